What follows belongs to an exercise in optimizing a design on an open flow for small area; a production flow would make more cautious choices. RTL that was checked went through simulation tests only; none was proved equivalent to the original. Order is by start time. A run may have started before the one above it ended, and the first run may already hold edits. Not every run is shown, and edits may drop behaviour that the tests do not exercise. For run 15, only the layout was checked, not whether the RTL still works. Power and IR drop assume default switching activity. The clock port is modelled as an ideal driver; clocking choices that lean on that would not hold on a real chip.

$ cat flow/design.v
`timescale 1ns/1ns
package frame_loader_pkg;
    typedef struct packed {
        logic               req;
        logic [6-1:0] addr;
    } rd_req_t;
    typedef struct packed {
        logic [15:0] frame_count;
        logic [14:0] reserved;
        logic        ready;
    } status_t;
    typedef union packed {
        logic [32-1:0] raw;
        status_t            status;
    } rd_data_u;
    typedef struct packed {
        logic     ack;
        rd_data_u data;
    } rd_rsp_t;
    typedef struct packed {
        logic               valid;
        logic [6-1:0] index;
        logic [32-1:0] data;
    } word_wr_t;
endpackage
`timescale 1ns/1ns
module bit_deserializer
(
    input  logic               clk,
    input  logic               reset,
    input  logic               serial_in,
    input  logic               frame_end,
    output logic               word_valid,
    output logic [32-1:0] word_data,
    output logic               sync_hit
);
    logic [32-1:0] shift_q;
    logic [32-1:0] shift_next;
    logic               hunting;
    logic [4:0]         bit_cnt;
    assign shift_next = {shift_q[32-2:0], serial_in};
    assign word_data = shift_q;
    always_ff @(posedge clk or posedge reset)
    begin
        if (reset)
        begin
            shift_q    <= '0;
            hunting    <= 1'b1;
            bit_cnt    <= '0;
            sync_hit   <= 1'b0;
            word_valid <= 1'b0;
        end
        else
        begin
            shift_q    <= shift_next;
            sync_hit   <= 1'b0;
            word_valid <= 1'b0;
            if (frame_end)
            begin
                hunting <= 1'b1;
                bit_cnt <= '0;
            end
            else if (hunting)
            begin
                if (shift_next == 32'hF9A42BB1)
                begin
                    sync_hit <= 1'b1;
                    hunting  <= 1'b0;
                    bit_cnt  <= '0;
                end
            end
            else
            begin
                bit_cnt <= bit_cnt + 5'd1;
                if (bit_cnt == 5'd31)
                begin
                    word_valid <= 1'b1;
                end
            end
        end
    end
endmodule
`timescale 1ns/1ns
module frame_sequencer
(
    input  logic                       clk,
    input  logic                       reset,
    input  logic                       word_valid,
    input  logic [32-1:0]         word_data,
    input  logic                       sync_hit,
    output logic                       frame_end,
    output frame_loader_pkg::word_wr_t wr,
    output frame_loader_pkg::status_t  status
);
    logic [6-1:0] next_index;
    logic               last_word;
    logic               wr_valid_q;
    logic [6-1:0] wr_index_q;
    logic [32-1:0] wr_data_q;
    logic               ready_q;
    logic [15:0]        frame_count_q;
    assign last_word = (next_index == 6'(63));
    always_ff @(posedge clk or posedge reset)
    begin
        if (reset)
        begin
            next_index    <= 6'(1);
            wr_valid_q    <= 1'b0;
            frame_end     <= 1'b0;
            ready_q       <= 1'b0;
            frame_count_q <= '0;
        end
        else
        begin
            wr_valid_q <= word_valid;
            frame_end  <= word_valid && last_word;
            if (sync_hit)
            begin
                next_index <= 6'(1);
                ready_q    <= 1'b0;
            end
            else if (word_valid)
            begin
                if (last_word)
                begin
                    next_index    <= 6'(1);
                    ready_q       <= 1'b1;
                    frame_count_q <= frame_count_q + 16'd1;
                end
                else
                begin
                    next_index <= next_index + 6'(1);
                end
            end
        end
    end
    always_ff @(posedge clk)
    begin
        if (word_valid)
        begin
            wr_index_q <= next_index;
            wr_data_q  <= word_data;
        end
    end
    assign wr = {wr_valid_q, wr_index_q, wr_data_q};
    assign status = {frame_count_q, 15'd0, ready_q};
endmodule
`timescale 1ns/1ns
module word_store
(
    input  logic                       clk,
    input  logic                       reset,
    input  frame_loader_pkg::word_wr_t wr,
    input  frame_loader_pkg::status_t  status,
    input  frame_loader_pkg::rd_req_t  rd_req,
    output frame_loader_pkg::rd_rsp_t  rd_rsp
);
    logic [32-1:0] mem [1:63];
    logic               wr_in_range;
    frame_loader_pkg::rd_data_u rd_word;
    frame_loader_pkg::rd_data_u rd_data_q;
    logic               ack_q;
    logic               rd_start;
    assign wr_in_range = wr.valid && (wr.index != '0) && (wr.index <= 6'(63));
    always_ff @(posedge clk or posedge reset)
    begin
        if (reset)
        begin
            for (int i = 1; i <= 63; i++)
            begin
                mem[i] <= '0;
            end
        end
        else if (wr_in_range)
        begin
            mem[wr.index] <= wr.data;
        end
    end
    always_comb
    begin
        rd_word.raw = '0;
        if (rd_req.addr == '0)
        begin
            rd_word.status = status;
        end
        else if (rd_req.addr <= 6'(63))
        begin
            rd_word.raw = mem[rd_req.addr];
        end
    end
    assign rd_start = rd_req.req && !ack_q;
    always_ff @(posedge clk or posedge reset)
    begin
        if (reset)
        begin
            ack_q <= 1'b0;
        end
        else if (rd_start)
        begin
            ack_q <= 1'b1;
        end
        else if (!rd_req.req)
        begin
            ack_q <= 1'b0;
        end
    end
    always_ff @(posedge clk)
    begin
        if (rd_start)
        begin
            rd_data_q <= rd_word;
        end
    end
    assign rd_rsp = {ack_q, rd_data_q};
endmodule
`timescale 1ns/1ns
module frame_loader
(
    input  logic                      clk,
    input  logic                      reset,
    input  logic                      serial_in,
    input  logic                      rd_req_req,
    input  logic [6-1:0]        rd_req_addr,
    output logic                      rd_rsp_ack,
    output logic [32-1:0]        rd_rsp_data
);
    frame_loader_pkg::rd_req_t rd_req;
    frame_loader_pkg::rd_rsp_t rd_rsp;
    assign rd_req      = {rd_req_req, rd_req_addr};
    assign rd_rsp_ack  = rd_rsp.ack;
    assign rd_rsp_data = rd_rsp.data;
    logic               word_valid;
    logic [32-1:0] word_data;
    logic               sync_hit;
    logic               frame_end;
    frame_loader_pkg::word_wr_t wr;
    frame_loader_pkg::status_t  status;
    bit_deserializer i_deserializer
    (
        .clk        (clk),
        .reset      (reset),
        .serial_in  (serial_in),
        .frame_end  (frame_end),
        .word_valid (word_valid),
        .word_data  (word_data),
        .sync_hit   (sync_hit)
    );
    frame_sequencer i_sequencer
    (
        .clk        (clk),
        .reset      (reset),
        .word_valid (word_valid),
        .word_data  (word_data),
        .sync_hit   (sync_hit),
        .frame_end  (frame_end),
        .wr         (wr),
        .status     (status)
    );
    word_store i_store
    (
        .clk    (clk),
        .reset  (reset),
        .wr     (wr),
        .status (status),
        .rd_req (rd_req),
        .rd_rsp (rd_rsp)
    );
endmodule
$ cat flow/run.sh
#!/bin/bash
# synth_recipe.tcl (not shown) runs the flow's synth.tcl, then flattens the netlist and writes it again
# the make line also repeats each setting of config.mk as NAME=value (left out here)
make -C /OpenROAD-flow-scripts/flow DESIGN_CONFIG=/design/flow/config.mk WORK_HOME=/design/flow/orfs CLKGATE_MAP_FILE= SYNTH_SCRIPT=/design/flow/synth_recipe.tcl finish
$ cat flow/config.mk
export PLATFORM = sky130hd
export DESIGN_NAME = frame_loader
export DESIGN_NICKNAME = frame_loader
export VERILOG_FILES = /design/flow/design.v
export SDC_FILE = /design/flow/constraint.sdc
export NUM_CORES = 4
export LEC_CHECK = 0
export CAP_MARGIN = 20
export CORE_MARGIN = 2
export CORE_UTILIZATION = 40
export SLEW_MARGIN = 20
$ cat flow/constraint.sdc
create_clock -name core_clock -period 10.0 [get_ports {clk}]
set_input_delay 2.0000 -clock core_clock [delete_from_list [all_inputs] [get_ports {clk}]]
set_output_delay 2.0000 -clock core_clock [all_outputs]
set_load 0.01 [all_outputs]
==> flow_summary.ini, run 1 <==
[setup_path]
cp.required_ns = 10.75
r2r_setup_slack_ns = 6.43
r2r_end = i_store.mem[5][21]
cp_max_fo = 47
cp-end-kind = flop
cp_data_arrival_time_ns = 6.17
startpoint_type = input port
worstSetupPathType = input port to flop
r2r-start = i_sequencer.wr_index_q[0]
worstRegToRegCells = 6

[cts]
path_clk_slew_ns = 0.06
numCtsBuffers = 224
cts_buffer_depth = 3
cts_hold_buf = 0
tritoncts = built
ctsRootBufferMaster = clkbuf_16
cts-resized-gates = 0
post_cts_buffers = 0
clkLatencyLatePin_ns = 0.91
clkSinkCount = 2152
cts-htree-levels = 4

[timing]
finalSetupViolCount = 0
fmax_mhz = 185
layout_min_cycle_time_ns = 5.41
finalWorstSetupSlack_ns = 4.59
fin_crit_sh = 0.541
maxSlewHeadroom = 0.0821
worstMarginPinSlew_ns = 1.34
rsz0062_at_grt = no
finalHoldViolCount = 0
fin_skew_ns = 0.0516
drv_slew = 0
tns_ns = 0

[die]
die-area_um2 = 235000
die_x_um = 485
pin_count = 43
die_y_um = 485
start_util = 0.402
rows = 176
core_area_um2 = 230000

[global_routing]
grt_pass1_wl_um = 552000
overflow = 0
antenna_found_initial = 44
grt_usage = 0.339
grt_max_degree = 169
grt_pass1_vias = 65000

[placement]
port_buffers = 42
place_ws_ns = 3.91
routabilityCongestion = 0.893
dp_hpwl_um = 222000

[hold_path]
hold_end = i_deserializer.shift_q[29]
hold_class = flop to flop
min_from = i_deserializer.shift_q[28]
whs_path_depth = 0

[routing]
drc = 0
drtPass1Iterations = 6
routedWlPerCell_um = 41.2
ant_nets = 0
wl_um = 405000
via_per_inst = 6.82
vias = 67100
drt_iter0_markers = 11300

[logic_synthesis]
synth_comb_area_leader = multiplexers
synth_xor_area_frac = 0.00189
synth_nets = 6775
ys_warn_count = 4
synthSimpleGateAreaFrac = 0.0530
ys_types = 58
yosys.area_share.adder = 0.000541
synthFlopType = dfrtp_1
syn_avg_cell_area_um2 = 13.7
synth_compound_area_frac = 0.0804
synthMuxAreaShare = 0.250
async_flop_share = 0.967
synthCells = 6761
yosysSeqAreaShare = 0.585
synth_area_um2 = 92600
synth-edff-count = 70
ys_seq_elements = 2152

[power_and_ir_drop]
peakVddDrop_uv = 175
p_per_area_nw_per_um2 = 170
p_leak_nw = 51.4

[job]
maxCapViolCount = 0

[cells_and_area]
drive_gt1_frac = 0.408
finalNetCount = 6607
area_growth_pct = 12.6

[outcome]
status = timing/DRC/antenna clean
==> worst max-delay path, cell delays in order <==
cell and delay, ns:
buf_2 0.68, nor2b_4 0.55, buf_4 0.69, and2_2 0.72
buf_4 0.71, a22oi_1 0.24, nand4_1 0.18, nor4_1 0.07
a21oi_1 0.15
==> per-stage QoR <==
step / instance area [um^2] / instances / hold WS, ns / total power, W / utilization
after floorplan: 92600 / 6761 / 0.361 / 0.00916 / -
after global placement: 96700 / 9389 / 0.372 / 0.00935 / 0.420
after detailed placement: 96700 / 9391 / 0.380 / 0.00935 / 0.420
after CTS: 104000 / 9812 / 0.398 / 0.0177 / 0.453
after global routing: 104000 / 9815 / 0.410 / 0.0181 / 0.453
final: 104000 / 9839 / 0.398 / 0.0177 / 0.453
==> sequential cells by signal, indices dropped and copies added (netlist names), 5 cells and up <==
register,cells
i_store.mem,2016
i_deserializer.shift_q,32
i_sequencer.wr_data_q,32
i_store.rd_data_q,32
i_sequencer.frame_count_q,16
i_sequencer.next_index,6
i_sequencer.wr_index_q,6
i_deserializer.bit_cnt,5
==> synthesized netlist by cell type, types with 3 or more instances <==
| cell | count | share of area |
|---|---|---|
| dfrtp_1 | 2080 | 0.56 |
| a21oi_1 | 69 | 0.0037 |
| nand3_1 | 141 | 0.0076 |
| edfxtp_1 | 70 | 0.023 |
| and2_1 | 43 | 0.0029 |
| nor2_1 | 65 | 0.0026 |
| xor2_1 | 8 | 0.00076 |
| mux2i_1 | 27 | 0.0029 |
| and4b_1 | 5 | 0.00054 |
| nand4_1 | 136 | 0.0092 |
| nand2b_1 | 9 | 0.00061 |
| a222oi_1 | 16 | 0.0017 |
| a22oi_1 | 712 | 0.058 |
| or2_2 | 6 | 0.00041 |
| nor4bb_1 | 6 | 0.00065 |
| xnor2_1 | 12 | 0.0011 |
| o21ai_0 | 17 | 0.00092 |
| buf_1 | 180 | 0.0073 |
| o22ai_1 | 20 | 0.0014 |
| o22a_1 | 10 | 0.00095 |
| a22o_1 | 42 | 0.0040 |
| nor3_1 | 13 | 0.00070 |
| nor4_1 | 69 | 0.0047 |
| ha_1 | 4 | 0.00054 |
| buf_4 | 4 | 0.00032 |
| a2111oi_0 | 75 | 0.0071 |
| buf_2 | 76 | 0.0041 |
| nand2_1 | 85 | 0.0034 |
| nor2b_1 | 6 | 0.00041 |
| or4_1 | 7 | 0.00057 |
| a2bb2oi_1 | 10 | 0.00095 |
| nand4b_1 | 7 | 0.00066 |
| and3_1 | 234 | 0.016 |
| inv_1 | 3 | 0.00012 |
| o211ai_1 | 5 | 0.00041 |
| nor4b_1 | 7 | 0.00066 |
| nor3b_1 | 3 | 0.00024 |
| a221oi_1 | 5 | 0.00047 |
| mux2_2 | 2032 | 0.25 |
| a32oi_1 | 3 | 0.00028 |
| clkbuf_1 | 415 | 0.017 |
==> metal layers <==
metal	global-route usage	wire length (um)
met1	0.440	150000
met2	0.488	171000
met3	0.0957	50300
met4	0.235	33600
met5	0.00286	218
==> cell type report <==
class / instances / area [um^2]
Timing Repair Buffer: 281 / 2350
Multi-Input combinational cell: 3931 / 36400
Tap cell: 3026 / 3790
Clock inverter: 60 / 762
Antenna cell: 25 / 62.6
Clock buffer: 361 / 6690
Fill cell: 20400 / 126000
Inverter: 3 / 15.0
Sequential cell: 2152 / 54200
==> logic make-up (layout without fill, tap and decap cells) <==
group / after synthesis / after routing
multiplexers: 2059 / 2059
other: 0 / 25
buffers and inverters: 678 / 705
adder cells (fa/ha/maj): 4 / 4
AO/OA/AOI/OAI: 992 / 992
flip-flops: 2152 / 2152
AND/OR/NAND/NOR: 856 / 856
XOR/XNOR: 20 / 20
==> report_power, final <==
part / internal, W / switching (W) / total [W]
Sequential: 0.00876 / 0.0000126 / 0.00877
Combinational: 0.0000499 / 0.000385 / 0.000435
Clock: 0.00486 / 0.00366 / 0.00853
==> cell usage in the layout (no fill, tap or decap), types with 69 or more instances in the layout <==
cell          n
buf_4       223
nand3_1     141
clkbuf_1     82
and3_1      234
dfrtp_1    2079
a21oi_1      69
edfxtp_1     70
mux2_2     2032
nand4_1     136
a22oi_1     712
clkbuf_16   226
==> worst max-delay path by stage <==
stage	slack, ns	from	to	cells after the start
after floorplan	-20.91	reset	i_deserializer.bit_cnt[0]	1
final	4.59	rd_req_addr[4]	i_store.rd_data_q[12]	9
after detailed placement	3.91	rd_req_addr[4]	i_store.rd_data_q[2]	8
after global placement	3.84	rd_req_addr[0]	i_store.rd_data_q[13]	10
after global routing	4.77	rd_req_addr[4]	i_store.rd_data_q[13]	9
after CTS	4.86	rd_req_addr[4]	i_store.rd_data_q[2]	8
==> run 2: changes to the inputs <==
==> flow/design.v (replaced) <==
`timescale 1ns/1ns
module frame_loader
(
    input  logic                      clk,
    input  logic                      reset,
    input  logic                      serial_in,
    input  logic                      rd_req_req,
    input  logic [6-1:0]        rd_req_addr,
    output logic                      rd_rsp_ack,
    output logic [32-1:0]        rd_rsp_data
);
    localparam int NW = 63;
    logic [32-1:0] shift_q;
    logic               hunt;        
    logic               sync_q;      
    logic [4:0]         bit_cnt;     
    logic               wv;          
    logic               wv2;         
    logic [5:0]         rot;         
    logic [5:0]         cnt;         
    logic               ready;
    logic               full;        
    logic               pend;        
    logic [4:0]         wr_ph;       
    logic               wr_pt;       
    logic [15:0]        frame_count;
    logic [32-1:0] hold_q;
    logic [32-1:0] ring [0:NW-1];
    logic               ack_q;
    logic [32-1:0] rd_data_q;
    logic [32-1:0] shift_next;
    logic               match;
    logic               frame_end;
    logic               wr_a;
    logic               wr_b;
    assign shift_next = {shift_q[32-2:0], serial_in};
    assign match      = hunt && (shift_next == 32'hF9A42BB1);
    assign frame_end  = wv2 && (cnt == 6'd63);
    assign wr_a = pend && ((cnt == 6'd63) ? (rot == 6'd31) : (bit_cnt == wr_ph && !wr_pt));
    assign wr_b = pend && ((cnt == 6'd63) ? (rot == 6'd0)  : (bit_cnt == wr_ph &&  wr_pt));
    always_ff @(posedge clk or posedge reset)
    begin
        if (reset)
        begin
            shift_q     <= '0;
            hunt        <= 1'b1;
            sync_q      <= 1'b0;
            bit_cnt     <= '0;
            wv          <= 1'b0;
            wv2         <= 1'b0;
            rot         <= '0;
            cnt         <= '0;
            ready       <= 1'b0;
            full        <= 1'b0;
            pend        <= 1'b0;
            wr_ph       <= '0;
            wr_pt       <= 1'b0;
            frame_count <= '0;
        end
        else
        begin
            shift_q <= shift_next;
            sync_q  <= match;
            wv      <= !hunt && (bit_cnt == 5'd30);
            wv2     <= wv;
            rot     <= (rot == 6'd0) ? 6'd62 : rot - 6'd1;
            bit_cnt <= match ? 5'd31 : bit_cnt + 5'd1;
            pend    <= (pend && !wr_a && !wr_b) || wv;
            if (match)
                hunt <= 1'b0;
            else if (frame_end)
                hunt <= 1'b1;
            if (frame_end)
                full <= 1'b1;
            if (wv)
                cnt <= (cnt == 6'd63) ? 6'd1 : cnt + 6'd1;
            if (wv && (cnt == 6'd63 || cnt == 6'd0))
            begin
                wr_ph <= rot[4:0];
                wr_pt <= rot[5];
            end
            if (sync_q)
                ready <= 1'b0;
            else if (wv && cnt == 6'd62)
                ready <= 1'b1;
            if (wv && cnt == 6'd62)
                frame_count <= frame_count + 16'd1;
        end
    end
    always_ff @(posedge clk)
    begin
        if (wv)
            hold_q <= shift_q;
        for (int s = 0; s < NW; s++)
            ring[s] <= ring[(s + 1) % NW];
        if (wr_a)
            ring[30] <= hold_q;
        if (wr_b)
            ring[62] <= hold_q;
    end
    logic [5:0]         addr;
    logic [6:0]         sum;
    logic [5:0]         slot;
    logic               is_status;
    logic               addr_eq;
    logic               addr_lt;
    logic               sel_hold;
    logic               sel_ring;
    logic [32-1:0] rd_word;
    assign addr = rd_req_addr;
    assign sum  = {1'b0, addr[0], addr[5:1]} + {1'b0, rot};
    assign slot = (sum >= 7'd63) ? 6'(sum - 7'd63) : sum[5:0];
    assign is_status = (addr == '0);
    assign addr_eq   = (addr == cnt);
    assign addr_lt   = (addr < cnt);
    assign sel_hold  = !is_status && addr_eq && pend && !wv2;
    assign sel_ring  = !is_status && (addr_lt || (addr_eq && (!pend || (wv2 && full))) || (!addr_lt && !addr_eq && full));
    always_comb
    begin
        rd_word = '0;
        if (is_status)
            rd_word = {frame_count, 15'd0, ready};
        if (sel_hold)
            rd_word = rd_word | hold_q;
        for (int s = 0; s < NW; s++)
            if (sel_ring && slot == 6'(s))
                rd_word = rd_word | ring[s];
    end
    always_ff @(posedge clk or posedge reset)
    begin
        if (reset)
            ack_q <= 1'b0;
        else
            ack_q <= rd_req_req;
    end
    always_ff @(posedge clk)
    begin
        if (rd_req_req && !ack_q)
            rd_data_q <= rd_word;
    end
    assign rd_rsp_ack  = ack_q;
    assign rd_rsp_data = rd_data_q;
endmodule
==> run 2 against run 1 <==
Net effect:
- total power fell by 1.1%
- sequential share of layout area rose by 8.5 points
- fmax fell by 35%
==> flow_summary.ini, run 2 <==
[outcome]
status = timing/DRC/antenna clean

[setup_path]
startpoint_type = input port
worstRegToRegCells = 13
r2r_setup_slack_ns = 2.89
critical_path.slowest_cell = o31ai_4
cp_data_arrival_time_ns = 8.87
r2r-start = rot[0]
worstSetupPathType = input port to flop
max_stage_delay_ns = 0.94
cp-end-kind = flop
r2r_end = rd_data_q[22]
cp_max_fo = 18
cp.required_ns = 10.55
worstPathCellList = clkdlybuf4s50_1 -> ha_1 -> inv_1 -> fa_1 -> nor2b_1 -> o211ai_1 -> o31ai_4 -> mux2i_4 -> buf_4 -> nor4b_1 -> a2111oi_1 -> nand3_1 -> a2111oi_0 -> nand4_1

[cells_and_area]
largest_reg_flops = 2016
ff_latch_area_um2 = 44300
num-fill-cells = 13100
multi_input_comb_area_um2 = 16500
stdcell_count = 7074
final_cell_mix = dfxtp_1, a22oi_1, buf_4, nand2_1, clkbuf_16
fin_area_um2 = 73200
area_growth_pct = 19.0
finalNetCount = 4893
drive_gt1_frac = 0.161
largest_register = ring
finish.utilization = 0.481
layout_commonest_cell = dfxtp_1

[die]
die-area_um2 = 157000
die_x_um = 396
die_y_um = 396
pin_count = 43
start_util = 0.404
rows = 143
core_area_um2 = 152000

[cts]
cts-htree-levels = 4
clkLatencyLatePin_ns = 0.89
cts_buffer_depth = 3
cts_hold_buf = 0
cts-resized-gates = 0
path_clk_slew_ns = 0.06
numCtsBuffers = 200
post_cts_buffers = 0
ctsRootBufferMaster = clkbuf_16
clkSinkCount = 2159
tritoncts = built

[logic_synthesis]
synth_top_cell_by_area = dfxtp_1
synth_nets = 4651
synth-edff-count = 64
yosysTopAreaCellShare = 0.657
synth_most_common_cell = dfxtp_1
ys_types = 100
synthCells = 4619
synth_common_cells = dfxtp_1, a22oi_1, nand2_1
synth_area_um2 = 61500
yosysSeqAreaShare = 0.720
ys_seq_elements = 2159
synthFlopType = dfxtp_1
async_flop_share = 0.0366
synth_area_leaders = dfxtp_1, a22oi_1, dfrtp_1
ys_warn_count = 2
syn_avg_cell_area_um2 = 13.3

[job]
maxCapViolCount = 0

[timing]
maxSlewHeadroom = 0.102
finalSetupViolCount = 0
fmax_mhz = 120
fin_skew_ns = 0.0705
finalHoldViolCount = 0
drv_slew = 0
holdWs_ns = 0.289
worstMarginPinSlew_ns = 1.34
layout_min_cycle_time_ns = 8.32
tns_ns = 0
fin_crit_sh = 0.832
rsz0062_at_grt = no

[routing]
drt_iter0_markers = 8348
wl_um = 280000
via_per_inst = 6.55
ant_nets = 0
drc = 0
vias = 46300
drtPass1Iterations = 9
routedWlPerCell_um = 39.6

[hold_path]
hold_end = ring[38][5]
whs_path_depth = 0
hold_class = flop to flop
min_from = ring[39][5]

[placement]
routabilityCongestion = 1.05
dp_hpwl_um = 187000
dp_cells = 6689
port_buffers = 42
placedInstanceArea_um2 = 65900

[power_and_ir_drop]
combinationalPowerShare = 0.038
power.net_switching_w = 0.00404
power_frac_clock = 0.468
p_sw_frac = 0.230
seqPwrFrac = 0.494
peakVddDrop_uv = 180
p_per_area_nw_per_um2 = 240
power.internal_w = 0.0135
p_leak_nw = 27.8

[global_routing]
overflow = 0
grt_pass1_wl_um = 372000
grt_max_degree = 66
grt_pass1_vias = 43900
grt_usage = 0.346
antenna_found_initial = 20
==> run 2: changes by cell type after synthesis, moves of 53 or more <==
cell | before | now
a22o_1 | 42 | 141
nor3_1 | 13 | 66
mux2_2 | 2032 | 96
a221oi_1 | 5 | 116
dfxtp_1 | 0 | 2016
clkbuf_1 | 415 | 92
and3_1 | 234 | 23
dfrtp_1 | 2080 | 78
buf_1 | 180 | 29
a22oi_1 | 712 | 529
nand2_1 | 85 | 217
==> run 2: stage by stage <==
stage	total power, W	setup WS [ns]
after global routing	0.0179	1.67
final	0.0175	1.68
after global placement	0.00947	1.12
after floorplan	0.00910	3.38
after CTS	0.0175	2.00
after detailed placement	0.00947	1.08
==> run 2: layout make-up <==
| cell class | instances | share of cell area |
|---|---|---|
| clock buffer | 288 | 0.0806 |
| clock inverter | 86 | 0.0185 |
| multi-input combinational | 2175 | 0.226 |
| sequential | 2159 | 0.605 |
| tap | 2030 | 0.0347 |
| timing repair buffer | 288 | 0.0330 |
| inverter | 37 | 0.00192 |
| antenna | 11 | 0.000376 |
==> run 2: cells by family after synthesis <==
family | synth area share
buffers and inverters | 0.0208
DFF | 0.720
AOI/OAI and AO/OA | 0.148
muxes | 0.0205
and+or+nand+nor | 0.0804
adders and majority gates | 0.00460
xor gates and xnor gates | 0.00564
==> run 2: power groups by stage <==
stage          clock network (W)  logic (W)  registers, W
5_1_grt                  0.00856   0.000636       0.00866
4_1_cts                  0.00820   0.000616       0.00867
2_1_floorplan                  0   0.000251       0.00885
3_3_place_gp                   0   0.000611       0.00886
3_5_place_dp                   0   0.000613       0.00886
6_report                 0.00821   0.000664       0.00867
==> run 2: worst max-delay path by stage <==
| stage | to | slack (ns) | from | cells past startpoint |
|---|---|---|---|---|
| floorplan | rd_data_q[9] | 3.38 | rd_req_addr[1] | 16 |
| global placement | rd_data_q[22] | 1.12 | rd_req_addr[1] | 16 |
| detailed placement | rd_data_q[22] | 1.08 | rd_req_addr[1] | 14 |
| CTS | rd_data_q[22] | 2.00 | rd_req_addr[1] | 14 |
| global route | rd_data_q[22] | 1.67 | rd_req_addr[1] | 14 |
| finish | rd_data_q[22] | 1.68 | rd_req_addr[1] | 14 |
==> run 2: routing by layer <==
| layer | vias up | global-route usage | part of all wire | wire length, um |
|---|---|---|---|---|
| met5 | - | 0 | 0.00057 | 160 |
| li1 | 18000 | - | - | - |
| met2 | 4168 | 0.485 | 0.40 | 113000 |
| met3 | 1169 | 0.126 | 0.14 | 40000 |
| met4 | 24 | 0.236 | 0.082 | 22900 |
| met1 | 23000 | 0.444 | 0.37 | 104000 |
==> run 2: worst max-delay path, delay by kind of cell <==
kind | cells | cell delay (ns)
buf+inv | 3 | 1.02
mux | 1 | 0.90
compound gates | 4 | 2.74
fa+ha+maj | 2 | 1.00
simple gates | 4 | 1.15
==> run 3: changes to the inputs <==
--- a/flow/design.v
+++ b/flow/design.v
@@ -1,2 +1,38 @@
+`timescale 1ns/1ns
+module fl_aoi222
+(
+    input  logic a0, b0, a1, b1, a2, b2,
+    output logic y
+);
+    assign y = !((a0 && b0) || (a1 && b1) || (a2 && b2));
+endmodule
+module fl_aoi22
+(
+    input  logic a0, b0, a1, b1,
+    output logic y
+);
+    assign y = !((a0 && b0) || (a1 && b1));
+endmodule
+module fl_nand4
+(
+    input  logic a, b, c, d,
+    output logic y
+);
+    assign y = !(a && b && c && d);
+endmodule
+module fl_nand3
+(
+    input  logic a, b, c,
+    output logic y
+);
+    assign y = !(a && b && c);
+endmodule
+module fl_or6
+(
+    input  logic [5:0] a,
+    output logic       y
+);
+    assign y = |a;
+endmodule
 `timescale 1ns/1ns
 module frame_loader
@@ -102,4 +138,5 @@
     logic [6:0]         sum;
     logic [5:0]         slot;
+    logic               rd_start;
     logic               is_status;
     logic               addr_eq;
@@ -107,8 +144,14 @@
     logic               sel_hold;
     logic               sel_ring;
-    logic [32-1:0] rd_word;
+    logic [NW-1:0]      sel;         
+    logic               sel_h;       
+    logic               sel_s;       
+    logic               sel_k;       
+    logic [32-1:0] status;
+    logic [32-1:0] rd_next;
     assign addr = rd_req_addr;
     assign sum  = {1'b0, addr[0], addr[5:1]} + {1'b0, rot};
     assign slot = (sum >= 7'd63) ? 6'(sum - 7'd63) : sum[5:0];
+    assign rd_start  = rd_req_req && !ack_q;
     assign is_status = (addr == '0);
     assign addr_eq   = (addr == cnt);
@@ -118,12 +161,51 @@
     always_comb
     begin
-        rd_word = '0;
-        if (is_status)
-            rd_word = {frame_count, 15'd0, ready};
-        if (sel_hold)
-            rd_word = rd_word | hold_q;
         for (int s = 0; s < NW; s++)
-            if (sel_ring && slot == 6'(s))
-                rd_word = rd_word | ring[s];
+            sel[s] = rd_start && sel_ring && (slot == 6'(s));
+    end
+    assign sel_h  = rd_start && sel_hold;
+    assign sel_s  = rd_start && is_status;
+    assign sel_k  = !rd_start;
+    assign status = {frame_count, 15'd0, ready};
+    for (genvar b = 0; b < 32; b++)
+    begin : g_bit
+        logic [21:0] n;
+        logic [5:0]  p;
+        for (genvar g = 0; g < 21; g++)
+        begin : g_grp
+            fl_aoi222 i_ao
+            (
+                .a0 (sel[3*g]),   .b0 (ring[3*g][b]),
+                .a1 (sel[3*g+1]), .b1 (ring[3*g+1][b]),
+                .a2 (sel[3*g+2]), .b2 (ring[3*g+2][b]),
+                .y  (n[g])
+            );
+        end
+        if (b == 0 || b >= 16)
+        begin : g_st
+            fl_aoi222 i_ao
+            (
+                .a0 (sel_h), .b0 (hold_q[b]),
+                .a1 (sel_s), .b1 (status[b]),
+                .a2 (sel_k), .b2 (rd_data_q[b]),
+                .y  (n[21])
+            );
+        end
+        else
+        begin : g_nst
+            fl_aoi22 i_ao
+            (
+                .a0 (sel_h), .b0 (hold_q[b]),
+                .a1 (sel_k), .b1 (rd_data_q[b]),
+                .y  (n[21])
+            );
+        end
+        fl_nand4 i_n0 (.a(n[0]),  .b(n[1]),  .c(n[2]),  .d(n[3]),  .y(p[0]));
+        fl_nand4 i_n1 (.a(n[4]),  .b(n[5]),  .c(n[6]),  .d(n[7]),  .y(p[1]));
+        fl_nand4 i_n2 (.a(n[8]),  .b(n[9]),  .c(n[10]), .d(n[11]), .y(p[2]));
+        fl_nand4 i_n3 (.a(n[12]), .b(n[13]), .c(n[14]), .d(n[15]), .y(p[3]));
+        fl_nand3 i_n4 (.a(n[16]), .b(n[17]), .c(n[18]), .y(p[4]));
+        fl_nand3 i_n5 (.a(n[19]), .b(n[20]), .c(n[21]), .y(p[5]));
+        fl_or6   i_or (.a(p), .y(rd_next[b]));
     end
     always_ff @(posedge clk or posedge reset)
@@ -136,6 +218,5 @@
     always_ff @(posedge clk)
     begin
-        if (rd_req_req && !ack_q)
-            rd_data_q <= rd_word;
+        rd_data_q <= rd_next;
     end
     assign rd_rsp_ack  = ack_q;
--- a/flow/config.mk
+++ b/flow/config.mk
@@ -8,4 +8,8 @@
 export CAP_MARGIN = 20
 export CORE_MARGIN = 2
-export CORE_UTILIZATION = 40
+export CORE_UTILIZATION = 50
+export CTS_CLUSTER_DIAMETER = 80
+export CTS_CLUSTER_SIZE = 30
 export SLEW_MARGIN = 20
+export SYNTH_HIERARCHICAL = 1
+export SYNTH_MINIMUM_KEEP_SIZE = 0
==> run 3 against run 2 <==
Net effect:
- still clean
- synthesized area shrank 9.5%
- hold slack gained 0.051 ns
- design area shrank 17%
- fmax grew 29%
- critical path type unchanged
==> flow_summary.ini, run 3 <==
[timing]
tns_ns = 0
maxSlewHeadroom = 0.235
fin_crit_sh = 0.645
drv_slew = 0
rsz0062_at_grt = no
worstMarginPinSlew_ns = 1.15
finalHoldViolCount = 0
layout_min_cycle_time_ns = 6.45
fin_skew_ns = 0.0201
finalSetupViolCount = 0
fmax_mhz = 155

[cells_and_area]
fin_area_um2 = 61000
final_cell_mix = dfxtp_1, a222oi_1, nand4_1, nand3_1, clkbuf_16
largest_register = ring
finalNetCount = 3791
num-fill-cells = 8973
layout_commonest_cell = dfxtp_1
drive_gt1_frac = 0.0919
area_growth_pct = 9.65
largest_reg_flops = 2016

[setup_path]
worstPathCellList = clkdlybuf4s50_1 -> ha_1 -> inv_1 -> fa_1 -> nor2b_4 -> o21a_1 -> a311o_1 -> nor4b_2 -> o21ba_2 -> nand3_2 -> nor2_2 -> buf_4 -> a222oi_1 -> nand3_1 -> nor4_1 -> nand2_1
cp_max_fo = 20
worstSetupPathType = input port to flop
cp.required_ns = 10.65
critical_path.slowest_cell = nor2_2
startpoint_type = input port
r2r-start = rot[0]
cp_data_arrival_time_ns = 7.10
r2r_setup_slack_ns = 4.87
cp-startpoint = rd_req_addr[1]
max_stage_delay_ns = 0.97
cp-end-kind = flop

[power_and_ir_drop]
p_per_area_nw_per_um2 = 211
peakVddDrop_uv = 151
p_leak_nw = 22.5

[logic_synthesis]
synth_area_um2 = 55600
ys_seq_elements = 2159
yosysSeqAreaShare = 0.790
synthFlopType = dfxtp_1
synth_nets = 3607
ys_warn_count = 9
synth_most_common_cell = dfxtp_1
synth_area_leaders = dfxtp_1, a222oi_1, dfrtp_1
synthCells = 3575
async_flop_share = 0.0366
synth-edff-count = 32
yosysTopAreaCellShare = 0.737
synth_top_cell_by_area = dfxtp_1
synth_common_cells = dfxtp_1, a222oi_1, nand4_1
syn_avg_cell_area_um2 = 15.6
ys_types = 71

[job]
maxCapViolCount = 0

[die]
start_util = 0.503
die_x_um = 338
pin_count = 43
core_area_um2 = 111000
die-area_um2 = 114000
die_y_um = 338
rows = 122

[placement]
port_buffers = 42
dp_hpwl_um = 89800
routabilityCongestion = 0.830
placedInstanceArea_um2 = 58700

[global_routing]
grt_use_met3 = 0.0453
antenna_found_initial = 4
grt_pass1_vias = 32400
busiest_layer = met2
overflow = 0
grt_pass1_wl_um = 221000
use_met2 = 0.402
grt_usage = 0.266
grt_util_met1 = 0.372
grt_max_degree = 49

[hold_path]
hold_class = flop to flop
min_from = ring[19][18]

[routing]
drc = 0
ant_nets = 0
wl_um = 154000
routedWlPerCell_um = 29.2
drt_iter0_markers = 5571
vias = 33200
drtPass1Iterations = 8
via_per_inst = 6.29

[cts]
clkLatencyLatePin_ns = 0.71
clkSinkCount = 2159
post_cts_buffers = 0
cts-htree-levels = 3
cts-resized-gates = 0
path_clk_slew_ns = 0.11
ctsRootBufferMaster = clkbuf_16
tritoncts = built
cts_buffer_depth = 3
cts_hold_buf = 0
numCtsBuffers = 83

[outcome]
status = timing/DRC/antenna clean
run 3: path summary, 6_finish.rpt:
check | depth (start not counted) | to
max in group asynchronous | 3 | shift_q[7]
min reg2reg | 0 | ring[18][18]
max | 16 | rd_data_q[3]
max reg2reg | 15 | rd_data_q[3]
min | 0 | ring[18][18]
min in group asynchronous | 2 | sync_q
run 3: cells by family (layout without fill, tap and decap cells):
kind of cell | after synthesis | after routing | share of synthesized area
xor+xnor | 36 | 36 | 0.00614
mux | 76 | 76 | 0.0153
simple gates | 502 | 502 | 0.0479
compound gates | 745 | 745 | 0.133
flops | 2159 | 2159 | 0.790
fa+ha+maj | 22 | 22 | 0.00508
other cells | 0 | 1 | 0
buf+inv | 35 | 248 | 0.00277
run 3: modules after synthesis, one instance, submodules excluded:
module / copies in the design / cells / flops+latches / area [um^2]
fl_nand4: 128 / 1 / 0 / 6.26
fl_aoi22: 15 / 1 / 0 / 12.5
fl_nand3: 64 / 1 / 0 / 5.00
fl_or6: 32 / 3 / 0 / 13.8
frame_loader: 1 / 2583 / 2159 / 47000
fl_aoi222: 689 / 1 / 0 / 10.0
run 3: worst max-delay path: cells and delay by family:
family,cells,cell delay [ns]
fa+ha+maj,2,0.67
buf+inv,3,1.11
simple gates,7,2.19
compound gates,4,1.09
run 3: per-stage QoR:
stage / instances / hold slack [ns] / power (W) / util / worst slack [ns]
final: 5277 / 0.340 / 0.0129 / 0.552 / 3.55
after detailed placement: 5162 / 0.335 / 0.00893 / 0.531 / 2.95
after global placement: 5162 / 0.331 / 0.00893 / 0.531 / 3.11
after CTS: 5276 / 0.335 / 0.0129 / 0.552 / 3.68
after global routing: 5276 / 0.344 / 0.0132 / 0.552 / 3.39
after floorplan: 3575 / 0.330 / 0.00888 / - / 3.78
run 3: cell type report:
cell class                      instances  area (um^2)  area share
Sequential cell                      2159        43900       0.720
Multi-Input combinational cell       1381        11800       0.194
Clock buffer                          104         2210      0.0362
Tap cell                             1488         1860      0.0305
Timing Repair Buffer                  115          968      0.0159
Clock inverter                         10          124     0.00203
Inverter                               19         72.6     0.00119
Antenna cell                            1         2.50   0.0000410
run 3: per-layer routing:
metal,vias up,wire [um]
met1,16700,65200
met3,257,13500
met5,-,147
met2,1519,67100
li1,14700,-
met4,4,8100
run 3: power breakdown:
group          internal [W]  switching (W)
clock               0.00160        0.00253
sequential          0.00862     0.00000714
combinational     0.0000263      0.0000744
==> run 4: changes to the inputs <==
--- a/flow/design.v
+++ b/flow/design.v
@@ -49,4 +49,5 @@
     logic [32-1:0] shift_q;
     logic               hunt;        
+    logic               primed;      
     logic               sync_q;      
     logic [4:0]         bit_cnt;     
@@ -71,5 +72,5 @@
     logic               wr_b;
     assign shift_next = {shift_q[32-2:0], serial_in};
-    assign match      = hunt && (shift_next == 32'hF9A42BB1);
+    assign match      = hunt && primed && (shift_next == 32'hF9A42BB1);
     assign frame_end  = wv2 && (cnt == 6'd63);
     assign wr_a = pend && ((cnt == 6'd63) ? (rot == 6'd31) : (bit_cnt == wr_ph && !wr_pt));
@@ -79,6 +80,6 @@
         if (reset)
         begin
-            shift_q     <= '0;
             hunt        <= 1'b1;
+            primed      <= 1'b0;
             sync_q      <= 1'b0;
             bit_cnt     <= '0;
@@ -90,11 +91,8 @@
             full        <= 1'b0;
             pend        <= 1'b0;
-            wr_ph       <= '0;
-            wr_pt       <= 1'b0;
             frame_count <= '0;
         end
         else
         begin
-            shift_q <= shift_next;
             sync_q  <= match;
             wv      <= !hunt && (bit_cnt == 5'd30);
@@ -103,4 +101,6 @@
             bit_cnt <= match ? 5'd31 : bit_cnt + 5'd1;
             pend    <= (pend && !wr_a && !wr_b) || wv;
+            if (bit_cnt == 5'd30)
+                primed <= 1'b1;
             if (match)
                 hunt <= 1'b0;
@@ -111,9 +111,4 @@
             if (wv)
                 cnt <= (cnt == 6'd63) ? 6'd1 : cnt + 6'd1;
-            if (wv && (cnt == 6'd63 || cnt == 6'd0))
-            begin
-                wr_ph <= rot[4:0];
-                wr_pt <= rot[5];
-            end
             if (sync_q)
                 ready <= 1'b0;
@@ -126,6 +121,12 @@
     always_ff @(posedge clk)
     begin
+        shift_q <= shift_next;
         if (wv)
             hold_q <= shift_q;
+        if (wv && (cnt == 6'd63 || cnt == 6'd0))
+        begin
+            wr_ph <= rot[4:0];
+            wr_pt <= rot[5];
+        end
         for (int s = 0; s < NW; s++)
             ring[s] <= ring[(s + 1) % NW];
--- a/flow/config.mk
+++ b/flow/config.mk
@@ -8,7 +8,7 @@
 export CAP_MARGIN = 20
 export CORE_MARGIN = 2
-export CORE_UTILIZATION = 50
-export CTS_CLUSTER_DIAMETER = 80
-export CTS_CLUSTER_SIZE = 30
+export CORE_UTILIZATION = 60
+export CTS_CLUSTER_DIAMETER = 90
+export CTS_CLUSTER_SIZE = 32
 export SLEW_MARGIN = 20
 export SYNTH_HIERARCHICAL = 1
==> run 4 against run 3 <==
Net effect:
- still clean on timing, DRC and antenna
- clock skew rose by 0.027 ns
- die area down 16%
- total power decreased by 0.59%
- clock power decreased by 3%
==> flow_summary.ini, run 4 <==
[setup_path]
cp-end-kind = flop
cp.required_ns = 10.56
startpoint_type = input port
worstSetupPathType = input port to flop
cp_data_arrival_time_ns = 7.42
cp_max_fo = 32

[cts]
cts_buffer_depth = 3
tritoncts = built
clkSinkCount = 2160
cts_hold_buf = 0
numCtsBuffers = 78
ctsRootBufferMaster = clkbuf_16
cts-htree-levels = 3
post_cts_buffers = 0
clkLatencyLatePin_ns = 0.71
path_clk_slew_ns = 0.11
cts-resized-gates = 0

[die]
die_x_um = 309
die-area_um2 = 95700
core_area_um2 = 92900
rows = 112
pin_count = 43
start_util = 0.602
die_y_um = 309

[cells_and_area]
stdcell_count = 5081
largest_reg_flops = 2016
fin_area_um2 = 61300
area_growth_pct = 9.58
largest_register = ring
finalNetCount = 3835
layout_commonest_cell = dfxtp_1
drive_gt1_frac = 0.103
num-fill-cells = 6772
final_cell_mix = dfxtp_1, a222oi_1, nand4_1, buf_4, clkbuf_16

[routing]
drt_iter0_markers = 5977
routedWlPerCell_um = 32.1
ant_nets = 0
wl_um = 163000
drtPass1Iterations = 10
vias = 34600
via_per_inst = 6.82
drc = 0

[logic_synthesis]
syn_avg_cell_area_um2 = 15.6
synth_top_cell_by_area = dfxtp_1
synth_nets = 3629
synth_most_common_cell = dfxtp_1
synth_area_leaders = dfxtp_1, a222oi_1, edfxtp_1
synthCells = 3597
async_flop_share = 0.0194
ys_warn_count = 9
ys_types = 81
synth_common_cells = dfxtp_1, a222oi_1, nand4_1
synth_area_um2 = 56000
ys_seq_elements = 2160
yosysTopAreaCellShare = 0.744
yosysSeqAreaShare = 0.783
synthFlopType = dfxtp_1
synth-edff-count = 38

[global_routing]
grt_max_degree = 44
overflow = 0
grt_pass1_wl_um = 233000
grt_usage = 0.335
grt_pass1_vias = 34100
antenna_found_initial = 18

[timing]
drv_slew = 0
holdWs_ns = 0.341
fin_crit_sh = 0.686
finalSetupViolCount = 0
rsz0062_at_grt = no
fmax_mhz = 146
maxSlewHeadroom = 0.237
finalHoldViolCount = 0
layout_min_cycle_time_ns = 6.86
fin_skew_ns = 0.0476
worstMarginPinSlew_ns = 1.13
tns_ns = 0

[power_and_ir_drop]
peakVddDrop_uv = 155
p_leak_nw = 22.5
totalPowerFinal_w = 0.0128
p_per_area_nw_per_um2 = 208

[outcome]
status = timing/DRC/antenna clean

[hold_path]
hold_class = flop to flop

[placement]
dp_hpwl_um = 105000
port_buffers = 42
dp_cells = 4977
placedInstanceArea_um2 = 59100
routabilityCongestion = 0.875

[job]
maxCapViolCount = 0
## run 4: cell count changes in the layout (fill, tap and decap cells not counted), moves of 9 or more
| cell | before | now |
|---|---|---|
| a211oi_4 | 0 | 10 |
| buf_4 | 73 | 103 |
| dfrtp_1 | 77 | 40 |
| nor4_4 | 0 | 10 |
| dfxtp_1 | 2048 | 2080 |
| nor4_2 | 0 | 27 |
| nor2_2 | 38 | 5 |
| nor4_1 | 35 | 26 |
| nor2_4 | 19 | 5 |
| nor3_2 | 4 | 25 |
## run 4: stage by stage
step | utilization | setup WS (ns)
2_1_floorplan | - | 2.97
3_5_place_dp | 0.636 | 1.89
3_3_place_gp | 0.635 | 1.17
6_report | 0.660 | 3.14
5_1_grt | 0.660 | 2.99
4_1_cts | 0.660 | 2.63
## run 4: per-layer routing
layer | vias up | global-route usage | part of all wire
met5 | - | 0.00404 | 0.00096
met4 | 18 | 0.125 | 0.040
met3 | 310 | 0.0721 | 0.099
met2 | 1773 | 0.510 | 0.44
met1 | 17600 | 0.473 | 0.42
li1 | 14900 | - | -
## run 4: cells by family (layout without fill, tap and decap cells)
kind of cell             Yosys count  after routing  share of synthesized area
AND/OR/NAND/NOR                  491            491                     0.0497
adder cells (fa/ha/maj)           22             22                    0.00505
flip-flops                      2160           2160                      0.783
other                              0              2                          0
multiplexers                      69             69                     0.0140
buffers and inverters             43            271                    0.00465
XOR/XNOR                          38             38                    0.00635
AO/OA/AOI/OAI                    774            774                      0.137
## run 4: critical path, stage by stage
cell and delay (ns):
clkdlybuf4s50_1 0.52, ha_1 0.23, inv_1 0.07, fa_1 0.45, nand2b_2 0.25, a211oi_4 0.37
o22a_2 0.38, nor3_1 0.13, o21ai_0 0.89, nor3_2 0.08, buf_4 0.40, a222oi_1 0.47
nand3_1 0.14, nor4_1 0.88, nand2_1 0.11
## run 4: final cells by class
class                      count  area (um^2)  share of cell area
clock inverter                 6         85.1             0.00139
antenna                        2         5.00           0.0000816
clock buffer                  96         2130              0.0347
inverter                      21         78.8             0.00129
multi-input combinational   1394        12400               0.202
timing repair buffer         148         1210              0.0198
sequential                  2160        43800               0.715
tap                         1254         1570              0.0256
## run 4: path summary, 6_finish.rpt
| check | endpoint | from | cells after the start | slack [ns] |
|---|---|---|---|---|
| worst max-delay path | rd_data_q[7] | rd_req_addr[1] | 15 | 3.14 |
| worst min-delay path | ring[53][11] | ring[54][11] | 0 | 0.34 |
| worst max register to register | rd_data_q[7] | rot[0] | 14 | 4.36 |
| worst min register to register | ring[53][11] | ring[54][11] | 0 | 0.34 |
| max in group asynchronous | wv | reset | 2 | 7.59 |
| min in group asynchronous | cnt[4] | reset | 2 | 1.79 |
## run 4: power breakdown
group | internal, W | leakage, nW | switching, W
logic | 0.0000346 | 3.80 | 0.000105
registers | 0.00863 | 17.7 | 0.00000790
clock network | 0.00154 | 1.08 | 0.00247
total | 0.0102 | 22.5 | 0.00258
## run 4: modules after synthesis, one instance, submodules excluded
module / copies in the design / cell area [um^2] / cells inside
frame_loader: 1 / 47300 / 2605
fl_nand3: 64 / 5.00 / 1
fl_nand4: 128 / 6.26 / 1
fl_or6: 32 / 13.8 / 3
fl_aoi22: 15 / 12.5 / 1
fl_aoi222: 689 / 10.0 / 1
==> run 5: changes to the inputs <==
--- a/flow/design.v
+++ b/flow/design.v
@@ -34,4 +34,11 @@
 );
     assign y = |a;
+endmodule
+module fl_and2
+(
+    input  logic a, b,
+    output logic y
+);
+    assign y = a && b;
 endmodule
 `timescale 1ns/1ns
@@ -160,8 +167,16 @@
     assign sel_hold  = !is_status && addr_eq && pend && !wv2;
     assign sel_ring  = !is_status && (addr_lt || (addr_eq && (!pend || (wv2 && full))) || (!addr_lt && !addr_eq && full));
+    logic [7:0] dec_hi;
+    logic [7:0] dec_lo;
     always_comb
     begin
-        for (int s = 0; s < NW; s++)
-            sel[s] = rd_start && sel_ring && (slot == 6'(s));
+        for (int h = 0; h < 8; h++)
+            dec_hi[h] = rd_start && sel_ring && (slot[5:3] == 3'(h));
+        for (int l = 0; l < 8; l++)
+            dec_lo[l] = (slot[2:0] == 3'(l));
+    end
+    for (genvar s = 0; s < NW; s++)
+    begin : g_dec
+        fl_and2 i_and (.a(dec_hi[s / 8]), .b(dec_lo[s % 8]), .y(sel[s]));
     end
     assign sel_h  = rd_start && sel_hold;
--- a/flow/config.mk
+++ b/flow/config.mk
@@ -8,7 +8,7 @@
 export CAP_MARGIN = 20
 export CORE_MARGIN = 2
-export CORE_UTILIZATION = 60
-export CTS_CLUSTER_DIAMETER = 90
-export CTS_CLUSTER_SIZE = 32
+export CORE_UTILIZATION = 50
+export CTS_CLUSTER_DIAMETER = 80
+export CTS_CLUSTER_SIZE = 30
 export SLEW_MARGIN = 20
 export SYNTH_HIERARCHICAL = 1
==> run 5 against run 4 <==
Net effect:
- fmax grew 8.4%
- critical path type unchanged
- core utilization shrank 11 points
- final cell count up 3.5%
- die area is 19% higher
- critical endpoint is now rd_data_q[23]
- largest cell class unchanged
- still clean on timing, DRC and antenna
- first-iteration DRC count shrank 9.1%
- wire length is 7.5% lower
- synthesized cell count fell by 0.95%
==> flow_summary.ini, run 5 <==
[cells_and_area]
finalNetCount = 3783
num-fill-cells = 9054
ff_latch_area_um2 = 43800
layout_commonest_cell = dfxtp_1
largest_register = ring
largest_reg_flops = 2016
drive_gt1_frac = 0.0703
final_cell_mix = dfxtp_1, a222oi_1, nand4_1, clkbuf_16, nand3_1
area_growth_pct = 9.20
multi_input_comb_area_um2 = 11600

[setup_path]
worstSetupPathType = input port to flop
r2r_end = rd_data_q[23]
endpoint = rd_data_q[23]
r2r_setup_slack_ns = 5.01
cp_max_fo = 32
r2r-start = rot[0]
worstRegToRegCells = 16
worstPathCellList = clkdlybuf4s50_1 -> ha_1 -> inv_1 -> fa_1 -> inv_1 -> ha_1 -> inv_1 -> a21oi_1 -> o311ai_1 -> o41ai_4 -> o31ai_1 -> and2_1 -> buf_4 -> a222oi_1 -> nand4_1 -> nor2_1 -> nand2_1
cp_common_cell = inv_1
cp_data_arrival_time_ns = 6.89
startpoint_type = input port
critical_path.slowest_cell = nor2_1
max_stage_delay_ns = 0.63
cp-startpoint = rd_req_addr[1]
cp-end-kind = flop
cp.required_ns = 10.56

[timing]
layout_min_cycle_time_ns = 6.33
tns_ns = 0
drv_slew = 0
finalSetupViolCount = 0
finalHoldViolCount = 0
fmax_mhz = 158
maxSlewHeadroom = 0.252
rsz0062_at_grt = no
fin_crit_sh = 0.633
worstMarginPinSlew_ns = 1.11
fin_skew_ns = 0.0257

[cts]
cts-htree-levels = 3
tritoncts = built
cts-resized-gates = 0
cts_hold_buf = 0
numCtsBuffers = 83
cts_buffer_depth = 3
clkSinkCount = 2160
ctsRootBufferMaster = clkbuf_16
clkLatencyLatePin_ns = 0.72
path_clk_slew_ns = 0.11
post_cts_buffers = 0

[routing]
drtPass1Iterations = 8
drc = 0
ant_nets = 0
drt_iter0_markers = 5435
via_per_inst = 6.26
wl_um = 151000
routedWlPerCell_um = 28.7
vias = 33000

[global_routing]
grt_pass1_wl_um = 218000
overflow = 0
grt_max_degree = 43
grt_pass1_vias = 32300
grt_usage = 0.262
antenna_found_initial = 2

[logic_synthesis]
synth_xor_area_frac = 0.00521
ys_types = 63
ys_warn_count = 9
yosys.area_share.adder = 0.00509
synthCells = 3563
ys_seq_elements = 2160
synth_nets = 3595
synth_compound_area_frac = 0.135
synth_area_um2 = 55500
async_flop_share = 0.0194
synth_top_cell_by_area = dfxtp_1
synth_most_common_cell = dfxtp_1
yosysSeqAreaShare = 0.790
synthSimpleGateAreaFrac = 0.0492
synthMuxAreaShare = 0.0137
synth_area_leaders = dfxtp_1, a222oi_1, edfxtp_1
synth_common_cells = dfxtp_1, a222oi_1, nand4_1
synth-edff-count = 38
yosysTopAreaCellShare = 0.750
syn_avg_cell_area_um2 = 15.6
synth_comb_area_leader = compound AO/OA/AOI/OAI gates
synthFlopType = dfxtp_1

[placement]
routabilityCongestion = 0.846
dp_hpwl_um = 90200
port_buffers = 42

[outcome]
status = timing/DRC/antenna clean

[hold_path]
whs_path_depth = 0
hold_class = flop to flop

[job]
maxCapViolCount = 0

[die]
die_x_um = 337
die_y_um = 337
die-area_um2 = 114000
core_area_um2 = 110000
start_util = 0.503
rows = 122
pin_count = 43
[run 5: layout make-up]
class,count,share of cell area
Clock inverter,10,0.00213
Timing Repair Buffer,113,0.0157
Antenna cell,2,0.0000826
Tap cell,1488,0.0307
Inverter,20,0.00124
Multi-Input combinational cell,1373,0.191
Sequential cell,2160,0.723
Clock buffer,95,0.0361
[run 5: per-stage QoR]
step	utilization	cell area [um^2]	setup slack (ns)	hold slack (ns)	cells
after global placement	0.528	58300	2.98	0.331	5154
after detailed placement	0.528	58300	2.91	0.335	5154
after CTS	0.549	60600	3.66	0.334	5259
final	0.549	60600	3.67	0.336	5261
after global routing	0.549	60600	3.51	0.341	5259
after floorplan	-	55500	4.74	0.330	3563
[run 5: cells by family (layout without fill, tap and decap cells)]
group | Yosys count | after routing
simple gates | 497 | 497
fa+ha+maj | 22 | 22
compound gates | 754 | 754
flops | 2160 | 2160
xor+xnor | 33 | 33
mux | 67 | 67
buf+inv | 30 | 238
other cells | 0 | 2
[run 5: worst min path at each step]
stage | from | endpoint | slack (ns)
after floorplan | ring[12][0] | ring[11][0] | 0.33
after global routing | ring[3][25] | ring[2][25] | 0.34
after detailed placement | ring[33][8] | ring[32][8] | 0.33
after CTS | ring[57][17] | ring[56][17] | 0.33
after global placement | ring[33][3] | ring[32][3] | 0.33
final | ring[19][23] | ring[18][23] | 0.34
[run 5: modules after synthesis (local to each module, per instance)]
module	copies in the design	area (um^2)	flip-flops and latches
frame_loader	1	46500	2160
fl_aoi222	689	10.0	0
fl_nand4	128	6.26	0
fl_aoi22	15	12.5	0
fl_nand3	64	5.00	0
fl_and2	63	6.26	0
fl_or6	32	13.8	0
[run 5: critical path: cells and delay by family]
kind	cells	cell delay, ns
adder cells (fa/ha/maj)	3	0.92
AO/OA/AOI/OAI	5	1.72
buffers and inverters	5	1.07
AND/OR/NAND/NOR	4	1.16
[run 5: routing by layer]
| metal | vias to the layer above | share of wire | GRT usage | wire (um) |
|---|---|---|---|---|
| met3 | 218 | 0.074 | 0.0397 | 11100 |
| met2 | 1233 | 0.46 | 0.419 | 69600 |
| li1 | 14700 | - | - | - |
| met1 | 16800 | 0.42 | 0.357 | 63800 |
| met5 | - | 0 | 0 | 0 |
| met4 | 0 | 0.042 | 0.105 | 6290 |
Power of run 5 is not shown: the default activity estimate is doubtful for this run.
==> run 6: changes to the inputs <==
==> flow/flow/run.sh (new file) <==
#!/bin/bash
# The standard layout (standard.sh), with clock tree synthesis told not to
# add dummy loads. Each tool's output is in orfs/logs/; make's output in
# standard.log.
set -e
export CTS_ARGS="-sink_clustering_enable -repair_clock_nets -dont_use_dummy_load -sink_clustering_size 32 -sink_clustering_max_diameter 90"
bash standard.sh > standard.log 2>&1
==> flow/standard.sh (new file) <==
#!/bin/bash
# synth_recipe.tcl (not shown) runs the flow's synth.tcl, then flattens the netlist and writes it again
# the make line also repeats each setting of config.mk as NAME=value (left out here)
make -C /OpenROAD-flow-scripts/flow DESIGN_CONFIG=/design/flow/config.mk WORK_HOME=/design/flow/orfs CLKGATE_MAP_FILE= SYNTH_SCRIPT=/design/flow/synth_recipe.tcl "${@:-finish}"
--- a/flow/config.mk
+++ b/flow/config.mk
@@ -9,6 +9,6 @@
 export CORE_MARGIN = 2
 export CORE_UTILIZATION = 50
-export CTS_CLUSTER_DIAMETER = 80
-export CTS_CLUSTER_SIZE = 30
+export CTS_CLUSTER_DIAMETER = 90
+export CTS_CLUSTER_SIZE = 32
 export SLEW_MARGIN = 20
 export SYNTH_HIERARCHICAL = 1
removed: flow/run.sh
==> run 6 against run 5 <==
Net effect:
- still clean on timing, DRC and antenna
- critical path depth stayed put
- via count hardly changed
- register-to-register slack worse by 0.05 ns
- first-iteration DRC count is 1.2% lower
- synthesized area stayed put
- global-route usage hardly changed
- wire length is 0.13% lower
- die area stayed put
- clock skew is 0.044 ns higher
- count of clock-buffer cells in the layout is 17 lower
- critical path type unchanged
- largest cell class unchanged
- highest routed layer is now met5
==> flow_summary.ini, run 6 <==
[die]
pin_count = 43
die_y_um = 337
die-area_um2 = 114000
core_area_um2 = 110000
die_x_um = 337
rows = 122
start_util = 0.503

[timing]
fin_skew_ns = 0.0696
fmax_mhz = 155
rsz0062_at_grt = no
finalSetupViolCount = 0
fin_crit_sh = 0.645
holdWs_ns = 0.286
worstMarginPinSlew_ns = 1.10
drv_slew = 0
layout_min_cycle_time_ns = 6.45
tns_ns = 0
maxSlewHeadroom = 0.259
finalHoldViolCount = 0

[global_routing]
antenna_found_initial = 2
grt_usage = 0.261
grt_pass1_wl_um = 218000
overflow = 0
grt_pass1_vias = 32200
grt_max_degree = 43

[routing]
via_per_inst = 6.30
drt_iter0_markers = 5370
ant_nets = 0
drc = 0
vias = 32900
wl_um = 151000
routedWlPerCell_um = 28.8
drtPass1Iterations = 9

[logic_synthesis]
yosysTopAreaCellShare = 0.750
async_flop_share = 0.0194
synth_area_leaders = dfxtp_1, a222oi_1, edfxtp_1
ys_types = 63
synth-edff-count = 38
synth_area_um2 = 55500
syn_avg_cell_area_um2 = 15.6
ys_seq_elements = 2160
yosysSeqAreaShare = 0.790
synth_nets = 3595
synth_common_cells = dfxtp_1, a222oi_1, nand4_1
synth_most_common_cell = dfxtp_1
synthFlopType = dfxtp_1
synthCells = 3563
synth_top_cell_by_area = dfxtp_1
ys_warn_count = 9

[setup_path]
startpoint_type = input port
cp-startpoint = rd_req_addr[1]
cp_data_arrival_time_ns = 6.98
worstSetupPathType = input port to flop
cp.required_ns = 10.53
r2r-start = rot[0]
cp-end-kind = flop
cp_max_fo = 32

[cts]
clkLatencyLatePin_ns = 0.70
path_clk_slew_ns = 0.11
cts_hold_buf = 0
clkSinkCount = 2160
cts_buffer_depth = 3
post_cts_buffers = 0
ctsRootBufferMaster = clkbuf_16
tritoncts = built
numCtsBuffers = 78
cts-htree-levels = 3
cts-resized-gates = 0

[cells_and_area]
area_growth_pct = 8.55
finish.utilization = 0.546
final_cell_mix = dfxtp_1, a222oi_1, nand4_1, nand3_1, clkbuf_16
largest_reg_flops = 2016
largest_register = ring
layout_commonest_cell = dfxtp_1
finalNetCount = 3778
drive_gt1_frac = 0.0660

[placement]
dp_hpwl_um = 90200
port_buffers = 42
routabilityCongestion = 0.846

[outcome]
status = timing/DRC/antenna clean

[job]
maxCapViolCount = 0

[hold_path]
min_from = ring[35][26]
hold_class = flop to flop
run 6: cell count changes in the layout (fill, tap and decap cells not counted), moves of 2 or more:
cell	change
clkbuf_16	-8
inv_8	-2
inv_16	-2
clkbuf_1	-9
inv_6	-2
run 6: through the flow:
| step | cells | worst slack [ns] | instance area, um^2 |
|---|---|---|---|
| 3_5_place_dp | 5154 | 2.91 | 58300 |
| 4_1_cts | 5232 | 3.66 | 60300 |
| 3_3_place_gp | 5154 | 2.98 | 58300 |
| 2_1_floorplan | 3563 | 4.74 | 55500 |
| 6_report | 5233 | 3.55 | 60300 |
| 5_1_grt | 5232 | 3.49 | 60300 |
run 6: final cells by class:
class / count / area, um^2
fillers: 9086 / 50100
flip-flops and latches: 2160 / 43800
repair buffers: 113 / 953
multi-input cells: 1373 / 11600
clock buffers: 78 / 1950
inverters: 20 / 75.1
well taps: 1488 / 1860
diodes: 1 / 2.50
run 6: cell families (layout without fill, tap and decap cells):
logic type	after synthesis	in the layout	synth area share
DFF	2160	2160	0.790
xor gates and xnor gates	33	33	0.00521
and+or+nand+nor	497	497	0.0492
AOI/OAI and AO/OA	754	754	0.135
other	0	1	0
muxes	67	67	0.0137
buffers and inverters	30	211	0.00230
adders and majority gates	22	22	0.00509
run 6: path summary, 6_finish.rpt:
check / to / slack (ns) / cells past startpoint
min in group asynchronous: cnt[3] / 1.84 / 2
max in group asynchronous: wv / 7.55 / 2
worst max register to register: rd_data_q[23] / 4.96 / 16
worst min-delay path: ring[34][26] / 0.29 / 0
worst max-delay path: rd_data_q[23] / 3.55 / 17
worst min register to register: ring[34][26] / 0.29 / 0
run 6: worst max-delay path, cell delays in order:
cell	delay, ns
clkdlybuf4s50_1	0.52
ha_1	0.21
inv_1	0.06
fa_1	0.51
inv_1	0.10
ha_1	0.20
inv_1	0.08
a21oi_1	0.14
o311ai_1	0.17
o41ai_4	0.61
o31ai_1	0.41
and2_1	0.25
buf_4	0.32
a222oi_1	0.42
nand4_1	0.19
nor2_1	0.66
nand2_1	0.11
run 6: modules after synthesis (local to each module, per instance):
module | flip-flops and latches | cells | times used | area, um^2
fl_and2 | 0 | 1 | 63 | 6.26
fl_aoi22 | 0 | 1 | 15 | 12.5
fl_aoi222 | 0 | 1 | 689 | 10.0
fl_nand3 | 0 | 1 | 64 | 5.00
fl_nand4 | 0 | 1 | 128 | 6.26
fl_or6 | 0 | 3 | 32 | 13.8
frame_loader | 2160 | 2508 | 1 | 46500
run 6: routing by layer:
| metal | wire length, um | up-vias | GRT usage |
|---|---|---|---|
| met3 | 10900 | 227 | 0.0358 |
| met1 | 63700 | 16800 | 0.358 |
| li1 | - | 14600 | - |
| met2 | 69700 | 1240 | 0.420 |
| met4 | 6260 | 2 | 0.105 |
| met5 | 17 | - | 0 |
Power of run 6 is not shown: the default activity estimate is doubtful for this run.
==> run 7: changes to the inputs <==
--- a/flow/config.mk
+++ b/flow/config.mk
@@ -8,5 +8,5 @@
 export CAP_MARGIN = 20
 export CORE_MARGIN = 2
-export CORE_UTILIZATION = 50
+export CORE_UTILIZATION = 75
 export CTS_CLUSTER_DIAMETER = 90
 export CTS_CLUSTER_SIZE = 32
==> run 7 against run 6 <==
Net effect:
- global-route usage is 12 points higher
- synthesized cell count stayed put
- first-iteration DRC count is 26% higher
- design area fell by 1.3%
- critical endpoint is now rd_data_q[14]
- hold slack improved by 0.055 ns
- die area down 33%
- non-clock buffer count down 20
- sequential share of layout area increased by 0.98 points
- synthesized area did not move
==> flow_summary.ini, run 7 <==
[outcome]
status = timing/DRC/antenna clean

[timing]
rsz0062_at_grt = no
finalHoldViolCount = 0
holdWs_ns = 0.340
fin_skew_ns = 0.0366
tns_ns = 0
fin_crit_sh = 0.665
layout_min_cycle_time_ns = 6.65
maxSlewHeadroom = 0.174
worstMarginPinSlew_ns = 1.24
drv_slew = 0
finalSetupViolCount = 0
fmax_mhz = 150

[cells_and_area]
area_growth_pct = 7.10
largest_reg_flops = 2016
num-fill-cells = 3920
ff_latch_area_um2 = 43800
largest_register = ring
drive_gt1_frac = 0.0658
finalNetCount = 3757
final_cell_mix = dfxtp_1, a222oi_1, nand4_1, nand3_1, clkbuf_16
multi_input_comb_area_um2 = 11600
stdcell_count = 4683
layout_commonest_cell = dfxtp_1

[cts]
clkSinkCount = 2160
post_cts_buffers = 0
path_clk_slew_ns = 0.11
cts_hold_buf = 0
tritoncts = built
cts-htree-levels = 3
cts_buffer_depth = 3
numCtsBuffers = 77
clkLatencyLatePin_ns = 0.67
ctsRootBufferMaster = clkbuf_16
cts-resized-gates = 0

[setup_path]
cp.required_ns = 10.62
crit_buf_inv = 4
worstRegToRegCells = 16
cp_data_arrival_time_ns = 7.27
critPathTopFamily = simple AND/OR/NAND/NOR gates
startpoint_type = input port
worstSetupPathType = input port to flop
cp-end-kind = flop
max_stage_delay_ns = 1.09
crit_cells = 17
cp_max_fo = 32
critical_path.slowest_cell = and2_2
cp_common_cell = inv_1
worstPathCellList = clkdlybuf4s50_1 -> ha_1 -> inv_1 -> fa_1 -> inv_1 -> ha_1 -> inv_1 -> a21oi_1 -> o311ai_1 -> o41ai_4 -> nand2_1 -> mux2i_1 -> and2_2 -> a222oi_1 -> nand4_1 -> nor4_1 -> nand2_1
r2r_setup_slack_ns = 4.66

[die]
core_area_um2 = 73100
die_x_um = 276
start_util = 0.760
pin_count = 43
die_y_um = 276
die-area_um2 = 76200
rows = 99

[logic_synthesis]
synth_most_common_cell = dfxtp_1
synthFlopType = dfxtp_1
synth_comb_area_leader = compound AO/OA/AOI/OAI gates
synth_xor_area_frac = 0.00521
synth_compound_area_frac = 0.135
synthMuxAreaShare = 0.0137
ys_types = 63
synth_nets = 3595
syn_avg_cell_area_um2 = 15.6
yosys.area_share.adder = 0.00509
synth_area_leaders = dfxtp_1, a222oi_1, edfxtp_1
synth-edff-count = 38
yosysSeqAreaShare = 0.790
synthCells = 3563
synth_common_cells = dfxtp_1, a222oi_1, nand4_1
yosysTopAreaCellShare = 0.750
synth_top_cell_by_area = dfxtp_1
ys_warn_count = 9
synthSimpleGateAreaFrac = 0.0492
ys_seq_elements = 2160
async_flop_share = 0.0194
synth_area_um2 = 55500

[global_routing]
overflow = 0
antenna_found_initial = 2
grt_pass1_vias = 35600
grt_pass1_wl_um = 222000
grt_max_degree = 43
grt_usage = 0.386

[routing]
via_per_inst = 7.35
ant_nets = 0
drc = 0
routedWlPerCell_um = 32.1
drt_iter0_markers = 6763
vias = 34400
wl_um = 150000
drtPass1Iterations = 20

[job]
maxCapViolCount = 0

[placement]
dp_hpwl_um = 92100
routabilityCongestion = 1.03
port_buffers = 42
dp_cells = 4605

[hold_path]
hold_class = flop to flop
whs_path_depth = 0
==> run 7: cell counts after synthesis <==
No cell type changed its count.
==> run 7: per-stage QoR <==
stage                util  worst slack (ns)  instance area [um^2]
floorplan               -              4.74                 55500
global placement    0.787              3.11                 57500
detailed placement  0.787              2.83                 57500
CTS                 0.813              3.57                 59400
global route        0.814              3.24                 59500
finish              0.814              3.35                 59500
==> run 7: area by class of cell <==
class                      instances  share of cell area
sequential                      2160               0.737
multi-input combinational       1373               0.195
clock buffer                      77              0.0324
tap                              959              0.0202
timing repair buffer              93              0.0135
inverter                          20             0.00126
antenna                            1           0.0000421
==> run 7: worst reg2reg max path, cell delays in order, from the launching register on <==
cell	delay (ns)
dfrtp_1	0.52
ha_1	0.25
inv_1	0.06
fa_1	0.53
inv_1	0.12
ha_1	0.21
inv_1	0.09
a21oi_1	0.12
o311ai_1	0.17
o41ai_4	0.65
nand2_1	0.11
mux2i_1	0.73
and2_2	1.09
a222oi_1	0.33
nand4_1	0.19
nor4_1	0.07
nand2_1	0.08
==> run 7: final timing paths <==
path	from	endpoint
setup / recovery	rd_req_addr[1]	rd_data_q[14]
min in group asynchronous	reset	cnt[1]
hold reg to reg	ring[20][23]	ring[19][23]
max in group asynchronous	reset	wv
hold / removal	ring[20][23]	ring[19][23]
setup reg to reg	rot[0]	rd_data_q[14]
==> run 7: kinds of logic (layout without fill, tap and decap cells) <==
group	count (synthesis)	in the layout
flip-flops	2160	2160
AO/OA/AOI/OAI	754	754
AND/OR/NAND/NOR	497	497
multiplexers	67	67
XOR/XNOR	33	33
buffers and inverters	30	190
adder cells (fa/ha/maj)	22	22
other	0	1
==> run 7: metal layers <==
layer | part of all wire | vias to the layer above | GRT usage
met2 | 0.46 | 2307 | 0.610
li1 | - | 14600 | -
met4 | 0.082 | 0 | 0.278
met1 | 0.35 | 17000 | 0.490
met3 | 0.10 | 487 | 0.0597
met5 | 0 | - | 0
==> run 7: per-module statistics from Yosys, one instance, submodules excluded <==
module | times used | flip-flops and latches | cells inside | area [um^2]
fl_and2 | 63 | 0 | 1 | 6.26
fl_aoi22 | 15 | 0 | 1 | 12.5
fl_aoi222 | 689 | 0 | 1 | 10.0
fl_nand3 | 64 | 0 | 1 | 5.00
fl_nand4 | 128 | 0 | 1 | 6.26
fl_or6 | 32 | 0 | 3 | 13.8
frame_loader | 1 | 2160 | 2508 | 46500
Power of run 7 is not shown: the default activity estimate is doubtful for this run.
==> run 8: changes to the inputs <==
--- a/flow/config.mk
+++ b/flow/config.mk
@@ -8,5 +8,5 @@
 export CAP_MARGIN = 20
 export CORE_MARGIN = 2
-export CORE_UTILIZATION = 75
+export CORE_UTILIZATION = 68
 export CTS_CLUSTER_DIAMETER = 90
 export CTS_CLUSTER_SIZE = 32
==> run 8 against run 7 <==
Net effect:
- still clean
- fmax decreased by 0.14%
- hold slack got worse by 0.021 ns
- count of clock-buffer cells in the layout unchanged
- global-route usage decreased by 4.4 points
- critical path type unchanged
- largest cell class unchanged
==> flow_summary.ini, run 8 <==
[logic_synthesis]
synthSimpleGateAreaFrac = 0.0492
synthMuxAreaShare = 0.0137
synthCells = 3563
synth_compound_area_frac = 0.135
yosysTopAreaCellShare = 0.750
synth_area_leaders = dfxtp_1, a222oi_1, edfxtp_1
synth_xor_area_frac = 0.00521
async_flop_share = 0.0194
yosysSeqAreaShare = 0.790
synth-edff-count = 38
synthFlopType = dfxtp_1
yosys.area_share.adder = 0.00509
synth_top_cell_by_area = dfxtp_1
synth_nets = 3595
syn_avg_cell_area_um2 = 15.6
synth_area_um2 = 55500
ys_seq_elements = 2160
synth_comb_area_leader = compound AO/OA/AOI/OAI gates
ys_warn_count = 9
ys_types = 63
synth_most_common_cell = dfxtp_1
synth_common_cells = dfxtp_1, a222oi_1, nand4_1

[global_routing]
grt_pass1_vias = 34800
busiest_layer = met2
grt_util_met1 = 0.447
grt_pass1_wl_um = 214000
overflow = 0
grt_use_met3 = 0.0407
use_met2 = 0.557
antenna_found_initial = 1
grt_usage = 0.342
grt_max_degree = 43

[cells_and_area]
largest_register = ring
drive_gt1_frac = 0.0660
finalNetCount = 3764
final_cell_mix = dfxtp_1, a222oi_1, nand4_1, nand3_1, clkbuf_16
diodes = 0
area_growth_pct = 7.40
largest_reg_flops = 2016
num-fill-cells = 5059
layout_commonest_cell = dfxtp_1
finish.utilization = 0.739
fin_area_um2 = 59600

[timing]
finalHoldViolCount = 0
maxSlewHeadroom = 0.216
worstMarginPinSlew_ns = 1.17
fin_skew_ns = 0.0469
tns_ns = 0
fin_crit_sh = 0.666
fmax_mhz = 150
finalSetupViolCount = 0
layout_min_cycle_time_ns = 6.66
drv_slew = 0
rsz0062_at_grt = no

[setup_path]
worstPathCellList = clkdlybuf4s50_1 -> ha_1 -> inv_1 -> fa_1 -> inv_1 -> ha_1 -> inv_1 -> a21oi_1 -> o311ai_1 -> o41ai_4 -> nand2_1 -> mux2i_1 -> and2_2 -> a222oi_1 -> nand3_1 -> nor4_1 -> nand2_1
max_stage_delay_ns = 1.05
startpoint_type = input port
cp_data_arrival_time_ns = 7.26
critical_path.slowest_cell = and2_2
critPathTopFamily = simple AND/OR/NAND/NOR gates
crit_buf_inv = 4
worstSetupPathType = input port to flop
cp_common_cell = inv_1
cp_max_fo = 32
cp.required_ns = 10.60
cp-end-kind = flop

[die]
die_x_um = 290
rows = 104
die_y_um = 290
die-area_um2 = 83900
pin_count = 43
core_area_um2 = 80700
start_util = 0.688

[hold_path]
hold_class = flop to flop

[placement]
routabilityCongestion = 0.908
dp_hpwl_um = 90100
port_buffers = 42
placedInstanceArea_um2 = 57700

[routing]
routedWlPerCell_um = 30.5
ant_nets = 0
vias = 33800
drtPass1Iterations = 9
drt_iter0_markers = 6197
wl_um = 146000
via_per_inst = 7.06
drc = 0

[cts]
ctsRootBufferMaster = clkbuf_16
cts_hold_buf = 0
post_cts_buffers = 0
clkLatencyLatePin_ns = 0.67
cts_buffer_depth = 3
cts-resized-gates = 0
cts-htree-levels = 3
clkSinkCount = 2160
path_clk_slew_ns = 0.11
numCtsBuffers = 77
tritoncts = built

[outcome]
status = timing/DRC/antenna clean

[job]
maxCapViolCount = 0
[run 8: cells by family after synthesis]
family                     Yosys count
AOI/OAI and AO/OA                  754
DFF                               2160
xor gates and xnor gates            33
adders and majority gates           22
and+or+nand+nor                    497
buffers and inverters               30
muxes                               67
[run 8: final timing paths]
| kind | start | to | slack (ns) | cells after the start |
|---|---|---|---|---|
| setup / recovery | rd_req_addr[1] | rd_data_q[24] | 3.34 | 17 |
| hold / removal | ring[1][24] | ring[0][24] | 0.32 | 0 |
| setup reg to reg | rot[0] | rd_data_q[24] | 4.66 | 16 |
| hold reg to reg | ring[1][24] | ring[0][24] | 0.32 | 0 |
| max in group asynchronous | reset | wv | 7.70 | 3 |
| min in group asynchronous | reset | rot[4] | 1.82 | 3 |
[run 8: layout make-up]
cell class              instances  area [um^2]  share of cell area
flip-flops and latches       2160        43800               0.735
multi-input cells            1373        11600               0.195
clock buffers                  77         1930              0.0323
well taps                    1060         1330              0.0222
repair buffers                100          856              0.0144
inverters                      20         75.1             0.00126
[run 8: stage by stage]
stage | std cells | hold slack (ns) | setup WS, ns
4_1_cts | 4790 | 0.321 | 3.51
3_5_place_dp | 4713 | 0.335 | 2.83
3_3_place_gp | 4713 | 0.332 | 2.94
2_1_floorplan | 3563 | 0.330 | 4.74
5_1_grt | 4790 | 0.330 | 3.16
6_report | 4790 | 0.320 | 3.34
[run 8: per-module statistics from Yosys (local to each module, per instance)]
module        cells inside  copies in the design  area, um^2  flops+latches
fl_aoi22                 1                    15        12.5              0
fl_nand4                 1                   128        6.26              0
fl_aoi222                1                   689        10.0              0
fl_nand3                 1                    64        5.00              0
fl_or6                   3                    32        13.8              0
fl_and2                  1                    63        6.26              0
frame_loader          2508                     1       46500           2160
[run 8: routing by layer]
metal	vias to the layer above	share of wire
li1	14600	-
met1	16900	0.37
met2	1935	0.47
met3	400	0.091
met4	2	0.065
met5	-	0.000075
[run 8: worst reg2reg max path, delay by kind of cell (launching register included)]
family / cells / cell delay, ns
and+or+nand+nor: 5 / 1.52
AOI/OAI and AO/OA: 4 / 1.29
adders and majority gates: 3 / 0.97
muxes: 1 / 0.73
DFF: 1 / 0.51
buffers and inverters: 3 / 0.25
Power of run 8 is not shown: the default activity estimate is doubtful for this run.
==> run 9: changes to the inputs <==
==> flow/flow/run.sh (replaced) <==
#!/bin/bash
# The standard layout (standard.sh) with two changes: clock tree synthesis
# adds no dummy loads, and the port buffers are the smallest buffer cell.
# Each tool's output is in orfs/logs/; make's output in standard.log.
set -e
export CTS_ARGS="-sink_clustering_enable -repair_clock_nets -dont_use_dummy_load -sink_clustering_size 32 -sink_clustering_max_diameter 90"
export BUFFER_PORTS_ARGS="-buffer_cell sky130_fd_sc_hd__buf_1"
bash standard.sh > standard.log 2>&1
--- a/flow/config.mk
+++ b/flow/config.mk
@@ -8,5 +8,5 @@
 export CAP_MARGIN = 20
 export CORE_MARGIN = 2
-export CORE_UTILIZATION = 68
+export CORE_UTILIZATION = 72
 export CTS_CLUSTER_DIAMETER = 90
 export CTS_CLUSTER_SIZE = 32
==> run 9 against run 8 <==
Net effect:
- wire length up 1.2%
- still clean on timing, DRC and antenna
- core utilization up 3.9 points
- non-clock buffer count down 3
- register-to-register slack worse by 0.18 ns
- hold slack worse by 0.0055 ns
- global-route usage up 2.7 points
- critical path type unchanged
- synthesized cell count unchanged
- synthesized area unchanged
- worst setup slack better by 0.14 ns
==> flow_summary.ini, run 9 <==
[setup_path]
worstRegToRegCells = 17
cp_data_arrival_time_ns = 7.04
worstPathCellList = buf_1 -> ha_1 -> inv_1 -> fa_1 -> inv_1 -> ha_1 -> inv_1 -> a21oi_1 -> o311ai_1 -> o41ai_4 -> o41ai_1 -> buf_4 -> and2_1 -> buf_4 -> a222oi_1 -> nand3_1 -> nor4_1 -> nand2_1
cp_max_fo = 20
cp_common_cell = inv_1
max_stage_delay_ns = 0.88
cp-startpoint = rd_req_addr[1]
worstSetupPathType = input port to flop
r2r-start = rot[0]
r2r_setup_slack_ns = 4.48
r2r_end = rd_data_q[15]
cp.required_ns = 10.52
startpoint_type = input port
critical_path.slowest_cell = nor4_1
cp-end-kind = flop

[timing]
fin_crit_sh = 0.652
rsz0062_at_grt = no
finalWorstSetupSlack_ns = 3.48
maxSlewHeadroom = 0.201
tns_ns = 0
worstMarginPinSlew_ns = 1.19
layout_min_cycle_time_ns = 6.52
fmax_mhz = 153
fin_skew_ns = 0.0558
finalSetupViolCount = 0
finalHoldViolCount = 0
drv_slew = 0

[cts]
numCtsBuffers = 77
cts-htree-levels = 3
clkLatencyLatePin_ns = 0.67
tritoncts = built
post_cts_buffers = 0
cts_hold_buf = 0
cts-resized-gates = 0
ctsRootBufferMaster = clkbuf_16
cts_buffer_depth = 3
clkSinkCount = 2160
path_clk_slew_ns = 0.11

[cells_and_area]
diodes = 0
layout_commonest_cell = dfxtp_1
drive_gt1_frac = 0.0652
fin_area_um2 = 59300
largest_register = ring
final_cell_mix = dfxtp_1, a222oi_1, nand4_1, nand3_1, clkbuf_16
finalNetCount = 3761
area_growth_pct = 6.82
largest_reg_flops = 2016

[placement]
place_ws_ns = 3.10
port_buffers = 42
routabilityCongestion = 0.935
placedInstanceArea_um2 = 57400
dp_hpwl_um = 92000

[global_routing]
grt_max_degree = 43
overflow = 0
grt_pass1_wl_um = 218000
antenna_found_initial = 1
grt_usage = 0.369
grt_pass1_vias = 34900

[logic_synthesis]
ys_warn_count = 9
ys_seq_elements = 2160
synthCells = 3563
synth_most_common_cell = dfxtp_1
ys_types = 63
synth_area_leaders = dfxtp_1, a222oi_1, edfxtp_1
synth-edff-count = 38
async_flop_share = 0.0194
yosysSeqAreaShare = 0.790
syn_avg_cell_area_um2 = 15.6
synthFlopType = dfxtp_1
synth_common_cells = dfxtp_1, a222oi_1, nand4_1
synth_top_cell_by_area = dfxtp_1
yosysTopAreaCellShare = 0.750
synth_area_um2 = 55500
synth_nets = 3595

[die]
pin_count = 43
rows = 101
die_x_um = 282
core_area_um2 = 76200
die_y_um = 282
start_util = 0.729
die-area_um2 = 79300

[routing]
drtPass1Iterations = 9
drc = 0
vias = 33900
drt_iter0_markers = 6026
routedWlPerCell_um = 31.1
ant_nets = 0
via_per_inst = 7.12
wl_um = 148000

[job]
maxCapViolCount = 0

[hold_path]
whs_path_depth = 0
min_from = ring[17][25]
hold_end = ring[16][25]
hold_class = flop to flop

[outcome]
status = timing/DRC/antenna clean
==> run 9: cell types whose count changed in the layout (fill, tap and decap cells not counted), sizes merged <==
| cell | before | now |
|---|---|---|
| buf | 58 | 97 |
| clkdlybuf4s50 | 42 | 0 |
==> run 9: modules after synthesis (local to each module, per instance) <==
module | flops+latches | cells inside | times used | cell area [um^2]
frame_loader | 2160 | 2508 | 1 | 46500
fl_or6 | 0 | 3 | 32 | 13.8
fl_aoi222 | 0 | 1 | 689 | 10.0
fl_nand3 | 0 | 1 | 64 | 5.00
fl_nand4 | 0 | 1 | 128 | 6.26
fl_aoi22 | 0 | 1 | 15 | 12.5
fl_and2 | 0 | 1 | 63 | 6.26
==> run 9: cells by family after synthesis <==
group,synth area share
DFF,0.790
AOI/OAI and AO/OA,0.135
and+or+nand+nor,0.0492
muxes,0.0137
xor gates and xnor gates,0.00521
buffers and inverters,0.00230
adders and majority gates,0.00509
==> run 9: per-layer routing <==
layer	vias to the layer above	global-route usage	part of all wire
li1	14600	-	-
met1	16900	0.477	0.37
met2	2020	0.588	0.46
met3	393	0.0536	0.094
met4	0	0.241	0.073
met5	-	0	0
==> run 9: how the worst max path moves through the flow <==
stage	to	slack (ns)	depth (start not counted)
floorplan	rd_data_q[0]	4.74	16
global placement	rd_data_q[5]	3.14	16
detailed placement	rd_data_q[7]	3.10	17
CTS	rd_data_q[14]	3.78	18
global route	rd_data_q[15]	3.29	18
finish	rd_data_q[15]	3.48	18
==> run 9: critical path: cells and delay by family <==
family,cells,cell delay [ns]
buf+inv,6,1.00
compound gates,5,1.51
fa+ha+maj,3,0.92
simple gates,4,1.58
==> run 9: final cells by class <==
cell class,count,area (um^2)
Sequential cell,2160,43800
Multi-Input combinational cell,1373,11600
Timing Repair Buffer,97,571
Tap cell,1030,1290
Clock buffer,77,1930
Fill cell,4518,16900
Inverter,20,75.1
==> run 9: per-stage QoR <==
stage	instances	utilization	hold WS (ns)
floorplan	3563	-	0.330
global placement	4680	0.753	0.332
detailed placement	4680	0.753	0.335
CTS	4757	0.778	0.320
global route	4757	0.778	0.321
finish	4757	0.778	0.314
Power of run 9 is not shown: the default activity estimate is doubtful for this run.
==> run 10: changes to the inputs <==
--- a/flow/design.v
+++ b/flow/design.v
@@ -7,10 +7,10 @@
     assign y = !((a0 && b0) || (a1 && b1) || (a2 && b2));
 endmodule
-module fl_aoi22
-(
-    input  logic a0, b0, a1, b1,
-    output logic y
-);
-    assign y = !((a0 && b0) || (a1 && b1));
+module fl_nand2
+(
+    input  logic a, b,
+    output logic y
+);
+    assign y = !(a && b);
 endmodule
 module fl_nand4
@@ -186,5 +186,5 @@
     for (genvar b = 0; b < 32; b++)
     begin : g_bit
-        logic [21:0] n;
+        logic [22:0] n;
         logic [5:0]  p;
         for (genvar g = 0; g < 21; g++)
@@ -210,10 +210,6 @@
         else
         begin : g_nst
-            fl_aoi22 i_ao
-            (
-                .a0 (sel_h), .b0 (hold_q[b]),
-                .a1 (sel_k), .b1 (rd_data_q[b]),
-                .y  (n[21])
-            );
+            fl_nand2 i_nh (.a(sel_h), .b(hold_q[b]),    .y(n[21]));
+            fl_nand2 i_nk (.a(sel_k), .b(rd_data_q[b]), .y(n[22]));
         end
         fl_nand4 i_n0 (.a(n[0]),  .b(n[1]),  .c(n[2]),  .d(n[3]),  .y(p[0]));
@@ -221,6 +217,14 @@
         fl_nand4 i_n2 (.a(n[8]),  .b(n[9]),  .c(n[10]), .d(n[11]), .y(p[2]));
         fl_nand4 i_n3 (.a(n[12]), .b(n[13]), .c(n[14]), .d(n[15]), .y(p[3]));
-        fl_nand3 i_n4 (.a(n[16]), .b(n[17]), .c(n[18]), .y(p[4]));
-        fl_nand3 i_n5 (.a(n[19]), .b(n[20]), .c(n[21]), .y(p[5]));
+        if (b == 0 || b >= 16)
+        begin : g_st5
+            fl_nand3 i_n4 (.a(n[16]), .b(n[17]), .c(n[18]), .y(p[4]));
+            fl_nand3 i_n5 (.a(n[19]), .b(n[20]), .c(n[21]), .y(p[5]));
+        end
+        else
+        begin : g_nst5
+            fl_nand4 i_n4 (.a(n[16]), .b(n[17]), .c(n[18]), .d(n[19]), .y(p[4]));
+            fl_nand3 i_n5 (.a(n[20]), .b(n[21]), .c(n[22]), .y(p[5]));
+        end
         fl_or6   i_or (.a(p), .y(rd_next[b]));
     end
==> run 10 against run 9 <==
Net effect:
- worst setup slack better by 0.22 ns
- clock skew down 0.015 ns
- non-clock buffer count up 1
- wire length down 0.78%
- fmax up 3.5%
- die area about the same
- register-to-register slack better by 0.20 ns
- highest routed layer unchanged
==> flow_summary.ini, run 10 <==
[cts]
tritoncts = built
numCtsBuffers = 77
clkSinkCount = 2160
cts_buffer_depth = 3
ctsRootBufferMaster = clkbuf_16
cts-resized-gates = 0
path_clk_slew_ns = 0.11
clkLatencyLatePin_ns = 0.67
cts-htree-levels = 3
post_cts_buffers = 0
cts_hold_buf = 0

[placement]
routabilityCongestion = 0.945
place_ws_ns = 3.16
dp_cells = 4696
port_buffers = 42
dp_hpwl_um = 91800

[timing]
fin_crit_sh = 0.629
finalWorstSetupSlack_ns = 3.71
drv_slew = 0
rsz0062_at_grt = no
worstMarginPinSlew_ns = 1.18
layout_min_cycle_time_ns = 6.29
finalSetupViolCount = 0
tns_ns = 0
fin_skew_ns = 0.0412
maxSlewHeadroom = 0.203
finalHoldViolCount = 0
fmax_mhz = 159

[setup_path]
cp_max_fo = 32
crit_buf_inv = 4
worstSetupPathType = input port to flop
r2r-start = rot[0]
cp-startpoint = rd_req_addr[1]
max_stage_delay_ns = 0.99
worstPathCellList = buf_1 -> ha_1 -> inv_1 -> fa_1 -> inv_1 -> ha_1 -> inv_1 -> a21oi_1 -> o311ai_1 -> o41ai_4 -> nand2_1 -> mux2i_1 -> and2_2 -> a222oi_1 -> nand4_1 -> nor4_1 -> nand2_1
endpoint = rd_data_q[7]
r2r_end = rd_data_q[7]
cp_common_cell = inv_1
r2r_setup_slack_ns = 4.68
crit_cells = 17
critical_path.slowest_cell = and2_2
cp-end-kind = flop
worstRegToRegCells = 16
startpoint_type = input port
critPathTopFamily = simple AND/OR/NAND/NOR gates
cp_data_arrival_time_ns = 6.90
cp.required_ns = 10.61

[job]
maxCapViolCount = 0

[logic_synthesis]
syn_avg_cell_area_um2 = 15.5
ys_warn_count = 9
synth-edff-count = 38
synthFlopType = dfxtp_1
synth_top_cell_by_area = dfxtp_1
ys_seq_elements = 2160
synth_area_um2 = 55500
synth_most_common_cell = dfxtp_1
synthCells = 3578
synth_area_leaders = dfxtp_1, a222oi_1, edfxtp_1
async_flop_share = 0.0194
yosysSeqAreaShare = 0.790
synth_nets = 3610
yosysTopAreaCellShare = 0.751
synth_common_cells = dfxtp_1, a222oi_1, nand4_1
ys_types = 62

[die]
pin_count = 43
start_util = 0.729
die_x_um = 282
core_area_um2 = 76100
die_y_um = 282
rows = 101
die-area_um2 = 79300

[global_routing]
grt_pass1_wl_um = 218000
grt_max_degree = 43
overflow = 0
antenna_found_initial = 3
grt_usage = 0.368
grt_pass1_vias = 34800

[cells_and_area]
largest_reg_flops = 2016
largest_register = ring
area_growth_pct = 6.83
finalNetCount = 3777
ff_latch_area_um2 = 43800
finish.utilization = 0.779
num-fill-cells = 4513
layout_commonest_cell = dfxtp_1
multi_input_comb_area_um2 = 11500
stdcell_count = 4774
final_cell_mix = dfxtp_1, a222oi_1, nand4_1, nand2_1, clkbuf_16
drive_gt1_frac = 0.0609

[routing]
drt_iter0_markers = 6039
wl_um = 147000
ant_nets = 0
routedWlPerCell_um = 30.7
vias = 34100
drc = 0
drtPass1Iterations = 8
via_per_inst = 7.14

[outcome]
status = timing/DRC/antenna clean

[hold_path]
hold_class = flop to flop
## run 10: stage by stage
step,area (um^2),hold WS [ns]
after global placement,57300,0.333
after detailed placement,57300,0.335
after floorplan,55500,0.330
final,59200,0.321
after CTS,59200,0.321
after global routing,59200,0.325
## run 10: cell families (layout without fill, tap and decap cells)
kind of cell               count (synthesis)  count (layout)  share of synthesized area
xor gates and xnor gates                  33              33                    0.00521
AOI/OAI and AO/OA                        739             739                      0.132
muxes                                     67              67                     0.0138
buffers and inverters                     30             195                    0.00230
and+or+nand+nor                          527             527                     0.0516
DFF                                     2160            2160                      0.790
adders and majority gates                 22              22                    0.00510
other                                      0               1                          0
## run 10: layer usage
metal	vias to the layer above	routed length [um]	global-route usage
met3	420	14500	0.0519
met5	-	0	0
met1	16900	52600	0.470
met2	2145	69500	0.599
li1	14600	-	-
met4	0	10100	0.225
## run 10: worst min-delay path by stage
stage	cells after the start	endpoint	startpoint
floorplan	0	ring[11][0]	ring[12][0]
detailed placement	0	ring[51][15]	ring[52][15]
global placement	0	ring[5][9]	ring[6][9]
global route	0	ring[3][25]	ring[4][25]
CTS	0	ring[3][25]	ring[4][25]
finish	0	ring[3][25]	ring[4][25]
## run 10: layout make-up
type	instances	area share
diodes	1	0.0000422
flip-flops and latches	2160	0.740
multi-input cells	1388	0.195
repair buffers	98	0.00976
well taps	1030	0.0218
clock buffers	77	0.0325
inverters	20	0.00127
## run 10: Yosys stat by module, one instance, submodules excluded
module | copies in the design | flip-flops and latches | cell area (um^2)
fl_nand2 | 30 | 0 | 3.75
fl_nand4 | 143 | 0 | 6.26
frame_loader | 1 | 2160 | 46500
fl_nand3 | 49 | 0 | 5.00
fl_and2 | 63 | 0 | 6.26
fl_aoi222 | 689 | 0 | 10.0
fl_or6 | 32 | 0 | 13.8
Power of run 10 is not shown: the default activity estimate is doubtful for this run.
==> run 11: changes to the inputs <==
==> flow/flow/run.sh (replaced) <==
#!/bin/bash
# The standard layout (standard.sh) with two changes: clock tree synthesis
# adds no dummy loads, and the port buffers are the smallest buffer cell.
# Each tool's output is in orfs/logs/; make's output in standard.log.
set -e
export CTS_ARGS="-sink_clustering_enable -repair_clock_nets -dont_use_dummy_load -sink_clustering_size 35 -sink_clustering_max_diameter 90"
export BUFFER_PORTS_ARGS="-buffer_cell sky130_fd_sc_hd__buf_1"
bash standard.sh > standard.log 2>&1
--- a/flow/config.mk
+++ b/flow/config.mk
@@ -10,5 +10,5 @@
 export CORE_UTILIZATION = 72
 export CTS_CLUSTER_DIAMETER = 90
-export CTS_CLUSTER_SIZE = 32
+export CTS_CLUSTER_SIZE = 35
 export SLEW_MARGIN = 20
 export SYNTH_HIERARCHICAL = 1
==> run 11 against run 10 <==
Net effect:
- final cell count decreased by 0.10%
- non-clock buffer count did not move
- sequential share of layout area increased by 0.16 points
- first-iteration DRC count increased by 1.3%
- via count fell by 0.17%
- critical path depth is the same
- design area decreased by 0.21%
- critical path type unchanged
==> flow_summary.ini, run 11 <==
[die]
pin_count = 43
die_y_um = 282
die_x_um = 282
start_util = 0.729
rows = 101
core_area_um2 = 76100
die-area_um2 = 79300

[routing]
via_per_inst = 7.13
drc = 0
drt_iter0_markers = 6120
wl_um = 146000
ant_nets = 0
routedWlPerCell_um = 30.7
drtPass1Iterations = 10
vias = 34000

[logic_synthesis]
synth_top_cell_by_area = dfxtp_1
yosysSeqAreaShare = 0.790
ys_seq_elements = 2160
synth_area_leaders = dfxtp_1, a222oi_1, edfxtp_1
synthFlopType = dfxtp_1
ys_types = 62
synth_common_cells = dfxtp_1, a222oi_1, nand4_1
synthCells = 3578
async_flop_share = 0.0194
ys_warn_count = 9
synth_most_common_cell = dfxtp_1
syn_avg_cell_area_um2 = 15.5
synth-edff-count = 38
synth_area_um2 = 55500
synth_nets = 3610
yosysTopAreaCellShare = 0.751

[timing]
fin_crit_sh = 0.627
fmax_mhz = 159
finalHoldViolCount = 0
layout_min_cycle_time_ns = 6.27
maxSlewHeadroom = 0.231
tns_ns = 0
finalSetupViolCount = 0
fin_skew_ns = 0.0602
drv_slew = 0
rsz0062_at_grt = no
worstMarginPinSlew_ns = 1.15

[cells_and_area]
layout_commonest_cell = dfxtp_1
num-fill-cells = 4508
multi_input_comb_area_um2 = 11500
finalNetCount = 3772
final_cell_mix = dfxtp_1, a222oi_1, nand4_1, nand2_1, clkbuf_16
largest_register = ring
drive_gt1_frac = 0.0597
ff_latch_area_um2 = 43800
largest_reg_flops = 2016
area_growth_pct = 6.60

[cts]
tritoncts = built
cts_hold_buf = 0
clkLatencyLatePin_ns = 0.66
cts-resized-gates = 0
path_clk_slew_ns = 0.12
post_cts_buffers = 0
cts_buffer_depth = 3
numCtsBuffers = 72
clkSinkCount = 2160
ctsRootBufferMaster = clkbuf_16
cts-htree-levels = 3

[job]
maxCapViolCount = 0

[global_routing]
antenna_found_initial = 2
grt_max_degree = 43
grt_usage = 0.366
grt_pass1_wl_um = 217000
overflow = 0
grt_pass1_vias = 34700

[setup_path]
startpoint_type = input port
cp.required_ns = 10.60
cp-end-kind = flop
worstSetupPathType = input port to flop
cp_max_fo = 32
cp_data_arrival_time_ns = 6.87

[placement]
routabilityCongestion = 0.945
dp_hpwl_um = 91800
port_buffers = 42

[hold_path]
hold_class = flop to flop

[outcome]
status = timing/DRC/antenna clean
run 11: logic make-up after synthesis:
| kind of cell | count (synthesis) | share of synthesized area |
|---|---|---|
| xor+xnor | 33 | 0.00521 |
| compound gates | 739 | 0.132 |
| flops | 2160 | 0.790 |
| simple gates | 527 | 0.0516 |
| mux | 67 | 0.0138 |
| buf+inv | 30 | 0.00230 |
| fa+ha+maj | 22 | 0.00510 |
run 11: cell type report:
type,instances,area share
Sequential cell,2160,0.741
Antenna cell,1,0.0000423
Timing Repair Buffer,98,0.00978
Tap cell,1030,0.0218
Multi-Input combinational cell,1388,0.195
Inverter,20,0.00127
Clock buffer,72,0.0305
run 11: worst max-delay path, stage by stage:
cell	delay [ns]
buf_1	0.14
ha_1	0.22
inv_1	0.07
fa_1	0.53
inv_1	0.11
ha_1	0.21
inv_1	0.08
a21oi_1	0.13
o311ai_1	0.17
o41ai_4	0.60
nand2_1	0.14
mux2i_1	0.83
and2_2	1.00
a222oi_1	0.28
nand4_1	0.17
nor4_1	0.06
nand2_1	0.10
run 11: per-layer routing:
metal | routed length, um | GRT usage | vias up | part of all wire
met5 | 27 | 0 | - | 0.00018
met4 | 10600 | 0.242 | 4 | 0.072
met3 | 14400 | 0.0534 | 373 | 0.099
met2 | 68300 | 0.587 | 2139 | 0.47
met1 | 52800 | 0.468 | 16900 | 0.36
li1 | - | - | 14600 | -
run 11: final timing paths:
check                          startpoint               to  slack [ns]  cells past startpoint
max in group asynchronous           reset       bit_cnt[3]        8.11                      3
min in group asynchronous           reset  frame_count[13]        1.43                      3
setup reg to reg                   rot[0]    rd_data_q[21]        4.73                     16
setup / recovery           rd_req_addr[1]    rd_data_q[21]        3.73                     17
hold / removal                ring[4][26]      ring[3][26]        0.29                      0
hold reg to reg               ring[4][26]      ring[3][26]        0.29                      0
run 11: per-stage QoR:
step	hold WS, ns	cells	cell area [um^2]	util	worst slack, ns
finish	0.290	4769	59100	0.777	3.73
global route	0.295	4768	59100	0.777	3.65
floorplan	0.330	3578	55500	-	4.73
global placement	0.333	4696	57300	0.753	3.41
CTS	0.295	4768	59100	0.777	3.86
detailed placement	0.335	4696	57300	0.753	3.16
run 11: modules after synthesis (local to each module, per instance):
module | cell area [um^2] | cells inside
frame_loader | 46500 | 2508
fl_or6 | 13.8 | 3
fl_aoi222 | 10.0 | 1
fl_and2 | 6.26 | 1
fl_nand4 | 6.26 | 1
fl_nand3 | 5.00 | 1
fl_nand2 | 3.75 | 1
Power of run 11 is not shown: the default activity estimate is doubtful for this run.
==> run 12: changes to the inputs <==
--- a/flow/design.v
+++ b/flow/design.v
@@ -41,4 +41,11 @@
 );
     assign y = a && b;
+endmodule
+module fl_ao22
+(
+    input  logic a0, b0, a1, b1,
+    output logic y
+);
+    assign y = (a0 && b0) || (a1 && b1);
 endmodule
 `timescale 1ns/1ns
@@ -126,9 +133,23 @@
         end
     end
+    logic [32-1:0] hold_d;
+    logic [32-1:0] ring30_d;
+    logic [32-1:0] ring62_d;
+    logic               wv_n;
+    logic               wr_a_n;
+    logic               wr_b_n;
+    assign wv_n   = !wv;
+    assign wr_a_n = !wr_a;
+    assign wr_b_n = !wr_b;
+    for (genvar b = 0; b < 32; b++)
+    begin : g_wr
+        fl_ao22 i_hold (.a0(wv),   .b0(shift_q[b]), .a1(wv_n),   .b1(hold_q[b]),  .y(hold_d[b]));
+        fl_ao22 i_r30  (.a0(wr_a), .b0(hold_q[b]),  .a1(wr_a_n), .b1(ring[31][b]), .y(ring30_d[b]));
+        fl_ao22 i_r62  (.a0(wr_b), .b0(hold_q[b]),  .a1(wr_b_n), .b1(ring[0][b]),  .y(ring62_d[b]));
+    end
     always_ff @(posedge clk)
     begin
         shift_q <= shift_next;
-        if (wv)
-            hold_q <= shift_q;
+        hold_q  <= hold_d;
         if (wv && (cnt == 6'd63 || cnt == 6'd0))
         begin
@@ -138,8 +159,6 @@
         for (int s = 0; s < NW; s++)
             ring[s] <= ring[(s + 1) % NW];
-        if (wr_a)
-            ring[30] <= hold_q;
-        if (wr_b)
-            ring[62] <= hold_q;
+        ring[30] <= ring30_d;
+        ring[62] <= ring62_d;
     end
     logic [5:0]         addr;
==> flow/flow/run.sh (replaced) <==
#!/bin/bash
# The standard layout (standard.sh) with two changes: clock tree synthesis
# adds no dummy loads, and the port buffers are the smallest buffer cell.
# Each tool's output is in orfs/logs/; make's output in standard.log.
set -e
export CTS_ARGS="-sink_clustering_enable -repair_clock_nets -dont_use_dummy_load -sink_clustering_size 32 -sink_clustering_max_diameter 90"
export BUFFER_PORTS_ARGS="-buffer_cell sky130_fd_sc_hd__buf_1"
bash standard.sh > standard.log 2>&1
--- a/flow/config.mk
+++ b/flow/config.mk
@@ -10,5 +10,5 @@
 export CORE_UTILIZATION = 72
 export CTS_CLUSTER_DIAMETER = 90
-export CTS_CLUSTER_SIZE = 35
+export CTS_CLUSTER_SIZE = 32
 export SLEW_MARGIN = 20
 export SYNTH_HIERARCHICAL = 1
==> run 12 against run 11 <==
Net effect:
- sequential share of layout area fell by 0.34 points
- final cell count rose by 0.63%
- hold slack gained 0.027 ns
==> flow_summary.ini, run 12 <==
[outcome]
status = timing/DRC/antenna clean

[logic_synthesis]
synth_common_cells = dfxtp_1, a222oi_1, nand4_1
synth-edff-count = 6
ys_types = 56
synthCells = 3603
synth_most_common_cell = dfxtp_1
ys_seq_elements = 2160
yosysTopAreaCellShare = 0.766
yosysSeqAreaShare = 0.788
synthFlopType = dfxtp_1
syn_avg_cell_area_um2 = 15.3
synth_nets = 3636
ys_warn_count = 9
synth_area_um2 = 55200
async_flop_share = 0.0194
synth_area_leaders = dfxtp_1, a222oi_1, dfrtp_1
synth_top_cell_by_area = dfxtp_1

[die]
die-area_um2 = 78900
core_area_um2 = 75900
pin_count = 43
die_x_um = 281
start_util = 0.727
die_y_um = 281
rows = 101

[cts]
cts_hold_buf = 0
post_cts_buffers = 0
clkSinkCount = 2160
clkLatencyLatePin_ns = 0.68
path_clk_slew_ns = 0.11
tritoncts = built
cts-htree-levels = 3
cts_buffer_depth = 3
cts-resized-gates = 0
numCtsBuffers = 77
ctsRootBufferMaster = clkbuf_16

[placement]
routabilityCongestion = 0.917
port_buffers = 42
dp_cells = 4721
dp_hpwl_um = 92100

[cells_and_area]
finish.utilization = 0.776
final_cell_mix = dfxtp_1, a222oi_1, nand4_1, a22o_1, nand2_1
largest_reg_flops = 2016
area_growth_pct = 6.84
stdcell_count = 4799
largest_register = ring
layout_commonest_cell = dfxtp_1
drive_gt1_frac = 0.0441
finalNetCount = 3803

[routing]
ant_nets = 0
drt_iter0_markers = 5849
routedWlPerCell_um = 31.7
wl_um = 152000
drtPass1Iterations = 9
drc = 0
via_per_inst = 7.24
vias = 34800

[setup_path]
cp-end-kind = flop
startpoint_type = input port
cp_data_arrival_time_ns = 6.62
worstPathCellList = buf_1 -> ha_1 -> inv_1 -> fa_1 -> inv_1 -> ha_1 -> o21a_1 -> o311a_1 -> a31oi_4 -> or3_1 -> mux2i_1 -> and2_1 -> buf_4 -> a222oi_1 -> nand4_1 -> nor4_1 -> nand2_1
worstRegToRegCells = 16
max_stage_delay_ns = 0.63
worstSetupPathType = input port to flop
cp.required_ns = 10.52
critical_path.slowest_cell = nor4_1
cp_max_fo = 32

[global_routing]
overflow = 0
grt_pass1_wl_um = 222000
grt_max_degree = 43
grt_usage = 0.380
grt_pass1_vias = 35200
antenna_found_initial = 1

[timing]
drv_slew = 0
fin_crit_sh = 0.610
finalSetupViolCount = 0
fmax_mhz = 164
worstMarginPinSlew_ns = 1.18
finalHoldViolCount = 0
maxSlewHeadroom = 0.211
rsz0062_at_grt = no
fin_skew_ns = 0.0597
layout_min_cycle_time_ns = 6.10
tns_ns = 0

[job]
maxCapViolCount = 0

[hold_path]
whs_path_depth = 0
hold_class = flop to flop
run 12: cell types whose count changed in the layout (fill, tap and decap cells not counted), moves of 4 or more:
cell       delta
a22o_1       +96
mux2_2       -63
dfxtp_1      +32
edfxtp_1     -32
nor2_1        -7
and2_1        -6
buf_4         -6
clkbuf_16     +5
nand3_1       +5
and2_2        +4
nor3_1        +4
run 12: worst max-delay path, delay by kind of cell:
kind	cells	cell delay [ns]
buf+inv	4	0.64
compound gates	4	1.09
fa+ha+maj	3	1.03
mux	1	0.28
simple gates	5	1.57
run 12: worst paths after layout:
check / start / endpoint / slack (ns)
worst min-delay path: ring[62][19] / ring[61][19] / 0.32
max in group asynchronous: reset / wv2 / 8.01
worst max-delay path: rd_req_addr[1] / rd_data_q[18] / 3.90
worst max register to register: rot[0] / rd_data_q[18] / 4.90
min in group asynchronous: reset / cnt[0] / 1.45
worst min register to register: ring[62][19] / ring[61][19] / 0.32
run 12: cells by family after synthesis:
logic type,synth area share
xor+xnor,0.00553
buf+inv,0.00190
compound gates,0.147
fa+ha+maj,0.00535
mux,0.00111
flops,0.788
simple gates,0.0509
run 12: modules after synthesis (local to each module, per instance), a selection:
module / cell area, um^2 / cells inside / copies in the design
fl_nand4: 6.26 / 1 / 143
fl_ao22: 8.76 / 1 / 96
fl_and2: 6.26 / 1 / 63
fl_aoi222: 10.0 / 1 / 689
fl_nand3: 5.00 / 1 / 49
fl_nand2: 3.75 / 1 / 30
run 12: cell type report:
class | count | area [um^2]
flip-flops and latches | 2160 | 43500
clock buffers | 77 | 1930
well taps | 1030 | 1290
fillers | 4459 | 17000
diodes | 1 | 2.50
repair buffers | 92 | 533
inverters | 24 | 91.3
multi-input cells | 1415 | 11600
run 12: layer usage:
layer  part of all wire  global-route usage
met1               0.37               0.493
met4              0.074               0.253
met2               0.45               0.594
met5                  0                   0
met3               0.10              0.0604
run 12: metrics by stage:
step / hold slack (ns) / setup WS, ns / instance area (um^2)
after floorplan: 0.330 / 4.62 / 55200
after global routing: 0.330 / 3.73 / 59000
after detailed placement: 0.335 / 3.27 / 57000
final: 0.318 / 3.90 / 59000
after CTS: 0.326 / 3.98 / 59000
after global placement: 0.331 / 3.38 / 57000
Power of run 12 is not shown: the default activity estimate is doubtful for this run.
==> run 13: changes to the inputs <==
==> flow/flow/run.sh (replaced) <==
#!/bin/bash
# The standard layout (standard.sh) with two changes: clock tree synthesis
# adds no dummy loads, and the port buffers are the smallest buffer cell.
# Each tool's output is in orfs/logs/; make's output in standard.log.
set -e
export CTS_ARGS="-sink_clustering_enable -repair_clock_nets -dont_use_dummy_load -sink_clustering_size 34 -sink_clustering_max_diameter 80"
export BUFFER_PORTS_ARGS="-buffer_cell sky130_fd_sc_hd__buf_1"
bash standard.sh > standard.log 2>&1
--- a/flow/config.mk
+++ b/flow/config.mk
@@ -8,7 +8,7 @@
 export CAP_MARGIN = 20
 export CORE_MARGIN = 2
-export CORE_UTILIZATION = 72
-export CTS_CLUSTER_DIAMETER = 90
-export CTS_CLUSTER_SIZE = 32
+export CORE_UTILIZATION = 75
+export CTS_CLUSTER_DIAMETER = 80
+export CTS_CLUSTER_SIZE = 34
 export SLEW_MARGIN = 20
 export SYNTH_HIERARCHICAL = 1
==> run 13 against run 12 <==
Net effect:
- synthesized area unchanged
- global-route usage up 0.37 points
- non-clock buffer count up 13
- final cell count down 1.3%
- count of clock-buffer cells in the layout down 4
- via count down 0.16%
- hold slack better by 0.013 ns
- clock skew down 0.026 ns
- largest cell class unchanged
==> flow_summary.ini, run 13 <==
[cells_and_area]
layout_commonest_cell = dfxtp_1
largest_reg_flops = 2016
area_growth_pct = 6.68
num-fill-cells = 3999
largest_register = ring
drive_gt1_frac = 0.0477
finalNetCount = 3812
final_cell_mix = dfxtp_1, a222oi_1, nand4_1, a22o_1, nand2_1

[logic_synthesis]
syn_avg_cell_area_um2 = 15.3
yosysSeqAreaShare = 0.788
synth_common_cells = dfxtp_1, a222oi_1, nand4_1
synth_nets = 3636
synth_top_cell_by_area = dfxtp_1
synth_most_common_cell = dfxtp_1
ys_seq_elements = 2160
async_flop_share = 0.0194
synth-edff-count = 6
yosysTopAreaCellShare = 0.766
synth_area_um2 = 55200
synthCells = 3603
synthFlopType = dfxtp_1
ys_warn_count = 9
ys_types = 56
synth_area_leaders = dfxtp_1, a222oi_1, dfrtp_1

[timing]
maxSlewHeadroom = 0.167
fin_skew_ns = 0.0337
finalSetupViolCount = 0
drv_slew = 0
layout_min_cycle_time_ns = 6.28
worstMarginPinSlew_ns = 1.24
tns_ns = 0
fin_crit_sh = 0.628
rsz0062_at_grt = no
fmax_mhz = 159
finalHoldViolCount = 0

[die]
rows = 99
core_area_um2 = 73000
start_util = 0.756
die_y_um = 275
die-area_um2 = 75800
pin_count = 43
die_x_um = 275

[setup_path]
worstSetupPathType = input port to flop
max_stage_delay_ns = 0.75
crit_buf_inv = 4
cp-end-kind = flop
cp_max_fo = 32
critical_path.slowest_cell = nor4_1
cp_data_arrival_time_ns = 6.79
critPathTopFamily = compound AO/OA/AOI/OAI gates
cp.required_ns = 10.50
worstPathCellList = buf_1 -> ha_1 -> inv_1 -> fa_1 -> inv_1 -> ha_1 -> o21a_1 -> o311a_1 -> a31oi_4 -> o21ai_0 -> and2_1 -> buf_4 -> a222oi_1 -> nand4_1 -> nor4_1 -> nand2_1
startpoint_type = input port

[cts]
post_cts_buffers = 0
tritoncts = built
cts_buffer_depth = 3
path_clk_slew_ns = 0.12
ctsRootBufferMaster = clkbuf_16
clkLatencyLatePin_ns = 0.67
clkSinkCount = 2160
cts-resized-gates = 0
cts-htree-levels = 3
numCtsBuffers = 73
cts_hold_buf = 0

[hold_path]
hold_class = flop to flop

[global_routing]
grt_usage = 0.383
grt_pass1_wl_um = 217000
grt_pass1_vias = 35300
overflow = 0
grt_max_degree = 43
antenna_found_initial = 4

[routing]
vias = 34700
wl_um = 147000
drtPass1Iterations = 8
ant_nets = 0
drt_iter0_markers = 6179
via_per_inst = 7.33
drc = 0
routedWlPerCell_um = 31.0

[placement]
port_buffers = 42
routabilityCongestion = 0.928
dp_hpwl_um = 91500

[outcome]
status = timing/DRC/antenna clean

[job]
maxCapViolCount = 0
[run 13: cell counts after synthesis]
Identical to the previous run, type by type.
[run 13: path summary, 6_finish.rpt]
check,startpoint,endpoint,slack [ns],cells past startpoint
max,rd_req_addr[1],rd_data_q[29],3.72,16
min,ring[32][26],ring[31][26],0.33,0
max reg2reg,rot[0],rd_data_q[29],4.66,15
min reg2reg,ring[32][26],ring[31][26],0.33,0
max in group asynchronous,reset,cnt[1],8.11,3
min in group asynchronous,reset,frame_count[12],1.45,3
[run 13: logic make-up (layout without fill, tap and decap cells)]
| group | count (synthesis) | count (layout) | share of synthesized area |
|---|---|---|---|
| multiplexers | 6 | 6 | 0.00111 |
| other | 0 | 1 | 0 |
| flip-flops | 2160 | 2160 | 0.788 |
| AND/OR/NAND/NOR | 521 | 521 | 0.0509 |
| XOR/XNOR | 34 | 34 | 0.00553 |
| adder cells (fa/ha/maj) | 23 | 23 | 0.00535 |
| AO/OA/AOI/OAI | 831 | 831 | 0.147 |
| buffers and inverters | 28 | 202 | 0.00190 |
[run 13: modules after synthesis, one instance, submodules excluded]
| module | cells | area (um^2) | times used | flops+latches |
|---|---|---|---|---|
| fl_nand4 | 1 | 6.26 | 143 | 0 |
| fl_nand3 | 1 | 5.00 | 49 | 0 |
| fl_aoi222 | 1 | 10.0 | 689 | 0 |
| frame_loader | 2437 | 45400 | 1 | 2160 |
| fl_nand2 | 1 | 3.75 | 30 | 0 |
| fl_and2 | 1 | 6.26 | 63 | 0 |
| fl_ao22 | 1 | 8.76 | 96 | 0 |
| fl_or6 | 3 | 13.8 | 32 | 0 |
[run 13: per-layer routing]
layer	vias to the layer above	routed length, um	GRT usage	share of wire
met4	2	12000	0.270	0.082
met1	17100	53800	0.495	0.37
met3	482	15400	0.0667	0.10
met2	2272	65700	0.593	0.45
li1	14800	-	-	-
met5	-	7	0	0.000048
[run 13: cell type report]
cell class	count	area (um^2)	share of cell area
sequential	2160	43500	0.739
multi-input combinational	1415	11600	0.197
clock buffer	73	1830	0.0310
tap	959	1200	0.0204
timing repair buffer	105	631	0.0107
inverter	24	90.1	0.00153
antenna	1	2.50	0.0000425
[run 13: through the flow]
stage	util	area (um^2)	hold slack (ns)	worst slack, ns	std cells
after floorplan	-	55200	0.330	4.62	3603
after global placement	0.782	57000	0.332	3.42	4663
after detailed placement	0.782	57000	0.335	3.26	4663
after CTS	0.807	58900	0.334	3.94	4736
after global routing	0.807	58900	0.337	3.72	4736
final	0.807	58900	0.331	3.72	4737
Power of run 13 is not shown: the default activity estimate is doubtful for this run.
==> run 14: changes to the inputs <==
==> flow/run.sh (new file) <==
#!/bin/bash
# synth_recipe.tcl (not shown) runs the flow's synth.tcl, then flattens the netlist and writes it again
# the make line also repeats each setting of config.mk as NAME=value (left out here)
make -C /OpenROAD-flow-scripts/flow DESIGN_CONFIG=/design/flow/config.mk WORK_HOME=/design/flow/orfs CLKGATE_MAP_FILE= SYNTH_SCRIPT=/design/flow/synth_recipe.tcl finish
--- a/flow/config.mk
+++ b/flow/config.mk
@@ -8,7 +8,7 @@
 export CAP_MARGIN = 20
 export CORE_MARGIN = 2
-export CORE_UTILIZATION = 75
-export CTS_CLUSTER_DIAMETER = 80
-export CTS_CLUSTER_SIZE = 34
+export CORE_UTILIZATION = 72
+export CTS_CLUSTER_DIAMETER = 90
+export CTS_CLUSTER_SIZE = 32
 export SLEW_MARGIN = 20
 export SYNTH_HIERARCHICAL = 1
removed: flow/flow/run.sh
removed: flow/standard.sh
==> run 14 against run 13 <==
Net effect:
- largest cell class unchanged
- core utilization is 2.4 points lower
- first-iteration DRC count is 0.53% lower
- global-route usage hardly changed
- sequential share of layout area is 0.71 points lower
- die area is 4.1% higher
- count of clock-buffer cells in the layout is 15 higher
- design area is 0.97% higher
- synthesized cell count stayed put
- sequential cell count stayed put
- worst setup slack worse by 0.45 ns
==> flow_summary.ini, run 14 <==
[outcome]
status = timing/DRC/antenna clean

[cts]
cts_buffer_depth = 3
tritoncts = built
clkLatencyLatePin_ns = 0.69
cts-resized-gates = 0
cts-htree-levels = 3
ctsRootBufferMaster = clkbuf_16
post_cts_buffers = 0
clkSinkCount = 2160
cts_hold_buf = 0
numCtsBuffers = 78
path_clk_slew_ns = 0.11

[setup_path]
max_stage_delay_ns = 0.96
worstPathCellList = clkdlybuf4s50_1 -> ha_1 -> inv_1 -> fa_1 -> inv_1 -> ha_1 -> o21a_1 -> o311a_1 -> a31oi_4 -> or3_1 -> mux2i_1 -> and2_2 -> a222oi_1 -> nand4_1 -> nor4_1 -> nand2_1
cp-end-kind = flop
startpoint_type = input port
cp.required_ns = 10.53
cp-startpoint = rd_req_addr[1]
crit_buf_inv = 3
cp_max_fo = 32
worstSetupPathType = input port to flop
critPathTopFamily = simple AND/OR/NAND/NOR gates
critical_path.slowest_cell = nor4_1
cp_data_arrival_time_ns = 7.27
r2r-start = rot[0]

[logic_synthesis]
synth_common_cells = dfxtp_1, a222oi_1, nand4_1
synth_nets = 3636
synth-edff-count = 6
yosysSeqAreaShare = 0.788
synth_area_um2 = 55200
async_flop_share = 0.0194
synthFlopType = dfxtp_1
synth_most_common_cell = dfxtp_1
synth_area_leaders = dfxtp_1, a222oi_1, dfrtp_1
ys_warn_count = 9
synthCells = 3603
ys_seq_elements = 2160
yosysTopAreaCellShare = 0.766
syn_avg_cell_area_um2 = 15.3
ys_types = 56
synth_top_cell_by_area = dfxtp_1

[cells_and_area]
final_cell_mix = dfxtp_1, a222oi_1, nand4_1, a22o_1, nand2_1
area_growth_pct = 7.72
largest_reg_flops = 2016
drive_gt1_frac = 0.0476
finalNetCount = 3803
fin_area_um2 = 59400
largest_register = ring
layout_commonest_cell = dfxtp_1

[routing]
drt_iter0_markers = 6146
drtPass1Iterations = 9
via_per_inst = 7.21
routedWlPerCell_um = 31.7
ant_nets = 0
drc = 0
wl_um = 153000
vias = 34700

[global_routing]
overflow = 0
grt_pass1_vias = 35600
antenna_found_initial = 4
grt_usage = 0.383
grt_max_degree = 43
grt_pass1_wl_um = 224000

[timing]
layout_min_cycle_time_ns = 6.73
maxSlewHeadroom = 0.181
holdWs_ns = 0.344
finalHoldViolCount = 0
fin_crit_sh = 0.673
fmax_mhz = 148
tns_ns = 0
worstMarginPinSlew_ns = 1.22
drv_slew = 0
finalSetupViolCount = 0
finalWorstSetupSlack_ns = 3.27
fin_skew_ns = 0.0285
rsz0062_at_grt = no

[die]
core_area_um2 = 75900
die_y_um = 281
start_util = 0.727
die_x_um = 281
rows = 101
pin_count = 43
die-area_um2 = 78900

[placement]
routabilityCongestion = 0.922
placedInstanceArea_um2 = 57300
place_ws_ns = 2.56
port_buffers = 42
dp_hpwl_um = 92700

[job]
maxCapViolCount = 0

[hold_path]
min_from = ring[37][20]
hold_class = flop to flop
run 14: worst paths after layout:
check,cells past startpoint,slack [ns],to
hold reg to reg,0,0.34,ring[36][20]
min in group asynchronous,2,1.76,bit_cnt[1]
max in group asynchronous,2,7.71,frame_count[1]
setup / recovery,16,3.27,rd_data_q[5]
setup reg to reg,15,4.53,rd_data_q[5]
hold / removal,0,0.34,ring[36][20]
run 14: modules after synthesis (local to each module, per instance):
module | cells | flip-flops and latches | area (um^2)
fl_nand3 | 1 | 0 | 5.00
fl_nand4 | 1 | 0 | 6.26
frame_loader | 2437 | 2160 | 45400
fl_aoi222 | 1 | 0 | 10.0
fl_or6 | 3 | 0 | 13.8
fl_and2 | 1 | 0 | 6.26
fl_ao22 | 1 | 0 | 8.76
fl_nand2 | 1 | 0 | 3.75
run 14: area by class of cell:
cell class,count,area (um^2)
Timing Repair Buffer,91,788
Tap cell,1030,1290
Antenna cell,1,2.50
Fill cell,4515,16500
Multi-Input combinational cell,1415,11600
Clock buffer,88,2050
Clock inverter,7,91.3
Inverter,24,91.3
Sequential cell,2160,43500
run 14: cell families after synthesis:
family | after synthesis | synth area share
flip-flops | 2160 | 0.788
AO/OA/AOI/OAI | 831 | 0.147
AND/OR/NAND/NOR | 521 | 0.0509
XOR/XNOR | 34 | 0.00553
buffers and inverters | 28 | 0.00190
adder cells (fa/ha/maj) | 23 | 0.00535
multiplexers | 6 | 0.00111
run 14: worst register-to-register path, delay by kind of cell (launching register included):
| kind | cells | cell delay (ns) |
|---|---|---|
| AND/OR/NAND/NOR | 5 | 2.14 |
| AO/OA/AOI/OAI | 4 | 1.17 |
| flip-flops | 1 | 0.52 |
| multiplexers | 1 | 0.31 |
| adder cells (fa/ha/maj) | 3 | 1.03 |
| buffers and inverters | 2 | 0.15 |
run 14: metal layers:
metal	routed length (um)	share of wire	GRT usage	up-vias
met5	28	0.00018	0	-
met4	11900	0.078	0.264	6
met3	16400	0.11	0.0707	489
met2	69100	0.45	0.605	2268
met1	55300	0.36	0.483	17200
li1	-	-	-	14800
run 14: stage by stage:
stage / util / std cells
4_1_cts: 0.783 / 4815
5_1_grt: 0.783 / 4815
3_5_place_dp: 0.754 / 4720
3_3_place_gp: 0.754 / 4720
6_report: 0.783 / 4816
2_1_floorplan: - / 3603
Power of run 14 is not shown: the default activity estimate is doubtful for this run.
==> run 15: changes to the inputs <==
--- a/flow/design.v
+++ b/flow/design.v
@@ -48,4 +48,11 @@
 );
     assign y = (a0 && b0) || (a1 && b1);
+endmodule
+module fl_nor2
+(
+    input  logic a, b,
+    output logic y
+);
+    assign y = !(a || b);
 endmodule
 `timescale 1ns/1ns
@@ -186,16 +193,16 @@
     assign sel_hold  = !is_status && addr_eq && pend && !wv2;
     assign sel_ring  = !is_status && (addr_lt || (addr_eq && (!pend || (wv2 && full))) || (!addr_lt && !addr_eq && full));
-    logic [7:0] dec_hi;
-    logic [7:0] dec_lo;
+    logic [7:0] dec_hi_n;
+    logic [7:0] dec_lo_n;
     always_comb
     begin
         for (int h = 0; h < 8; h++)
-            dec_hi[h] = rd_start && sel_ring && (slot[5:3] == 3'(h));
+            dec_hi_n[h] = !(rd_start && sel_ring && (slot[5:3] == 3'(h)));
         for (int l = 0; l < 8; l++)
-            dec_lo[l] = (slot[2:0] == 3'(l));
+            dec_lo_n[l] = !(slot[2:0] == 3'(l));
     end
     for (genvar s = 0; s < NW; s++)
     begin : g_dec
-        fl_and2 i_and (.a(dec_hi[s / 8]), .b(dec_lo[s % 8]), .y(sel[s]));
+        fl_nor2 i_nor (.a(dec_hi_n[s / 8]), .b(dec_lo_n[s % 8]), .y(sel[s]));
     end
     assign sel_h  = rd_start && sel_hold;
==> flow/flow/run.sh (new file) <==
#!/bin/bash
# The standard layout (standard.sh) with two changes: clock tree synthesis
# adds no dummy loads, and the port buffers are the smallest buffer cell.
# Each tool's output is in orfs/logs/; make's output in standard.log.
set -e
export CTS_ARGS="-sink_clustering_enable -repair_clock_nets -dont_use_dummy_load -sink_clustering_size 32 -sink_clustering_max_diameter 90"
export BUFFER_PORTS_ARGS="-buffer_cell sky130_fd_sc_hd__buf_1"
bash standard.sh > standard.log 2>&1
==> flow/standard.sh (new file) <==
#!/bin/bash
# synth_recipe.tcl (not shown) runs the flow's synth.tcl, then flattens the netlist and writes it again
# the make line also repeats each setting of config.mk as NAME=value (left out here)
make -C /OpenROAD-flow-scripts/flow DESIGN_CONFIG=/design/flow/config.mk WORK_HOME=/design/flow/orfs CLKGATE_MAP_FILE= SYNTH_SCRIPT=/design/flow/synth_recipe.tcl "${@:-finish}"
removed: flow/run.sh
==> run 15 against run 14 <==
Net effect:
- design area is 0.26% lower
- global-route usage is 1.9 points higher
- worst setup slack better by 0.46 ns
- critical path type unchanged
- core utilization is 0.20 points lower
- sequential share of layout area is 0.19 points higher
- hold slack worse by 0.015 ns
- still clean
- synthesized cell count is 0.56% higher
- final cell count is 0.60% higher
- sequential cell count stayed put
- count of clock-buffer cells in the layout is 11 lower
- first-iteration DRC count is 4.7% higher
==> flow_summary.ini, run 15 <==
[outcome]
status = timing/DRC/antenna clean

[timing]
holdWs_ns = 0.330
worstMarginPinSlew_ns = 1.15
layout_min_cycle_time_ns = 6.27
tns_ns = 0
rsz0062_at_grt = no
drv_slew = 0
finalHoldViolCount = 0
maxSlewHeadroom = 0.230
fin_crit_sh = 0.627
fmax_mhz = 159
finalSetupViolCount = 0
fin_skew_ns = 0.0549

[placement]
port_buffers = 42
routabilityCongestion = 0.965
placedInstanceArea_um2 = 57400
dp_hpwl_um = 93200

[routing]
vias = 35300
drtPass1Iterations = 11
wl_um = 160000
drt_iter0_markers = 6432
drc = 0
ant_nets = 0
via_per_inst = 7.29
routedWlPerCell_um = 33.1

[cells_and_area]
fin_area_um2 = 59300
final_cell_mix = dfxtp_1, a222oi_1, nand4_1, a22o_1, nand2_1
area_growth_pct = 7.44
largest_register = ring
largest_reg_flops = 2016
finalNetCount = 3845
num-fill-cells = 4483
drive_gt1_frac = 0.0614
layout_commonest_cell = dfxtp_1

[setup_path]
worstSetupPathType = input port to flop
startpoint_type = input port
cp_data_arrival_time_ns = 6.77
r2r_setup_slack_ns = 4.76
cp-end-kind = flop
cp_max_fo = 32
worstPathCellList = buf_1 -> ha_1 -> inv_1 -> fa_1 -> inv_1 -> ha_1 -> nor2_1 -> o31ai_1 -> a21oi_1 -> o211ai_1 -> nor2_2 -> buf_4 -> a222oi_1 -> nand4_1 -> nor4_2 -> nand2_1
cp.required_ns = 10.50
critical_path.slowest_cell = o211ai_1
max_stage_delay_ns = 0.92

[logic_synthesis]
ys_types = 63
synth_area_um2 = 55200
yosysSeqAreaShare = 0.788
synth_area_leaders = dfxtp_1, a222oi_1, dfrtp_1
synth_most_common_cell = dfxtp_1
async_flop_share = 0.0194
ys_seq_elements = 2160
syn_avg_cell_area_um2 = 15.2
ys_warn_count = 9
synth_nets = 3656
synth-edff-count = 6
synth_common_cells = dfxtp_1, a222oi_1, nand4_1
synthFlopType = dfxtp_1
yosysTopAreaCellShare = 0.766
synth_top_cell_by_area = dfxtp_1
synthCells = 3623

[global_routing]
grt_pass1_wl_um = 233000
overflow = 0
grt_pass1_vias = 36300
grt_max_degree = 43
grt_usage = 0.402
antenna_found_initial = 6

[die]
die-area_um2 = 78900
rows = 101
start_util = 0.727
core_area_um2 = 75900
pin_count = 43
die_x_um = 281
die_y_um = 281

[cts]
cts_buffer_depth = 3
cts-resized-gates = 0
cts-htree-levels = 3
post_cts_buffers = 0
clkSinkCount = 2160
clkLatencyLatePin_ns = 0.68
path_clk_slew_ns = 0.11
ctsRootBufferMaster = clkbuf_16
cts_hold_buf = 0
tritoncts = built
numCtsBuffers = 77

[hold_path]
hold_class = flop to flop

[job]
maxCapViolCount = 0
## run 15: cell count changes in the layout (fill, tap and decap cells not counted), sizes merged, moves of 8 or more
cell,before,now
buf,49,118
and2,66,6
inv,29,21
clkdlybuf4s50,42,0
nor3,17,9
clkbuf,88,77
nor2,54,115
## run 15: modules after synthesis, one instance, submodules excluded, excerpt
module / flip-flops and latches / copies in the design / cells / area [um^2]
fl_aoi222: 0 / 689 / 1 / 10.0
fl_nand2: 0 / 30 / 1 / 3.75
fl_nand3: 0 / 49 / 1 / 5.00
fl_nand4: 0 / 143 / 1 / 6.26
fl_nor2: 0 / 63 / 1 / 3.75
fl_or6: 0 / 32 / 3 / 13.8
## run 15: cells by family (layout without fill, tap and decap cells)
family / after synthesis / in the layout / synth area share
AO/OA/AOI/OAI: 846 / 846 / 0.148
XOR/XNOR: 37 / 37 / 0.00587
adder cells (fa/ha/maj): 23 / 23 / 0.00535
buffers and inverters: 30 / 217 / 0.00215
flip-flops: 2160 / 2160 / 0.788
multiplexers: 2 / 2 / 0.000385
other: 0 / 5 / 0
AND/OR/NAND/NOR: 525 / 525 / 0.0494
## run 15: area by class of cell
type                       count  area (um^2)  share of cell area
inverter                      22         82.6             0.00139
multi-input combinational   1433        11700               0.198
clock buffer                  77         1930              0.0325
tap                         1030         1290              0.0217
antenna                        5         12.5            0.000211
sequential                  2160        43500               0.734
timing repair buffer         118          728              0.0123
## run 15: per-stage QoR
step,worst slack (ns),utilization,std cells
detailed placement,3.17,0.755,4763
finish,3.73,0.781,4845
floorplan,4.05,-,3623
global placement,2.66,0.755,4761
global route,3.40,0.781,4840
CTS,3.83,0.781,4840
## run 15: final timing paths
check	start	endpoint	cells after the start
worst max-delay path	rd_req_addr[1]	rd_data_q[23]	16
worst min-delay path	ring[45][28]	ring[44][28]	0
worst max register to register	rot[0]	rd_data_q[23]	15
worst min register to register	ring[45][28]	ring[44][28]	0
max in group asynchronous	reset	frame_count[5]	3
min in group asynchronous	reset	cnt[1]	3
## run 15: layer usage
metal,track usage,vias up,wire length (um),share of wire
li1,-,14900,-,-
met1,0.508,17300,56000,0.35
met2,0.622,2530,70700,0.44
met3,0.0841,554,20000,0.12
met4,0.285,6,13500,0.084
met5,0,-,43,0.00027
## run 15: critical path: cells and delay by family
kind,cells,cell delay [ns]
AO/OA/AOI/OAI,4,1.99
AND/OR/NAND/NOR,5,1.14
adder cells (fa/ha/maj),3,0.92
buffers and inverters,4,0.68
Power of run 15 is not shown: the default activity estimate is doubtful for this run.

## static timing again, ports no longer ideal
No port has a modelled driver above. Below, the same layouts with a new extraction and two added sets of constraints. Step 1 assumes that a clkbuf_16 drives the clock port and a buf_2 every other input. Step 2 also shifts input and output timing later by t, the mid clock arrival at the registers, as if the neighbouring blocks saw the same clock. a / b / c = ideal ports / drivers / drivers and shift; a / b = the first two.
run	shift t [ns]	slack for setup (ns)	cell pins on the clock port's net
run 1	0.987	4.587 / 4.653 / 3.666	1
run 2	0.933	1.679 / 1.736 / 0.803	1
run 3	0.764	3.550 / 3.597 / 2.833	1
run 4	0.752	3.138 / 3.173 / 2.421	1
run 5	0.773	3.670 / 3.721 / 2.948	1
run 6	0.740	3.549 / 3.604 / 2.864	1
run 7	0.725	3.351 / 3.394 / 2.669	1
run 8	0.719	3.342 / 3.390 / 2.671	1
run 9	0.715	3.484 / 3.531 / 2.816	1
run 10	0.721	3.707 / 3.756 / 3.035	1
run 11	0.702	3.728 / 3.776 / 3.074	1
run 12	0.724	3.901 / 3.946 / 3.222	1
run 13	0.723	3.715 / 3.758 / 3.035	1
run 14	0.748	3.265 / 3.311 / 2.562	1
run 15	0.726	3.729 / 3.777 / 3.050	1
After both steps setup and hold are still met in every run listed. For run 1, which loses most, drivers alone change the setup slack by +0.066 ns; drivers and shift together by -0.921 ns.
